What follows belongs to an exercise in optimizing a design on an open flow for small area and few clock cycles per item; a production flow would make more cautious choices. At most, simulation tests tie the RTL to the original design; equivalence was not proved. The runs stand in the order in which they began. Some may have run side by side, so a run need not build on the results above it, and the first need not be the original design. Not every run is shown, and edits may drop behaviour that the tests do not exercise. For runs 1 to 6, only the layout was checked, not whether the RTL still works. Power figures rest on the tool's default switching activity, not on a simulated workload.

$ cat flow/config.mk
export PLATFORM = sky130hd
export DESIGN_NAME = cp_inserter
export DESIGN_NICKNAME = cp_inserter
export VERILOG_FILES = /design/flow/design.v
export SDC_FILE = /design/flow/constraint.sdc
export NUM_CORES = 4
export LEC_CHECK = 0
export CAP_MARGIN = 20
export CORE_MARGIN = 2
export CORE_UTILIZATION = 80
export CTS_CLUSTER_DIAMETER = 80
export CTS_CLUSTER_SIZE = 40
export SLEW_MARGIN = 20
$ cat flow/constraint.sdc
create_clock -name core_clock -period 6.0 [get_ports {clk}]
set_input_delay 1.2000 -clock core_clock [delete_from_list [all_inputs] [get_ports {clk}]]
set_output_delay 1.2000 -clock core_clock [all_outputs]
set_load 0.01 [all_outputs]
$ cat flow/design.v
`default_nettype none
package data_type;
  localparam int R_W = 16;
  typedef logic signed [R_W-1:0] r_t;
endpackage
module cp_inserter
#(
  parameter int N_FFT  = 64,
  parameter int CP_LEN = 16
) (
  input  logic clk,
  input  logic rst,
  input  logic in_valid,
  output logic in_ready,
  input  data_type::r_t in_real,
  input  data_type::r_t in_imag,
  output logic out_valid,
  input  logic out_ready,
  output data_type::r_t out_real,
  output data_type::r_t out_imag,
  output logic out_sop,
  output logic out_cp,
  output logic out_eop
);
  localparam int                 c_idx_w   = $clog2(N_FFT);
  localparam int                 c_seg_w   = $clog2(CP_LEN);
  localparam int                 c_nseg    = N_FFT / CP_LEN;
  localparam int                 c_pt_w    = (c_nseg > 1) ? $clog2(c_nseg) : 1;
  localparam logic [c_idx_w-1:0] c_last    = c_idx_w'(N_FFT - 1);
  localparam logic [c_idx_w-1:0] c_cp_base = c_idx_w'(N_FFT - CP_LEN);
  localparam logic [c_idx_w-1:0] c_one     = c_idx_w'(1);
  logic [31:0] r_ring [c_nseg][CP_LEN];
  logic [31:0] w_tap  [c_nseg];    
  logic [c_idx_w-1:0] r_cnt;       
  logic [c_idx_w-1:0] r_wr_idx;    
  logic [c_idx_w-1:0] r_rd_idx;    
  logic               r_body;      
  logic               r_pend;      
  logic [c_idx_w-1:0] w_wr_d, w_rd_d;
  logic               w_wr_align, w_rd_align;
  logic [c_pt_w-1:0]  w_wr_pt, w_rd_pt;
  logic               w_load, w_rd_fire, w_free, w_wr_fire, w_wr_last, w_rd_last;
  assign w_wr_d     = r_cnt - r_wr_idx;
  assign w_rd_d     = r_cnt - r_rd_idx;
  assign w_wr_align = (w_wr_d[c_seg_w-1:0] == '0);
  assign w_rd_align = (w_rd_d[c_seg_w-1:0] == '0);
  assign w_wr_pt    = c_pt_w'(w_wr_d >> c_seg_w);
  assign w_rd_pt    = c_pt_w'(w_rd_d >> c_seg_w);
  assign w_load    = !out_valid || out_ready;
  assign w_rd_fire = r_pend && w_rd_align && w_load;
  assign w_rd_last = r_body && (r_rd_idx == c_last);
  assign w_free    = !r_pend || (r_body && ((r_wr_idx != r_rd_idx) || w_rd_fire));
  assign in_ready  = w_wr_align && w_free;
  assign w_wr_fire = in_valid && in_ready;
  assign w_wr_last = (r_wr_idx == c_last);
  always_comb begin
    for (int i = 0; i < c_nseg; i++)
      w_tap[i] = r_ring[(i + c_nseg - 1) % c_nseg][CP_LEN-1];
  end
  always_ff @(posedge clk) begin
    for (int i = 0; i < c_nseg; i++) begin
      if (w_wr_fire && (w_wr_pt == c_pt_w'(i)))
        r_ring[i][0] <= {in_real, in_imag};
      else
        r_ring[i][0] <= w_tap[i];
      for (int j = 1; j < CP_LEN; j++)
        r_ring[i][j] <= r_ring[i][j-1];
    end
  end
  always_ff @(posedge clk) begin
    if (rst) begin
      r_cnt    <= '0;
      r_wr_idx <= '0;
      r_rd_idx <= c_cp_base;
      r_body   <= 1'b0;
      r_pend   <= 1'b0;
    end else begin
      r_cnt <= r_cnt + c_one;
      if (w_wr_fire)
        r_wr_idx <= r_wr_idx + c_one;
      if (w_rd_fire) begin
        if (w_rd_last) begin
          r_rd_idx <= c_cp_base;
          r_body   <= 1'b0;
        end else begin
          r_rd_idx <= r_rd_idx + c_one;
          if (r_rd_idx == c_last) r_body <= 1'b1;
        end
      end
      r_pend <= (r_pend && !(w_rd_fire && w_rd_last)) || (w_wr_fire && w_wr_last);
    end
  end
  always_ff @(posedge clk) begin
    if (rst) begin
      out_valid <= 1'b0;
    end else if (w_load) begin
      out_valid <= w_rd_fire;
    end
  end
  always_ff @(posedge clk) begin
    if (w_rd_fire) begin
      {out_real, out_imag} <= w_tap[w_rd_pt];
      out_sop <= !r_body && (r_rd_idx == c_cp_base);
      out_cp  <= !r_body;
      out_eop <= w_rd_last;
    end
  end
endmodule
`default_nettype wire
$ cat flow/run.sh
#!/bin/bash
# synth_recipe.tcl (not shown) runs the flow's synth.tcl, then flattens the netlist and writes it again
# the make line also repeats each setting of config.mk as NAME=value (left out here)
make -C /OpenROAD-flow-scripts/flow DESIGN_CONFIG=/design/flow/config.mk WORK_HOME=/design/flow/orfs CLKGATE_MAP_FILE= SYNTH_SCRIPT=/design/flow/synth_recipe.tcl finish
==> notes.md, run 1 <==
Placed design
The placer's final routability congestion estimate is approximately 0.75. The number of I/O port buffers is 72. The HPWL after detailed placement is 39.7 mm. The post-place setup slack is between 1 and 1.5 ns.

Clock network
The count of H-tree levels built during CTS is 2. No sink is reached through more buffers than the 3 on the longest clock path. The number of gates resized after CTS is 0. In this run the post-CTS setup repair buffer count came out at 0. In this run, CTS created clock tree buffers numbering 58. The number of sinks driven by the clock tree is 2104. The CTS root buffer is clkbuf_16. The hold buffer count at cts is 0.

Outcome
The flow did not finish. The tool reported: "[ERROR DPL-0033] detailed placement checks failed during check placement". The stage at which the flow ended is clock tree synthesis (4_1_cts).

Yosys
The total of flip-flops plus latches after synthesis is 2104. The share of synthesized area in the top cell type comes to 0.903. The mean post-synth cell area is 18.9 um^2. The post-synthesis compound-gate area fraction was 0.00472. The gate count after technology mapping is 2430. The simple-gate share of the synthesized area is 0.00688.

The post-synthesis share of cell area spent on full adders, half adders and majority gates is 0.00426. The unique cell type count in the Yosys netlist is 42. The Yosys warning count is 3. The most used flip-flop cell after synthesis is dfxtp_1. The proportion of synthesized chip area in sequential cells is 0.926.

The net count after synthesis is 2481. Measured against the total synthesized area, the mux share comes to 0.0474. The netlist area before placement is 0.0459 mm^2. The post-synthesis cell type with the largest combined area is dfxtp_1. By area the synthesized netlist is led by dfxtp_1 90%, edfxtp_1 2.3%, mux2_2 2.0%, mux4_2 1.6%, mux2_1 1.2%. By area, the combinational part of the netlist is dominated by multiplexers. The count of flip-flops with a built-in enable after synthesis is 35. Of all flip-flops after synthesis, the portion carrying an async set or reset was 0.

Of the total synthesized cell area, the portion taken by XOR and XNOR cells is 0.00516.

Floorplan
The initial utilization of the core area, before any placement, comes to 0.812. The boundary pin count is 73. The floorplan step set the die width to 243 um. From bottom edge to top edge, the die measures 243 um. The count of standard-cell rows is 87.
cell families after synthesis:
family	after synthesis
adders and majority gates	15
muxes	161
AOI/OAI and AO/OA	29
DFF	2104
xor gates and xnor gates	27
buffers and inverters	40
and+or+nand+nor	54
through the flow:
stage                     hold slack, ns  std cells  cell area (um^2)
after detailed placement           0.312       3249             47500
after floorplan                    0.310       2430             45900
after global placement             0.310       3249             47500
power groups by stage:
stage          logic [mW]  clock network [mW]  registers (mW)
3_5_place_dp        0.456                   0            17.4
3_3_place_gp        0.415                   0            17.2
2_1_floorplan       0.326                   0            16.9
Yosys cell counts (4+ instances only):
cell type,instances
a21oi_1,11
buf_2,4
buf_6,12
clkbuf_1,4
dfxtp_1,2069
edfxtp_1,35
ha_1,14
inv_1,18
mux2_1,48
mux2_2,80
mux4_2,32
nand2_1,11
nor2_1,15
nor3_4,4
o211ai_1,4
xnor2_1,16
xor2_1,11
worst max path at each step:
stage / to / start
floorplan: in_ready / r_rd_idx[2]
global placement: in_ready / out_ready
detailed placement: in_ready / out_ready
==> run 2, diff against run 1 <==
--- a/flow/config.mk
+++ b/flow/config.mk
@@ -10,4 +10,5 @@
 export CORE_UTILIZATION = 80
-export CTS_CLUSTER_DIAMETER = 80
-export CTS_CLUSTER_SIZE = 40
+export CTS_BUF_LIST = sky130_fd_sc_hd__clkbuf_8 sky130_fd_sc_hd__clkbuf_16
+export CTS_CLUSTER_DIAMETER = 150
+export CTS_CLUSTER_SIZE = 60
 export SLEW_MARGIN = 20
==> run 2 against run 1 <==
Synthesized cell count is the same. Area after synthesis is the same. The run again fails in clock tree synthesis (4_1_cts).
==> notes.md, run 2 <==
Clock network
The number of sinks driven by the clock tree is ~2100. Hold repair after CTS inserted 0 buffers. The number of gates resized after CTS is 0.

The TritonCTS buffer count is 41. The setup fix buffers added after clock tree synthesis is 0. Counting along the longest clock path gives a buffer depth of 3. Clock tree synthesis selected as its root buffer the cell clkbuf_16.

The count of H-tree levels built during CTS is 2.

Placed design
The number of I/O port buffers is 72. The total placed instance area is 0.0475 mm^2. The placer's final routability congestion estimate is 0.745. The post-place setup slack is 1.35 ns. The HPWL after detailed placement is just under 40 mm. The number of cells in the design after placement is 3249.

Yosys
The proportion of synthesized chip area in sequential cells is 0.926. Dividing the synthesized area by the synthesized cell count gives 18.9 um^2. The area share of the largest cell type after synthesis is 0.903.

The cell count after synthesis came out at 2430. During synthesis, Yosys emitted a total of 3 warnings. The post-synthesis cell type with the largest combined area is dfxtp_1. By count the netlist is led by 2069 x dfxtp_1, 80 x mux2_2, 48 x mux2_1. The total of flip-flops plus latches after synthesis is roughly 2100.

Counting flops with an async set or reset pin after synthesis yields a share of 0. The unique cell type count in the Yosys netlist is 42. The net count after synthesis is 2481.

By instance count, the leading cell after synthesis is dfxtp_1. The netlist area before placement is 0.0459 mm^2. Ranked by total cell area, the synthesized netlist is headed by dfxtp_1 90%, edfxtp_1 2.3%, mux2_2 2.0%, mux4_2 1.6%, mux2_1 1.2%. Counting flops with a built-in enable in the synthesized netlist gives 35.

The prevailing post-synth register cell is dfxtp_1.

Floorplan
Row generation in the floorplan step produced 87 rows. Measured along the x axis, the die boundary spans 243 um. The overall die height is approximately 240 um.

The boundary pin count is 73. The initial utilization of the core area, before any placement, comes to 0.812.

Outcome
The run stopped with a tool error. It got as far as clock tree synthesis (4_1_cts) and failed there. The tool reported: "[ERROR DPL-0033] detailed placement checks failed during check placement".
## run 2: cell counts after synthesis
No cell type changed its count.
## run 2: cell families after synthesis
family                     synth area share
xor gates and xnor gates            0.00516
muxes                                0.0474
buffers and inverters               0.00535
and+or+nand+nor                     0.00688
adders and majority gates           0.00426
DFF                                   0.926
AOI/OAI and AO/OA                   0.00472
## run 2: power groups by stage
stage                     combinational, mW  clock, mW  sequential [mW]
after floorplan                       0.326          0             16.9
after global placement                0.415          0             17.2
after detailed placement              0.456          0             17.4
## run 2: how the worst max path moves through the flow
stage | start | end | slack, ns | cells after the start
global placement | out_ready | in_ready | 1.36 | 6
detailed placement | out_ready | in_ready | 1.35 | 6
floorplan | r_rd_idx[2] | in_ready | 1.37 | 8
==> run 3, diff against run 2 <==
--- a/flow/design.v
+++ b/flow/design.v
@@ -100,9 +100,8 @@
   always_ff @(posedge clk) begin
-    if (w_rd_fire) begin
+    if (w_rd_fire)
       {out_real, out_imag} <= w_tap[w_rd_pt];
-      out_sop <= !r_body && (r_rd_idx == c_cp_base);
-      out_cp  <= !r_body;
-      out_eop <= w_rd_last;
-    end
   end
+  assign out_sop = !r_body && (r_rd_idx == c_cp_base + c_one);
+  assign out_eop = !r_body && (r_rd_idx == c_cp_base);
+  assign out_cp  = r_body ? (r_rd_idx == '0) : (r_rd_idx != c_cp_base);
 endmodule
==> flow/flow/run.sh (new file) <==
#!/bin/bash
set -euo pipefail
export CTS_ARGS="-sink_clustering_enable -repair_clock_nets -sink_clustering_size 30 -sink_clustering_max_diameter 60 -dont_use_dummy_load"
export BUFFER_PORTS_ARGS="-buffer_cell sky130_fd_sc_hd__buf_1"
bash standard.sh > standard.log 2>&1
==> flow/standard.sh (new file) <==
#!/bin/bash
# synth_recipe.tcl (not shown) runs the flow's synth.tcl, then flattens the netlist and writes it again
# the make line also repeats each setting of config.mk as NAME=value (left out here)
make -C /OpenROAD-flow-scripts/flow DESIGN_CONFIG=/design/flow/config.mk WORK_HOME=/design/flow/orfs CLKGATE_MAP_FILE= SYNTH_SCRIPT=/design/flow/synth_recipe.tcl "${@:-finish}"
--- a/flow/config.mk
+++ b/flow/config.mk
@@ -10,5 +10,4 @@
 export CORE_UTILIZATION = 80
-export CTS_BUF_LIST = sky130_fd_sc_hd__clkbuf_8 sky130_fd_sc_hd__clkbuf_16
-export CTS_CLUSTER_DIAMETER = 150
-export CTS_CLUSTER_SIZE = 60
+export CTS_CLUSTER_DIAMETER = 60
+export CTS_CLUSTER_SIZE = 30
 export SLEW_MARGIN = 20
removed: flow/run.sh
==> run 3 against run 2 <==
The run again fails in clock tree synthesis (4_1_cts). Synthesized cell count rose by 0.21%. Area after synthesis shrank 0.16%.
==> notes.md, run 3 <==
Yosys
The net count after synthesis is 2487. For this run, asynchronously set or reset flops after synthesis account for 0. The unique cell type count in the Yosys netlist is 46. By count the netlist is led by 2069 x dfxtp_1, 116 x mux2_2, 32 x edfxtp_1, 32 x mux4_2, 19 x nor2_1. The total of flip-flops plus latches after synthesis is 2101.

The share of the Yosys chip area taken by registers is 0.926. The synthesized design contains 32 enable-type register cells. Among all flip-flop cells after synthesis, the most frequent one is dfxtp_1.

The mapped netlist covers roughly 0.046 mm^2. Synthesis produced a netlist whose cell count is 2435. During synthesis, Yosys emitted a total of 3 warnings.

The average instance in the mapped netlist occupies 18.8 um^2. By area the synthesized netlist is led by dfxtp_1 90%, mux2_2 2.9%, edfxtp_1 2.1%, mux4_2 1.6%, ha_1 0.41%. Of the post-synthesis cell area, the dominant cell type holds 0.905. The most repeated cell in the gate-level netlist after synthesis is dfxtp_1. The post-synthesis cell type with the largest combined area is dfxtp_1.

Floorplan
The initial utilization of the core area, before any placement, comes to 0.810. Row generation in the floorplan step produced 87 rows. The overall die height is around 240 um. The horizontal die dimension is 243 um. between 70 and 80 I/O pins were placed.

Clock network
The number of buffers on the longest clock path is 3. The CTS root buffer is clkbuf_16. Post-CTS timing repair inserted 0 buffers for setup.

The count of H-tree levels built during CTS is 3. For this design, the sink count on the clock tree is 2101. The hold buffer count at cts is 0. Post-CTS repair changed the size of 0 cells.

Clock tree synthesis inserted a total of 80 buffers.

Outcome
The stage at which the flow ended is clock tree synthesis (4_1_cts). The tool reported: "[ERROR DPL-0033] detailed placement checks failed during check placement". The flow did not finish.

Placed design
The total placed instance area is 0.0470 mm^2. At the end of routability-driven placement, the weighted congestion stood at 0.752. The number of cells in the design after placement is 3248. The HPWL after detailed placement is 43.2 mm. The number of I/O port buffers is 72.
## run 3: per-stage QoR
| stage | worst slack, ns | utilization | hold WS, ns |
|---|---|---|---|
| 3_3_place_gp | 1.65 | 0.831 | 0.310 |
| 2_1_floorplan | 2.29 | - | 0.310 |
| 3_5_place_dp | 1.56 | 0.831 | 0.312 |
## run 3: logic make-up after synthesis
group                    Yosys count  share of synthesized area
AO/OA/AOI/OAI                     29                    0.00432
XOR/XNOR                          27                    0.00517
adder cells (fa/ha/maj)           16                    0.00454
buffers and inverters             40                    0.00533
flip-flops                      2101                      0.926
multiplexers                     162                     0.0477
AND/OR/NAND/NOR                   60                    0.00722
## run 3: how the worst min path moves through the flow
stage | to | slack [ns] | startpoint
after floorplan | r_ring[10][0] | 0.31 | r_ring[9][0]
after global placement | r_ring[28][5] | 0.31 | r_ring[27][5]
after detailed placement | r_ring[15][23] | 0.31 | r_ring[14][23]
## run 3: power groups by stage
stage          clock (mW)  sequential (mW)  combinational [mW]
2_1_floorplan           0             16.9               0.338
3_3_place_gp            0             17.1               0.411
3_5_place_dp            0             17.3               0.459
==> run 4, diff against run 3 <==
==> flow/flow/run.sh (replaced) <==
#!/bin/bash
set -euo pipefail
export CTS_ARGS="-sink_clustering_enable -repair_clock_nets -sink_clustering_size 20 -sink_clustering_max_diameter 50 -buf_list sky130_fd_sc_hd__clkbuf_8 -dont_use_dummy_load"
export RECOVER_POWER=100
export BUFFER_PORTS_ARGS="-buffer_cell sky130_fd_sc_hd__buf_1"
bash standard.sh > standard.log 2>&1
--- a/flow/config.mk
+++ b/flow/config.mk
@@ -9,3 +9,3 @@
 export CORE_MARGIN = 2
-export CORE_UTILIZATION = 80
+export CORE_UTILIZATION = 70
 export CTS_CLUSTER_DIAMETER = 60
==> run 4 against run 3 <==
Now fails the layout checks on capacitance limit, slew limit. Synthesized cell count unchanged. Area after synthesis stayed put.
==> notes.md, run 4 <==
Outcome
The flow ran to the end, but the layout failed its checks. The run did not pass the layout checks because of capacitance limit, slew limit.

Clock network
Hold repair after CTS inserted 0 buffers. Buffers inserted during clock tree synthesis total 133. In this run the number of H-tree levels came out at 4. The clock reaches the later pin of the worst-skew pair after ~0.77 ns. In this run the post-CTS setup repair buffer count came out at 0.

The CTS root buffer is clkbuf_8. The number of buffers on the longest clock path is 3. TritonCTS built the clock tree.

The clock transition at the register clock pins on the worst setup and hold paths after CTS is around 0.11 ns. The number of gates resized after CTS is 0. The number of sinks driven by the clock tree is 2101.

Floorplan
The overall die height is 260 um. The area of the die is 0.0675 mm^2. The boundary pin count is 73.

The count of standard-cell rows is 93. The horizontal die dimension is 260 um. The initial utilization of the core area, before any placement, comes to 0.709. After floorplanning, the core was sized to cover approximately 0.065 mm^2.

Power
The internal portion of the total power is 18.5 mW. The design draws 23.0 mW. In this run the power density over the cells is 471 mW/mm^2. Of the total power, the share spent switching nets is 0.196.

The switching power total is 4.51 mW. Across the VDD grid, the largest voltage drop is ~320 uV. The leakage power summed over all cells is a little under 20 nW. The logic gate share of total power is 0.019. The clock network fraction of total power is 0.247. The share of power burned in registers is 0.734.

Yosys
The net count after synthesis is 2487. Summed over all instances, the cell type with the most area after synthesis is dfxtp_1. Synthesis inferred 2101 register bits. The Yosys step of the flow raised 3 warnings.

Counting flops with an async set or reset pin after synthesis yields a share of 0. Yosys attributes the largest share of cell area to dfxtp_1 90%, mux2_2 2.9%, edfxtp_1 2.1%, mux4_2 1.6%, ha_1 0.41%. The netlist area before placement is 0.0458 mm^2. By count the netlist is led by 2069 x dfxtp_1, 116 x mux2_2, 32 x edfxtp_1, 32 x mux4_2, 19 x nor2_1. Of the post-synthesis cell area, the dominant cell type holds 0.905. Synthesis instantiated 46 different standard cells from the library. For this run, the register share of the synthesized area comes to 0.926.

Each instance of the synthesized netlist takes up on average 18.8 um^2. Counting every instance in the synthesized netlist gives 2435. The synthesized design contains 32 enable-type register cells. The prevailing post-synth register cell is dfxtp_1. By instance count, the leading cell after synthesis is dfxtp_1.

STA
Setup repair after global routing left no endpoint under its margin. For the pin with the worst max-slew slack, the measured transition is between 1.5 and 2 ns. The routed design could run at a clock period as short as 5.14 ns. The tightest slew margin relative to the limit is -0.295. The setup TNS after final layout is 0 ns. The setup slack of the critical path after layout is between 0.8 and 0.9 ns. Of the available clock period, the critical path in the final layout requires 0.857. The total count of max-transition violations in the final report is 22. The achievable frequency is 0.194 GHz. The final-report hold violation count is 0. The total of endpoints with negative setup slack in the final report is 0. On the final layout, the worst clock skew is 0.0927 ns.

Setup path
By startpoint and endpoint, the worst setup path is classified as reg2reg. The worst setup path is captured at a register. The critical path launch point type is a register. The largest single stage delay on the critical path is ~1.1 ns. Of all nets on the critical path, the largest fanout is 15. The worst register-to-register path has a setup slack of 0.86 ns.

The cell occurring most often along the worst timing path is inv_1. The worst path arrival time is 5.75 ns. Data on the critical path is required at its endpoint by 6.61 ns. The critical path goes through ha_1, inv_1, fa_1, xor2_1, nor3_1, o211ai_1, inv_1, o21ai_0, nor3_4, clkbuf_1, mux2_2.

The largest individual stage delay along the critical path comes from the cell clkbuf_1.

Finish
In the layout the commonest cells are 2069 x dfxtp_1, 133 x clkbuf_8, 115 x mux2_2. The number of flip-flops under the largest register name is around 2000. The total of fill cells in the finished design is 3594. The multi-input combinational cells in the finished layout cover a total of between 0.003 and 0.004 mm^2.

The post-layout net count is about 2700. Leaving out fill and tap cells, the most frequent cell in the layout is dfxtp_1. In the final layout, flip-flops and latches occupy 0.0424 mm^2. The post-synthesis to final-layout area growth is 6.72%. Of the cells placed in the final design, the portion with a size suffix greater than 1 is 0.113. The number of cells in the finished layout apart from fillers is 3484. The register with the most flip-flops in the final layout is r_ring.

Global route
For this run the aggregate overflow at the end of global routing stands at 0. The via count of the first global-routing pass is 16800. The initial antenna violation count was 2.

For this run, the total global-route usage over all layers was measured as 0.179. The largest net degree at the start of global routing is 30. The global-route wire length before repair is 91.2 mm.

Routing
The wire length after detailed routing is 58.1 mm. The residual DRC count is 0. In this run the remaining antenna-violating nets after routing total 0. The met2 routed wirelength is 24.8 mm.

The pre-antenna-repair detailed-routing pass consisted of 4 iterations. The highest layer touched by signal routing is met4. After detailed routing, the average wire length per cell comes to 16.7 um. Detailed routing placed a total of approximately 2.5 mm of wire on met3. The number of DRC markers in iteration 0 is 583. The via density per instance is 4.60.

The routed layout has 16000 vias. The detailed router put a total of about 29 mm of wire on met1.

Worst hold path
The classification of the worst-slack hold path is reg2reg.

Placed design
The congestion estimate from routability-driven global placement came to roughly 0.73. The number of placed instances, taps included, is 3349. The HPWL after detailed placement is 33.6 mm.

During placement, the flow inserted port buffers numbering 72. At the placement stage, the worst setup path has a slack of approximately 1.7 ns.

Run
Max-cap violations in this run came to 2.
-- run 4: cell counts after synthesis --
No cell type changed its count.
-- run 4: power groups by stage --
stage	clock network [mW]	logic [mW]	registers, mW
final	5.69	0.427	16.9
after global placement	0	0.408	17.1
after CTS	5.87	0.435	16.9
after global routing	6.33	0.457	17.1
after floorplan	0	0.338	16.9
after detailed placement	0	0.431	17.2
-- run 4: worst max-delay path, delay by kind of cell (launching register included) --
kind                       cells  cell delay (ns)
xor gates and xnor gates       1             0.18
buffers and inverters          3             1.63
muxes                          1             0.43
AOI/OAI and AO/OA              2             1.06
DFF                            1             0.47
and+or+nand+nor                2             0.63
adders and majority gates      2             0.62
-- run 4: layout make-up --
class                      count  area share
sequential                  2101       0.867
timing repair buffer          83     0.00707
clock buffer                 133      0.0375
inverter                      16     0.00123
antenna                        2    0.000102
multi-input combinational    294      0.0648
tap                          855      0.0219
-- run 4: worst paths after layout --
check           startpoint       endpoint  cells past startpoint
min reg2reg  r_ring[36][8]  r_ring[37][8]                      0
min          r_ring[36][8]  r_ring[37][8]                      0
max reg2reg    r_rd_idx[0]   r_ring[0][4]                     11
max            r_rd_idx[0]   r_ring[0][4]                     11
-- run 4: per-stage QoR --
stage | area (um^2) | utilization | hold WS, ns
3_3_place_gp | 47100 | 0.729 | 0.310
4_1_cts | 48900 | 0.757 | 0.264
3_5_place_dp | 47100 | 0.729 | 0.312
5_1_grt | 48900 | 0.756 | 0.264
2_1_floorplan | 45800 | - | 0.310
6_report | 48900 | 0.757 | 0.262
-- run 4: kinds of logic (layout without fill, tap and decap cells) --
family | Yosys count | in the layout | synth area share
flops | 2101 | 2101 | 0.926
mux | 162 | 162 | 0.0477
simple gates | 60 | 60 | 0.00722
buf+inv | 40 | 232 | 0.00533
compound gates | 29 | 29 | 0.00432
xor+xnor | 27 | 27 | 0.00517
fa+ha+maj | 16 | 16 | 0.00454
other cells | 0 | 2 | 0
-- run 4: layer usage --
layer  vias up  GRT usage
met4         0     0.0706
met5         -          0
met2       215      0.262
li1       8042          -
met1      7640      0.262
met3       118     0.0416
==> run 5, diff against run 4 <==
--- a/flow/design.v
+++ b/flow/design.v
@@ -38,3 +38,2 @@
   logic               r_pend;      
-  logic [c_idx_w-1:0] w_wr_d, w_rd_d;
   logic               w_wr_align, w_rd_align;
@@ -42,8 +41,6 @@
   logic               w_load, w_rd_fire, w_free, w_wr_fire, w_wr_last, w_rd_last;
-  assign w_wr_d     = r_cnt - r_wr_idx;
-  assign w_rd_d     = r_cnt - r_rd_idx;
-  assign w_wr_align = (w_wr_d[c_seg_w-1:0] == '0);
-  assign w_rd_align = (w_rd_d[c_seg_w-1:0] == '0);
-  assign w_wr_pt    = c_pt_w'(w_wr_d >> c_seg_w);
-  assign w_rd_pt    = c_pt_w'(w_rd_d >> c_seg_w);
+  assign w_wr_align = (r_cnt[c_seg_w-1:0] == r_wr_idx[c_seg_w-1:0]);
+  assign w_rd_align = (r_cnt[c_seg_w-1:0] == r_rd_idx[c_seg_w-1:0]);
+  assign w_wr_pt    = c_pt_w'((r_cnt >> c_seg_w) - (r_wr_idx >> c_seg_w));
+  assign w_rd_pt    = c_pt_w'((r_cnt >> c_seg_w) - (r_rd_idx >> c_seg_w));
   assign w_load    = !out_valid || out_ready;
==> run 5 against run 4 <==
The layout still fails its checks (capacitance limit, slew limit). Count of clock-buffer cells in the layout fell by 1. First-iteration DRC count grew 16%. Maximum frequency increased by 15%. Global-route usage decreased by 0.94 points. Hold slack improved by 0.026 ns. Critical path type unchanged. Largest cell class unchanged.
==> notes.md, run 5 <==
Outcome
The run finished, with violations left. The checks that failed: capacitance limit, slew limit.

Floorplan
The area of the die is 0.0681 mm^2. The horizontal die dimension is 261 um. The die is 261 um tall. After floorplanning, the core was divided into 94 placement rows. The initial core utilization is 0.705. The core area is 0.0655 mm^2. The boundary pin count is 73.

Placed design
At the end of routability-driven placement, the weighted congestion stood at 0.748. The total placed instance area is 0.0474 mm^2. The number of I/O port buffers is 72.

The HPWL after detailed placement is 29.7 mm. Once placement completed, the tool counted placed cells totaling roughly 3300.

Clock network
The hold buffer count at cts is 0. The tree is rooted in a clkbuf_8. The H-tree was split into 4 levels.

TritonCTS built the clock tree. The number of gates resized after CTS is 0. In this run the deepest clock path goes through 3 buffers. The TritonCTS buffer count is 132. Clock tree synthesis found a total of between 2000 and 2500 sinks. Clock-pin slew was measured on the worst setup and hold paths at approximately 0.11 ns. Buffers added to address setup during post-CTS repair amount to 0.

The clock latency on the worst-skew pair is 0.78 ns.

Yosys
The total of flip-flops plus latches after synthesis is 2101. The area share of the largest cell type after synthesis is 0.897. The unique cell type count in the Yosys netlist is 37. The most repeated cell in the gate-level netlist after synthesis is dfxtp_1. Ranked by total cell area, the synthesized netlist is headed by dfxtp_1 90%, mux2_4 3.9%, edfxtp_1 2.1%, mux4_2 1.6%, buf_6 0.39%. The post-synthesis cell type with the largest combined area is dfxtp_1. The number of nets in the synthesized netlist is 2469. The async set or reset register ratio after synthesis is 0. The Yosys warning count is 3. The netlist area before placement is 0.0462 mm^2. Counting flops with a built-in enable in the synthesized netlist gives 32.

The mean post-synth cell area is around 19 um^2. In the synthesized netlist the dominant register cell turns out to be dfxtp_1. Ranked by instance count, the synthesized netlist is headed by 2069 x dfxtp_1, 120 x mux2_4, 32 x edfxtp_1, 32 x mux4_2, 21 x nor2_1.

Counting every instance in the synthesized netlist gives 2426. Of the synthesized area, sequential elements account for 0.917.

Setup path
The worst reg2reg path endpoint is out_imag[5]. On the critical path the largest part of the delay comes from buffers and inverters. The worst register-to-register path begins at r_rd_idx[0].

Data arrives at the worst endpoint at 4.79 ns. In this run the worst path has a maximum fanout of 18. Across all register-to-register paths, the minimum setup slack is 1.54 ns. STA puts the critical path data required time at 6.33 ns. The number of cells on the worst reg-to-reg path is 5. The cell with the largest stage delay on the worst path is clkbuf_1. The critical path class is reg2reg. For this run, the slowest stage of the critical path takes between 1 and 1.5 ns. Walking the worst path, the cells encountered are xor2_1, a211o_1, or2_0, inv_1, clkbuf_1.

The worst setup path is captured at a register. The number of buffers and inverters on the critical path is 2. The critical path launch point type is a register.

Run
The tool flagged a number of max-cap violations equal to 7.

Global route
For this run, global-route usage on met2 was measured as 0.240. Entering global routing, the biggest net connects 33 pins. The via count of the first global-routing pass is between 15000 and 20000. For this run, the total global-route usage over all layers was measured as 0.170. The total overflow left after global routing is 0.

The first global-routing pass estimated 88.0 mm of wire. The met3 track demand over resource is 0.0433. The initial antenna violation count is 3. For this run, global-route usage on met1 was measured as 0.255. The busiest layer in global routing is met1.

STA
The final-report hold violation count came to 0. At the pin with the least slew margin, the transition time is 3.34 ns. The clock period minus final worst setup slack is ~4.5 ns. Derived from the worst setup path, the maximum achievable clock frequency is 0.224 GHz.

The tightest slew margin relative to the limit is -1.23. The portion of the clock cycle consumed by the worst path in the final layout is 0.743. The total count of max-transition violations in the final report came to 217.

The setup TNS after final layout is 0 ns. Setup violations remaining at the end of the flow were counted as 0. Setup repair after global routing left no endpoint under its margin. Hold is met by 0.288 ns. The setup skew after layout is between 0.05 and 0.06 ns.

Finish
Of the cells placed in the final design, the portion with a size suffix greater than 1 is 0.0706. The top cell types in the final layout, fill and taps aside, are 2069 x dfxtp_1, 132 x clkbuf_8, 123 x mux2_1. The number of flip-flops under the largest register name is 2048. The post-layout net count is 2653. The total of fill cells in the finished design is approximately 3900. Counting flops per register, the top entry is r_ring. The final non-filler cell area is 0.0487 mm^2. The commonest non-fill, non-tap cell in the layout is dfxtp_1. The number of cells in the finished layout apart from fillers is 3474. The post-synthesis to final-layout area growth is 5.48%.

Routing
The antenna violation net count after detailed routing is 0. In the routed design, unresolved DRC markers number 0. The average wire per cell in the routed design is 16.1 um. The wire length after detailed routing is roughly 56 mm. The via density per instance is 4.60.

The pre-antenna-repair detailed-routing pass consisted of 4 iterations. Detailed routing inserted a total of 16000 vias. The number of DRC markers in iteration 0 is 679.

Worst hold path
The path with the worst hold slack has its endpoint at r_ring[44][17]. The classification of the worst-slack hold path is reg2reg. The number of cells traversed by the worst hold path is 0.

In this run the most critical hold path is launched from r_ring[43][17].

Power
The leakage power summed over all cells is 19.6 nW. The power density over the cells is 436 mW/mm^2. The maximum vdd ir drop is 322 uV.
[run 5: cell types whose count changed in the layout (fill, tap and decap cells not counted), sizes merged, moves of 4 or more]
cell / before / now
nor3: 8 / 4
ha: 15 / 7
clkbuf: 144 / 140
nand2b: 1 / 5
o211ai: 5 / 0
inv: 16 / 8
nand4: 2 / 7
[run 5: report_power, final]
group | internal, mW | total, mW | switching, mW
logic | 0.0999 | 0.191 | 0.0908
registers | 15.1 | 15.4 | 0.297
clock network | 1.99 | 5.67 | 3.68
total | 17.2 | 21.2 | 4.07
[run 5: area by class of cell]
type	instances	area, um^2	area share
clock buffers	132	1820	0.0373
inverters	8	30.0	0.000616
flip-flops and latches	2101	42400	0.870
multi-input cells	289	3120	0.0640
well taps	864	1080	0.0222
diodes	2	5.00	0.000103
repair buffers	78	298	0.00611
[run 5: kinds of logic (layout without fill, tap and decap cells)]
kind of cell	after synthesis	in the layout	share of synthesized area
mux	166	166	0.0580
simple gates	71	71	0.00794
fa+ha+maj	7	7	0.00190
xor+xnor	28	28	0.00531
compound gates	17	17	0.00395
buf+inv	36	218	0.00558
other cells	0	2	0
flops	2101	2101	0.917
[run 5: per-layer routing]
layer  routed length (um)  part of all wire
met2                23200              0.41
met1                29200              0.52
met4                 1380             0.025
met3                 2250             0.040
met5                   21           0.00037
[run 5: worst max-delay path by stage]
stage | start | to | cells past startpoint
floorplan | out_ready | in_ready | 5
global placement | out_ready | in_ready | 6
detailed placement | out_ready | in_ready | 6
CTS | r_rd_idx[0] | in_ready | 4
global route | r_rd_idx[0] | r_rd_idx[1] | 7
finish | r_rd_idx[0] | out_imag[5] | 5
[run 5: worst register-to-register path, cell delays in order (launching register included)]
cell and delay (ns):
dfxtp_1 0.52, xor2_1 0.12, a211o_1 0.33, or2_0 0.62, inv_1 1.03, clkbuf_1 1.39
[run 5: through the flow]
step	util	total power [mW]	setup slack, ns
after floorplan	-	15.8	2.67
after global placement	0.723	15.9	2.44
after detailed placement	0.723	16.0	2.43
after CTS	0.751	21.5	1.95
after global routing	0.744	22.1	1.22
final	0.744	21.2	1.54
==> run 6, diff against run 5 <==
--- a/flow/design.v
+++ b/flow/design.v
@@ -38,2 +38,3 @@
   logic               r_pend;      
+  logic [c_idx_w-1:0] w_wr_d, w_rd_d;
   logic               w_wr_align, w_rd_align;
@@ -41,6 +42,8 @@
   logic               w_load, w_rd_fire, w_free, w_wr_fire, w_wr_last, w_rd_last;
-  assign w_wr_align = (r_cnt[c_seg_w-1:0] == r_wr_idx[c_seg_w-1:0]);
-  assign w_rd_align = (r_cnt[c_seg_w-1:0] == r_rd_idx[c_seg_w-1:0]);
-  assign w_wr_pt    = c_pt_w'((r_cnt >> c_seg_w) - (r_wr_idx >> c_seg_w));
-  assign w_rd_pt    = c_pt_w'((r_cnt >> c_seg_w) - (r_rd_idx >> c_seg_w));
+  assign w_wr_d     = r_cnt - r_wr_idx;
+  assign w_rd_d     = r_cnt - r_rd_idx;
+  assign w_wr_align = (w_wr_d[c_seg_w-1:0] == '0);
+  assign w_rd_align = (w_rd_d[c_seg_w-1:0] == '0);
+  assign w_wr_pt    = c_pt_w'(w_wr_d >> c_seg_w);
+  assign w_rd_pt    = c_pt_w'(w_rd_d >> c_seg_w);
   assign w_load    = !out_valid || out_ready;
@@ -48,3 +51,3 @@
   assign w_rd_last = r_body && (r_rd_idx == c_last);
-  assign w_free    = !r_pend || (r_body && ((r_wr_idx != r_rd_idx) || w_rd_fire));
+  assign w_free    = !r_pend || (r_body && (!w_rd_align || (w_wr_pt != w_rd_pt) || w_load));
   assign in_ready  = w_wr_align && w_free;
==> flow/flow/run.sh (replaced) <==
#!/bin/bash
set -euo pipefail
export CTS_ARGS="-sink_clustering_enable -repair_clock_nets -sink_clustering_size 12 -sink_clustering_max_diameter 40 -buf_list sky130_fd_sc_hd__clkbuf_4 -dont_use_dummy_load"
export BUFFER_PORTS_ARGS="-buffer_cell sky130_fd_sc_hd__buf_1"
bash standard.sh synth > synth.log 2>&1
DOWNSIZE_ODB=orfs/results/sky130hd/cp_inserter/base/1_synth.odb openroad -no_init -exit flow/downsize.tcl > downsize.log 2>&1
bash standard.sh > standard.log 2>&1
==> flow/flow/downsize.tcl (new file) <==
# Swap every combinational cell of the synthesized netlist to the smallest
# drive strength of the same cell family (same function and pins). Registers
# and everything else keep their cells; placement's repair_design and the
# timing repairs upsize again wherever slew, capacitance or timing need it.
set odb $::env(DOWNSIZE_ODB)
read_db $odb
set db [ord::get_db]
set masters [dict create]
foreach lib [$db getLibs] {
  foreach m [$lib getMasters] {
    set n [$m getName]
    if {[regexp {^(sky130_fd_sc_hd__[a-z0-9]+)_([0-9]+)$} $n -> base drive]} {
      dict lappend masters $base $m
    }
  }
}
proc pins {m} {
  set l {}
  foreach t [$m getMTerms] { lappend l [$t getName] }
  return [lsort $l]
}
set swapped 0
set saved 0.0
foreach inst [[ord::get_db_block] getInsts] {
  set m [$inst getMaster]
  set n [$m getName]
  if {![regexp {^(sky130_fd_sc_hd__[a-z0-9]+)_([0-9]+)$} $n -> base drive]} { continue }
  if {[regexp {__(df|edf|sdf|dl|clk|tap|fill|decap|diode|conb|probe|lpflow)} $base]} { continue }
  set best $m
  set ba [expr {[$m getWidth] * [$m getHeight]}]
  foreach c [dict get $masters $base] {
    set a [expr {[$c getWidth] * [$c getHeight]}]
    if {$a < $ba && [pins $c] eq [pins $m]} { set best $c; set ba $a }
  }
  if {$best ne $m} {
    set saved [expr {$saved + ([$m getWidth] * [$m getHeight] - $ba) / 1e6}]
    $inst swapMaster $best
    incr swapped
  }
}
puts "downsize: swapped $swapped cells, saved [format %.1f $saved] um2"
write_db $odb
==> run 6 against run 5 <==
Now clean on timing, DRC and antenna. Routed wire length down 0.53%. Flip-flop and latch count unchanged. Area after synthesis decreased by 1.1%. Non-clock buffer count grew 3. Clock skew increased by 0.057 ns. Power increased by 4.5%. Clock power down 8.8%. Highest routed layer is now met4. Sequential power grew 8%.
==> notes.md, run 6 <==
Global route
The initial antenna violation count is 2. The via count of the first global-routing pass is 17100. The first global-routing pass estimated roughly 89 mm of wire. The global router's overall resource usage is 0.172.

The largest net degree at the start of global routing is 33. After global routing the overflow that remains totals 0.

Power
Power spread over the standard cell area amounts to 457 mW/mm^2. VDD sags by at most 325 uV. The leakage power summed over all cells is 19.6 nW.

Routing
After detailed routing, the average wire length per cell comes to 15.7 um. The first TritonRoute pass finished after 6 iterations. After detailed routing, the number of vias per cell comes to about 4.7. The number of vias after detailed routing is between 15000 and 20000. The routed design has 55.7 mm of wire.

For this block, the initial DRC count from the detailed router was 622. The antenna violation net count after detailed routing is 0. After detailed routing, the number of remaining DRC violations is 0.

Clock network
The clock latency on the worst-skew pair is 1.05 ns. After clock tree synthesis, the clock-pin slew on the worst setup and hold paths is roughly 0.11 ns. Hold repair after CTS inserted 0 buffers. The count of H-tree levels built during CTS is 4. The setup fix buffers added after clock tree synthesis is 0.

Counting the buffers created by CTS gives 195. The CTS root buffer is clkbuf_4. TritonCTS built the clock tree. In this run the deepest clock path goes through 3 buffers. In this run, post-CTS repair resized a total of 0 instances. The tree built by TritonCTS fans out to 2101 sinks.

Setup path
STA classifies the critical path startpoint as a register. Counting buffers and inverters, the worst setup path is 9 cells deep. Traced cell by cell, the critical path runs through ha_1, inv_1, fa_1, xnor2_1, nand4b_1, nor3_1, and2_0, a21oi_1, buf_1. For the worst setup path, the data arrival time is 4.07 ns. The critical path is of the reg2out type. Of all nets on the critical path, the largest fanout is 7. The data required time at the worst endpoint is between 4 and 5 ns. The kind of capture point of the worst setup path is an output pin. The cell family contributing the most delay on the critical path is simple AND/OR/NAND/NOR gates. The slowest stage of the critical path belongs to the cell nor3_1. In this design, the stage delay of the slowest critical-path cell is 0.90 ns. The worst register-to-register path has a depth of 9.

The number of buffers and inverters on the critical path is 2.

Floorplan
The die covers about 0.067 mm^2. The core area is 0.0645 mm^2. The horizontal die dimension is 259 um.

The initialized floorplan defines between 90 and 100 standard-cell rows. The overall die height is 259 um. The initial core utilization is 0.709.

The boundary pin count is 73.

STA
In the final timing run, aggregate negative setup slack is 0 ns. The worst path meets setup with between 0.7 and 0.8 ns of slack. The final-report hold violation count is 0. Setup repair after global routing left no endpoint under its margin. The tightest slew margin relative to the limit is 0.278. The routed design could run at a clock period as short as 5.27 ns. The setup skew after layout is 0.108 ns. The total count of max-transition violations in the final report is 0. The slew at the pin closest to its max-slew limit is 1.07 ns. Dividing the final minimum period by the clock period gives 0.878.

Static timing analysis puts the maximum clock frequency at 0.190 GHz. The total of endpoints with negative setup slack in the final report is 0.

Finish
The library cell used most frequently in the layout, excluding fill and tap cells, is dfxtp_1. The area used by multi-input combinational logic is approximately 0.0032 mm^2. The layout cell share with drive strength beyond 1 is 0.115.

In the layout the commonest cells are 2069 x dfxtp_1, 195 x clkbuf_4, 72 x buf_1. The register containing the most flip-flops in the final layout is r_ring. The finished layout holds 3558 standard cells, fillers aside. Registers take roughly 0.042 mm^2. The final layout contains 2748 nets. The post-synthesis to final-layout area growth is 6.26%. The total of fill cells in the finished design is ~3800.

The register with the most flip-flops in the layout has 2048 of them.

Yosys
The net count after synthesis is 2492. The synthesis area per yosys is 0.0461 mm^2. Summed over all instances, the cell type with the most area after synthesis is dfxtp_1. The prevailing post-synth register cell is dfxtp_1. The mean post-synth cell area is 18.7 um^2. In the synthesized netlist, the number of instances is about 2400. The netlist area before placement is 0.0457 mm^2. The area share of the largest cell type after synthesis is 0.898. Of all flip-flops after synthesis, the portion carrying an async set or reset was 0. The proportion of synthesized chip area in sequential cells is 0.919. The total of flip-flops plus latches after synthesis is 2101. By count the netlist is led by 2069 x dfxtp_1, 65 x mux2_2, 60 x mux2_4. After synthesis, the cell types taking the most area are dfxtp_1 90%, edfxtp_1 2.1%, mux2_4 2.0%, mux2_2 1.6%, mux4_2 1.4%. The Yosys warning count is 3. Counting flops with a built-in enable in the synthesized netlist gives 32. The most repeated cell in the gate-level netlist after synthesis is dfxtp_1. After synthesis, the netlist uses 55 different library cells.

Placed design
In this run, placement finished with an instance count of 3354. At the end of routability-driven placement, the weighted congestion stood at 0.780. Buffers placed on the I/O ports in this run total 72. Summed over all nets, the half-perimeter wirelength after detailed placement is 30.7 mm. The post-place setup slack is roughly 1.8 ns.

Worst hold path
The classification of the worst-slack hold path is reg2reg. The number of cells traversed by the worst hold path is 0.

Run
The max-capacitance violation count is 0.

Outcome
The flow ran to the end and the layout has no timing, DRC or antenna violations.
## run 6: changes by cell type after synthesis, moves of 4 or more
| cell | before | now |
|---|---|---|
| mux2_2 | 1 | 65 |
| mux2_4 | 120 | 60 |
| ha_1 | 7 | 15 |
| xnor2_1 | 17 | 10 |
| a21oi_1 | 4 | 10 |
| clkbuf_1 | 10 | 4 |
| inv_1 | 8 | 14 |
| xor2_1 | 11 | 5 |
| nand3_1 | 7 | 2 |
| a21oi_4 | 4 | 0 |
| mux2_1 | 11 | 7 |
| o21a_1 | 0 | 4 |
## run 6: cell families after synthesis
group,Yosys count,share of synthesized area
flops,2101,0.919
mux,166,0.0534
compound gates,33,0.00600
fa+ha+maj,16,0.00450
xor+xnor,17,0.00355
buf+inv,36,0.00537
simple gates,71,0.00825
## run 6: layer usage
| metal | share of wire | GRT usage |
|---|---|---|
| met2 | 0.42 | 0.242 |
| met5 | 0 | 0 |
| met1 | 0.51 | 0.255 |
| met4 | 0.024 | 0.0717 |
| met3 | 0.043 | 0.0484 |
## run 6: report_power, final
| part | switching [mW] | leakage, nW | internal (mW) |
|---|---|---|---|
| registers | 0.553 | 17.2 | 16.1 |
| logic | 0.175 | 1.51 | 0.193 |
| clock network | 3.67 | 0.897 | 1.50 |
## run 6: layout make-up
cell class | instances | area share
Tap cell | 855 | 0.0220
Sequential cell | 2101 | 0.873
Inverter | 14 | 0.00108
Antenna cell | 9 | 0.000464
Multi-Input combinational cell | 303 | 0.0664
Timing Repair Buffer | 81 | 0.00696
Clock buffer | 195 | 0.0302
## run 6: worst reg2reg max path: cells and delay by family (launching register included)
| kind | cells | cell delay, ns |
|---|---|---|
| multiplexers | 1 | 0.37 |
| AND/OR/NAND/NOR | 2 | 1.08 |
| adder cells (fa/ha/maj) | 2 | 0.61 |
| buffers and inverters | 2 | 0.46 |
| flip-flops | 1 | 0.43 |
| AO/OA/AOI/OAI | 1 | 0.94 |
| XOR/XNOR | 1 | 0.16 |
## run 6: path summary, 6_finish.rpt
check                                    start        endpoint  slack (ns)
worst max-delay path               r_rd_idx[0]        in_ready        0.73
worst min-delay path            r_ring[53][25]  r_ring[54][25]        0.27
worst max register to register     r_rd_idx[0]   r_ring[0][17]        1.85
worst min register to register  r_ring[53][25]  r_ring[54][25]        0.27
## run 6: stage by stage
stage | utilization | total power, mW | hold WS [ns] | cell area, um^2
after floorplan | - | 17.0 | 0.310 | 45700
after global routing | 0.753 | 23.2 | 0.249 | 48600
final | 0.753 | 22.2 | 0.269 | 48600
after CTS | 0.753 | 22.5 | 0.265 | 48500
after global placement | 0.730 | 17.3 | 0.310 | 47100
after detailed placement | 0.730 | 17.4 | 0.312 | 47100
==> run 7, diff against run 6 <==
--- a/flow/design.v
+++ b/flow/design.v
@@ -38,3 +38,3 @@
   logic               r_pend;      
-  logic [c_idx_w-1:0] w_wr_d, w_rd_d;
+  logic               r_park;      
   logic               w_wr_align, w_rd_align;
@@ -42,8 +42,8 @@
   logic               w_load, w_rd_fire, w_free, w_wr_fire, w_wr_last, w_rd_last;
-  assign w_wr_d     = r_cnt - r_wr_idx;
-  assign w_rd_d     = r_cnt - r_rd_idx;
-  assign w_wr_align = (w_wr_d[c_seg_w-1:0] == '0);
-  assign w_rd_align = (w_rd_d[c_seg_w-1:0] == '0);
-  assign w_wr_pt    = c_pt_w'(w_wr_d >> c_seg_w);
-  assign w_rd_pt    = c_pt_w'(w_rd_d >> c_seg_w);
+  logic               w_wr_ok, w_acc, w_park_ld, w_park_wr;
+  logic [31:0]        w_wr_data;
+  assign w_wr_align = (r_cnt[c_seg_w-1:0] == r_wr_idx[c_seg_w-1:0]);
+  assign w_rd_align = (r_cnt[c_seg_w-1:0] == r_rd_idx[c_seg_w-1:0]);
+  assign w_wr_pt    = c_pt_w'((r_cnt >> c_seg_w) - (r_wr_idx >> c_seg_w));
+  assign w_rd_pt    = c_pt_w'((r_cnt >> c_seg_w) - (r_rd_idx >> c_seg_w));
   assign w_load    = !out_valid || out_ready;
@@ -52,4 +52,9 @@
   assign w_free    = !r_pend || (r_body && (!w_rd_align || (w_wr_pt != w_rd_pt) || w_load));
-  assign in_ready  = w_wr_align && w_free;
-  assign w_wr_fire = in_valid && in_ready;
+  assign w_wr_ok   = w_wr_align && w_free;
+  assign in_ready  = !r_park && (w_wr_ok || (!r_pend && w_load));
+  assign w_acc     = in_valid && in_ready;
+  assign w_park_ld = w_acc && !w_wr_ok;
+  assign w_park_wr = r_park && w_wr_align;
+  assign w_wr_fire = (w_acc && w_wr_ok) || w_park_wr;
+  assign w_wr_data = r_park ? {out_real, out_imag} : {in_real, in_imag};
   assign w_wr_last = (r_wr_idx == c_last);
@@ -62,3 +67,3 @@
       if (w_wr_fire && (w_wr_pt == c_pt_w'(i)))
-        r_ring[i][0] <= {in_real, in_imag};
+        r_ring[i][0] <= w_wr_data;
       else
@@ -76,2 +81,3 @@
       r_pend   <= 1'b0;
+      r_park   <= 1'b0;
     end else begin
@@ -90,2 +96,3 @@
       r_pend <= (r_pend && !(w_rd_fire && w_rd_last)) || (w_wr_fire && w_wr_last);
+      r_park <= (r_park && !w_park_wr) || w_park_ld;
     end
@@ -102,2 +109,4 @@
       {out_real, out_imag} <= w_tap[w_rd_pt];
+    else if (w_park_ld)
+      {out_real, out_imag} <= {in_real, in_imag};
   end
==> flow/flow/run.sh (replaced) <==
#!/bin/bash
set -euo pipefail
export CTS_ARGS="-sink_clustering_enable -repair_clock_nets -sink_clustering_size 12 -sink_clustering_max_diameter 40 -buf_list sky130_fd_sc_hd__clkbuf_4 -dont_use_dummy_load"
export BUFFER_PORTS_ARGS="-buffer_cell sky130_fd_sc_hd__buf_1"
bash standard.sh > standard.log 2>&1
removed: flow/flow/downsize.tcl
==> run 7 against run 6 <==
Still clean. Routed wire length is 8.0% higher. Maximum frequency is 25% higher. Final cell count is 1.2% higher. Setup slack better by 1.0 ns. Clock skew is 0.015 ns lower. Sequential power hardly changed. Hold slack better by 0.0058 ns. Area after synthesis is 1.8% higher. Power is 0.73% higher. Design area is 1.4% higher. Non-clock buffer count stayed put. Synthesized cell count is 2.0% higher. Largest cell class unchanged.
==> notes.md, run 7 <==
Outcome
The run finished with no timing, DRC or antenna violations.

Global route
The initial antenna violation count was 6. The largest net degree at the start of global routing is 33. The global router's overall resource usage is 0.181. The global-route wire length before repair is approximately 93 mm. Summed over all layers, the global routing overflow is 0. The via count of the first global-routing pass is 17400.

STA
The total count of max-transition violations in the final report is 0. Of the available clock period, the critical path in the final layout requires 0.704. Setup violations remaining at the end of the flow were counted as 0. The smallest clock period supported by the final layout is computed as 4.23 ns. The tightest slew margin relative to the limit is 0.326. Setup repair after global routing left no endpoint under its margin. The final-report hold violation count came to 0.

The setup skew after layout is 0.0936 ns. Based on the critical path, the design can be clocked at up to 0.237 GHz. The slew at the pin closest to its max-slew limit is 1.01 ns. Summed over all failing endpoints, the final setup total negative slack is 0 ns.

Yosys
Counting flops with a built-in enable in the synthesized netlist gives 32. The post-synthesis cell type with the largest combined area is dfxtp_1. The async set or reset register ratio after synthesis is 0. The number of nets handed over by synthesis was 2532. The unique cell type count in the Yosys netlist is 44. The Yosys warning count is 3. After synthesis, the mean cell area works out to 18.7 um^2. The prevailing post-synth register cell is dfxtp_1. In the post-synthesis netlist, the biggest area contributors are dfxtp_1 89%, mux2_2 3.9%, edfxtp_1 2.1%, mux4_2 1.5%, mux2_4 0.97%.

Of the post-synthesis cell area, the dominant cell type holds 0.891. The proportion of synthesized chip area in sequential cells is 0.912. The total of flip-flops plus latches after synthesis is ~2100. In the synthesized netlist, the number of instances is 2489. The most repeated cell in the gate-level netlist after synthesis is dfxtp_1. The netlist area before placement is ~0.047 mm^2. Sorting the synthesized cells by how often they occur yields 2070 x dfxtp_1, 163 x mux2_2, 32 x edfxtp_1, 32 x mux4_2, 30 x mux2_4.

Floorplan
The core area is approximately 0.066 mm^2. In this run the count of I/O pins placed on the die edge is 73. The initialized floorplan defines 94 standard-cell rows.

The area of the die is 0.0685 mm^2. The horizontal die dimension is 262 um. The overall die height is 262 um. For this configuration, the core starts out at a cell density of 0.707.

Setup path
The kind of capture point of the worst setup path is an output pin. The worst path arrival time is 3.03 ns. The critical path launch point type is a register. The critical path class is reg2out. The data required time at the worst endpoint is 4.80 ns. The maximum fanout encountered on the critical timing path is 9.

Routing
After detailed routing, the average wire length per cell comes to ~17 um. For this block, the initial DRC count from the detailed router was 661. The number of vias after detailed routing is 17000.

The antenna violation net count after detailed routing is 0. The via density per instance is around 4.7. The final layout contains routed wiring with a total length of about 60 mm.

Before antenna repair, the detailed router went through 4 iterations. The residual DRC count is 0.

Clock network
The clock reaches the later pin of the worst-skew pair after 1.03 ns. The number of clock buffers added by TritonCTS is 197. The hold buffer count at cts is 0. The H-tree was split into 4 levels. The CTS tree is done.

The CTS root buffer is clkbuf_4. The clock transition at the register clock pins on the worst setup and hold paths after CTS is about 0.11 ns. The setup fix buffers added after clock tree synthesis is 0. The clock passes through at most 3 buffers.

The number of gates resized after CTS was 0. Counting every sink on the clock net gives 2102.

Power
Summed over all nets, the switching power comes to 4.51 mW. The leakage power summed over all cells is ~20 nW. Of the total power, the share spent switching nets is 0.202. The worst-case IR drop observed on VDD is 325 uV. The share of total power dissipated in combinational logic is 0.025. The internal portion of the total power is 17.9 mW. The power density over the cells is 454 mW/mm^2. The clock network fraction of total power is 0.232. Of the total power, registers draw 0.743.

Finish
The number of cells in the finished layout apart from fillers is 3600. The post-layout net count is 2776. The top cell types in the final layout, fill and taps aside, are 2069 x dfxtp_1, 197 x clkbuf_4, 163 x mux2_2. Counting flops per register, the top entry is r_ring.

Of the cells placed in the final design, the portion with a size suffix greater than 1 is 0.163. Leaving out fill and tap cells, the most frequent cell in the layout is dfxtp_1. The post-synthesis to final-layout area growth is 5.85%. The number of flip-flops under the largest register name is 2048.

Run
Across the run, the number of max-cap violations was 0.

Placed design
The placer's final routability congestion estimate is 0.734. Detailed placement finished with a half-perimeter wire length of roughly 33 mm. The number of I/O port buffers is 72. The number of placed instances, taps included, is 3398.

Worst hold path
The tightest min-delay check is of the reg2reg type.
==> run 7: cell types whose count changed in the layout (fill, tap and decap cells not counted), moves of 4 or more <==
cell	before	now
xnor2_1	12	6
xor2_1	5	12
nand3_1	2	6
inv_1	13	7
nand2b_1	7	3
mux2_4	0	30
ha_1	15	6
mux2_1	67	1
nor2_1	22	13
mux2_2	65	163
diode_2	9	5
==> run 7: worst paths after layout <==
kind	cells past startpoint	startpoint	endpoint	slack, ns
hold reg to reg	0	r_ring[17][24]	r_ring[18][24]	0.28
setup / recovery	7	r_rd_idx[4]	in_ready	1.77
setup reg to reg	7	r_rd_idx[4]	r_ring[16][14]	2.61
hold / removal	0	r_ring[17][24]	r_ring[18][24]	0.28
==> run 7: routing by layer <==
layer / track usage / part of all wire
met2: 0.256 / 0.42
met5: 0 / 0.00061
met1: 0.260 / 0.51
met3: 0.0559 / 0.051
met4: 0.0758 / 0.022
==> run 7: cells by family (layout without fill, tap and decap cells) <==
family,Yosys count,after routing,synth area share
compound gates,23,23,0.00320
xor+xnor,22,22,0.00463
fa+ha+maj,7,7,0.00188
buf+inv,43,285,0.00538
flops,2102,2102,0.912
mux,227,227,0.0651
other cells,0,5,0
simple gates,65,65,0.00823
==> run 7: power by group through the flow <==
stage	Combinational, mW	Sequential, mW	Clock (mW)
floorplan	0.383	16.7	0
global placement	0.540	16.9	0
detailed placement	0.557	16.9	0
CTS	0.560	16.7	5.41
global route	0.592	16.8	5.92
finish	0.555	16.6	5.18
==> run 7: cell type report <==
cell class              instances  area [um^2]
clock buffers                 197         1480
fillers                      3866        16500
well taps                     864         1080
inverters                       7         26.3
flip-flops and latches       2102        42400
repair buffers                 81          339
diodes                          5         12.5
multi-input cells             344         3890
==> run 7: per-stage QoR <==
step	setup WS (ns)	total power [mW]	util	cell area (um^2)	hold WS [ns]
after floorplan	1.46	17.1	-	46500	0.310
after global placement	2.07	17.4	0.726	47700	0.309
after detailed placement	2.00	17.5	0.726	47700	0.312
after CTS	1.66	22.6	0.749	49200	0.272
after global routing	1.57	23.3	0.749	49200	0.269
final	1.77	22.4	0.749	49200	0.275
==> run 7: critical path: stages, from the launching register on <==
cell and delay (ns):
dfxtp_1 0.60, ha_2 0.29, xnor2_2 0.10, xnor2_1 0.29
nand2_1 0.09, o311ai_0 0.31, a211oi_1 0.18, buf_1 0.18
Testbench counts for the RTL of run 7, summed over its fixed seeds: cycles 15,880, symbols 192.
==> run 8, diff against run 7 <==
--- a/flow/flow/run.sh
+++ b/flow/flow/run.sh
@@ -4,2 +4,4 @@
 export BUFFER_PORTS_ARGS="-buffer_cell sky130_fd_sc_hd__buf_1"
+bash standard.sh synth > synth.log 2>&1
+DOWNSIZE_ODB=orfs/results/sky130hd/cp_inserter/base/1_synth.odb openroad -no_init -exit flow/downsize.tcl > downsize.log 2>&1
 bash standard.sh > standard.log 2>&1
==> flow/flow/downsize.tcl (new file) <==
# Swap every combinational cell of the synthesized netlist to the smallest
# drive strength of the same cell family (same function and pins). Registers
# and everything else keep their cells; placement's repair_design and the
# timing repairs upsize again wherever slew, capacitance or timing need it.
set odb $::env(DOWNSIZE_ODB)
read_db $odb
set db [ord::get_db]
set masters [dict create]
foreach lib [$db getLibs] {
  foreach m [$lib getMasters] {
    set n [$m getName]
    if {[regexp {^(sky130_fd_sc_hd__[a-z0-9]+)_([0-9]+)$} $n -> base drive]} {
      dict lappend masters $base $m
    }
  }
}
proc pins {m} {
  set l {}
  foreach t [$m getMTerms] { lappend l [$t getName] }
  return [lsort $l]
}
set swapped 0
set saved 0.0
foreach inst [[ord::get_db_block] getInsts] {
  set m [$inst getMaster]
  set n [$m getName]
  if {![regexp {^(sky130_fd_sc_hd__[a-z0-9]+)_([0-9]+)$} $n -> base drive]} { continue }
  if {[regexp {__(df|edf|sdf|dl|clk|tap|fill|decap|diode|conb|probe|lpflow)} $base]} { continue }
  set best $m
  set ba [expr {[$m getWidth] * [$m getHeight]}]
  foreach c [dict get $masters $base] {
    set a [expr {[$c getWidth] * [$c getHeight]}]
    if {$a < $ba && [pins $c] eq [pins $m]} { set best $c; set ba $a }
  }
  if {$best ne $m} {
    set saved [expr {$saved + ([$m getWidth] * [$m getHeight] - $ba) / 1e6}]
    $inst swapMaster $best
    incr swapped
  }
}
puts "downsize: swapped $swapped cells, saved [format %.1f $saved] um2"
write_db $odb
==> run 8 against run 7 <==
Design area fell by 0.28%. Global-route usage decreased by 0.17 points. Area after synthesis is 0.56% lower. Highest routed layer unchanged. Critical endpoint unchanged. Still clean.
==> notes.md, run 8 <==
Outcome
The flow ran to the end and the layout has no timing, DRC or antenna violations.

Setup path
The critical path ends at in_ready. Of all nets on the critical path, the largest fanout is 6. For this design, the slowest cell found on the critical path is nor4_1. The signal on the critical path passes through xor2_1, nor4_1, o311ai_0, a211oi_1, buf_1.

In this run the critical register-to-register path is launched from r_cnt[1]. The worst register-to-register path has a setup slack of ~2.3 ns. The worst stage delay on the critical path is roughly 0.95 ns. The critical path launch point type is a register. The worst reg2reg path endpoint is r_ring[32][0]. The critical path class is reg2out.

The launch point of the critical path is r_cnt[1]. The worst path arrival time is between 3 and 4 ns. The data required time at the worst endpoint is between 4 and 5 ns. The kind of capture point of the worst setup path is an output pin. Measured in cells, the most critical reg-to-reg path has a length of 6.

Power
Summed over all cells, the static leakage comes to roughly 20 nW. The power density over the cells is 455 mW/mm^2. The power consumption is around 22 mW. The maximum vdd ir drop is 270 uV.

Clock network
TritonCTS built the clock tree. Hold repair after CTS inserted 0 buffers. The number of buffers on the longest clock path is 3.

The clock latency on the worst-skew pair is 1.02 ns. The setup fix buffers added after clock tree synthesis is 0. The CTS root buffer is clkbuf_4. The count of H-tree levels built during CTS is 4. After clock tree synthesis, the repair step resized 0 gates. The clock transition at the register clock pins on the worst setup and hold paths after CTS is 0.11 ns. The number of sinks driven by the clock tree is 2102. Counting the buffers created by CTS gives 197.

Finish
Counting the fill cells in the layout gives 3863. The register with the most flip-flops in the layout has 2048 of them. The area taken by flip-flops and latches is 0.0424 mm^2. The commonest non-fill, non-tap cell in the layout is dfxtp_1. The post-layout net count is 2778. Once layout is complete, the cells apart from fillers number 3605.

In the final layout, the multi-input gates occupy 0.00372 mm^2. The post-synthesis to final-layout area growth is 6.15%. r_ring holds more flip-flops than any other register. In the layout the commonest cells are 2069 x dfxtp_1, 197 x clkbuf_4, 163 x mux2_2. The layout cell share with drive strength beyond 1 is 0.150.

The final non-filler cell area is roughly 0.049 mm^2.

Routing
Dividing the detail-routed wire length by the instance count gives 16.4 um. The final layout contains routed wiring with a total length of 59.0 mm. The via density per instance is roughly 4.7.

The number of DRC markers in iteration 0 is 743. The residual DRC count is 0. The antenna violation net count after detailed routing is 0. The routed layout has 16900 vias. The pre-antenna-repair detailed-routing pass consisted of 6 iterations.

STA
For the pin with the worst max-slew slack, the measured transition is 1.12 ns. The tightest slew margin relative to the limit is 0.249. The smallest clock period supported by the final layout is computed as 4.63 ns. The final-report hold violation count was 0. In the finished design, the share of the clock period the worst path needs comes to 0.772. In the post-route analysis, the smallest setup slack over all paths is approximately 1.4 ns. The setup skew after layout is 0.0985 ns. The setup TNS after final layout is 0 ns.

Setup violations remaining at the end of the flow were counted as 0. The total count of max-transition violations in the final report is 0. The achievable frequency is between 0.2 and 0.25 GHz.

Setup repair after global routing left no endpoint under its margin.

Placed design
Once detailed placement completed, the half-perimeter wirelength came to between 30 and 40 mm. After detailed placement, the total cell area comes to about 0.048 mm^2. The number of I/O port buffers is 72. The placer's final routability congestion estimate is 0.769. Including well taps, the total number of placed cells is 3400. Timing analysis after detailed placement gives a worst setup slack of 2.08 ns.

Floorplan
The area of the die is ~0.068 mm^2. For this configuration, the core starts out at a cell density of 0.705. In this run the core area contains between 90 and 100 standard-cell rows. The core area is 0.0656 mm^2.

For this design the top-level I/O count stands at 73. The die is 261 um wide. The floorplan step set the die height to 261 um.

Global route
The global router's overall resource usage is 0.179. Entering global routing, the biggest net connects 35 pins. The via count of the first global-routing pass came to 17500. The initial antenna violation count was 4. After global routing the overflow that remains totals 0. The first global-routing pass estimated 92.5 mm of wire.

Yosys
Summed over all instances, the cell type with the most area after synthesis is dfxtp_1. In the synthesized netlist the async set-or-reset flop fraction comes to 0. Yosys attributes the largest share of cell area to dfxtp_1 89%, mux2_2 3.9%, edfxtp_1 2.1%, mux4_2 1.5%, mux2_4 0.97%. The count of flip-flops with a built-in enable after synthesis is 32. The area share of the largest cell type after synthesis is 0.891.

The most repeated cell in the gate-level netlist after synthesis is dfxtp_1. The gate count after technology mapping is 2489. Synthesis instantiated 44 different standard cells from the library.

The netlist area before placement is 0.0463 mm^2. The total of flip-flops plus latches after synthesis is 2102. The share of the Yosys chip area taken by registers is 0.912.

The net count after synthesis is approximately 2500. Sorting the synthesized cells by how often they occur yields 2070 x dfxtp_1, 163 x mux2_2, 32 x edfxtp_1, 32 x mux4_2, 30 x mux2_4. For this run, the chip area from Yosys synthesis comes to 0.0465 mm^2. The Yosys step of the flow raised 3 warnings. The prevailing post-synth register cell is dfxtp_1. The mean post-synth cell area is 18.6 um^2.

Worst hold path
The classification of the worst-slack hold path is reg2reg. The start point of the worst hold path is r_ring[28][0].

Run
The tool flagged a number of max-cap violations equal to 0.
==> run 8: cell counts after synthesis <==
No cell type changed its count.
==> run 8: where the power goes <==
group / switching [mW] / internal, mW / leakage, nW / total (mW)
clock: 3.66 / 1.52 / 0.906 / 5.18
combinational: 0.259 / 0.249 / 1.65 / 0.507
sequential: 0.582 / 16.0 / 17.2 / 16.6
==> run 8: logic make-up (layout without fill, tap and decap cells) <==
group                      count (synthesis)  after routing  synth area share
buffers and inverters                     43            287           0.00538
and+or+nand+nor                           65             65           0.00823
xor gates and xnor gates                  22             22           0.00463
muxes                                    227            227            0.0651
other                                      0              8                 0
adders and majority gates                  7              7           0.00188
AOI/OAI and AO/OA                         23             23           0.00320
DFF                                     2102           2102             0.912
==> run 8: how the worst min path moves through the flow <==
| stage | slack [ns] | endpoint | cells past startpoint |
|---|---|---|---|
| 6_report | 0.26 | r_ring[29][0] | 0 |
| 5_1_grt | 0.26 | r_ring[29][0] | 0 |
| 4_1_cts | 0.27 | r_ring[29][0] | 0 |
| 3_5_place_dp | 0.31 | r_ring[2][5] | 0 |
| 3_3_place_gp | 0.31 | r_ring[8][6] | 0 |
| 2_1_floorplan | 0.31 | r_ring[10][0] | 0 |
==> run 8: area by class of cell <==
cell class | instances | area share
flip-flops and latches | 2102 | 0.864
repair buffers | 83 | 0.00744
inverters | 7 | 0.000535
diodes | 8 | 0.000408
clock buffers | 197 | 0.0301
multi-input cells | 344 | 0.0758
well taps | 864 | 0.0220
==> run 8: worst max-delay path: cells and delay by family (launching register included) <==
family / cells / cell delay [ns]
AND/OR/NAND/NOR: 1 / 0.95
AO/OA/AOI/OAI: 2 / 0.81
flip-flops: 1 / 0.37
buffers and inverters: 1 / 0.20
XOR/XNOR: 1 / 0.16
==> run 8: metal layers <==
metal  global-route usage  share of wire
met5                    0        0.00039
met4               0.0721          0.021
met3               0.0473          0.043
met2                0.260           0.43
met1                0.259           0.51
==> run 8: through the flow <==
| stage | util | hold slack (ns) |
|---|---|---|
| 2_1_floorplan | - | 0.310 |
| 3_3_place_gp | 0.725 | 0.309 |
| 3_5_place_dp | 0.725 | 0.312 |
| 4_1_cts | 0.748 | 0.268 |
| 5_1_grt | 0.748 | 0.260 |
| 6_report | 0.748 | 0.257 |
==> run 9, diff against run 8 <==
==> flow/flow/run.sh (replaced) <==
#!/bin/bash
set -euo pipefail
export CTS_ARGS="-sink_clustering_enable -repair_clock_nets -sink_clustering_size 12 -sink_clustering_max_diameter 30 -buf_list sky130_fd_sc_hd__clkbuf_4 -dont_use_dummy_load"
export BUFFER_PORTS_ARGS="-buffer_cell sky130_fd_sc_hd__buf_1"
bash standard.sh synth > synth.log 2>&1
DOWNSIZE_ODB=orfs/results/sky130hd/cp_inserter/base/1_synth.odb openroad -no_init -exit flow/downsize.tcl > downsize.log 2>&1
bash standard.sh > standard.log 2>&1
==> run 9 against run 8 <==
Die area unchanged. Utilization up 0.34 points. Hold slack better by 0.0077 ns. Still clean. Register-to-register slack worse by 0.07 ns. Power up 1.2%. Combinational power about the same. Largest power group unchanged. Critical path type unchanged. Critical endpoint unchanged.
==> notes.md, run 9 <==
Outcome
The run finished with no timing, DRC or antenna violations.

Finish
The post-layout net count is 2807. The library cells used most frequently in the layout, excluding fill and tap cells, are 2069 x dfxtp_1, 226 x clkbuf_4, 163 x mux2_2. The area used by multi-input combinational logic is 0.00372 mm^2. In the final layout, the share of cells above drive strength 1 is 0.159. The total of fill cells in the finished design is 3865.

The area growth from synthesis to layout is 6.62%. The final non-filler cell area is approximately 0.05 mm^2. The register containing the most flip-flops in the final layout is r_ring. The number of flip-flops under the largest register name is 2048. The area taken by flip-flops and latches is 0.0424 mm^2. The commonest non-fill, non-tap cell in the layout is dfxtp_1.

Setup path
For flop-to-flop paths, the worst setup slack is 2.24 ns. Together, buffers and inverters on the worst path number 1. The critical path launch point type is a register. The critical path crosses 5 cells after its start point. The cell with the largest stage delay on the worst path is nor4_1.

The number of cells on the worst reg-to-reg path is 6. The data required time at the worst endpoint is 4.80 ns. The worst stage delay on the critical path is 0.97 ns. The cell class contributing the biggest share of worst-path delay is simple AND/OR/NAND/NOR gates. The worst reg2reg path endpoint is r_ring[32][25].

Traced cell by cell, the critical path runs through xor2_1, nor4_1, o311ai_0, a211oi_1, buf_1. The worst setup path is captured at an output pin. The critical path starts at r_wr_idx[1]. The worst path arrival time is 3.43 ns. The critical path class is reg2out. In this run the critical register-to-register path is launched from r_wr_idx[1].

The most critical setup path has its endpoint at in_ready. The maximum fanout encountered on the critical timing path is 6.

Placed design
The post-place setup slack is 2.08 ns. The HPWL after detailed placement is 33.6 mm. The placer's final routability congestion estimate is slightly below 0.8. The number of I/O port buffers is 72. After detailed placement, the total cell area comes to 0.0476 mm^2.

Clock network
At the later pin of the worst-skew pair, clock insertion delay measures 1.05 ns. The setup fix buffers added after clock tree synthesis is 0. Buffers inserted to repair hold after CTS numbered 0. The clock transition at the register clock pins on the worst setup and hold paths after CTS is around 0.12 ns.

Counting every sink on the clock net gives 2102. The tree is rooted in a clkbuf_4. The CTS tree is done. The number of clock buffers added by TritonCTS is 226. The count of H-tree levels built during CTS is 4.

The number of buffers on the longest clock path is 3. The number of gates resized after CTS is 0.

Power
The share of power burned in registers is 0.736. For this design the total switching power over the nets is 4.57 mW. In this run the static leakage power is 19.9 nW. The power density over the cells is 458 mW/mm^2. The power consumption is 22.6 mW. The share of total power dissipated in the clock network is 0.242. The logic gate share of total power is 0.022. Of the total power, the share spent switching nets is 0.202. The design internal power is 18.0 mW. The worst-case IR drop observed on VDD is between 200 and 300 uV.

STA
The routed design could run at a clock period as short as 4.63 ns. Dividing the final minimum period by the clock period gives 0.771. Setup repair after global routing left no endpoint under its margin.

In the post-route analysis, the smallest setup slack over all paths is 1.37 ns. The setup skew after layout is 0.137 ns. The final-report hold violation count is 0.

The setup TNS after final layout is 0 ns. The tightest slew margin relative to the limit is 0.233. The total count of max-transition violations in the final report is 0. Setup violations remaining at the end of the flow were counted as 0. The slew at the pin closest to its max-slew limit is 1.14 ns. The achievable frequency is 0.216 GHz.

Floorplan
The area of the die is 0.0681 mm^2. In this run the vertical extent of the chip is 261 um. After floorplanning, the core was divided into 94 placement rows.

The initial core utilization is 0.705. The horizontal die dimension is 261 um. The region available for standard cell placement spans 0.0656 mm^2. 73 I/O pins were placed.

Yosys
The chip area line in the Yosys stat output reads 0.0465 mm^2. Of the total synthesized cell area, the portion taken by XOR and XNOR cells is 0.00463. The dominant combinational cell family by area after synthesis is multiplexers. Counting distinct cell types in the post-synthesis netlist gives 44. The number of nets handed over by synthesis was 2532. The netlist area before placement is 0.0463 mm^2. Of the total synthesized cell area, the portion taken by AND, OR, NAND and NOR gates is 0.00823. Yosys attributes the largest share of cell area to dfxtp_1 89%, mux2_2 3.9%, edfxtp_1 2.1%, mux4_2 1.5%, mux2_4 0.97%.

In this run, synthesis produced a sequential element count of 2102. The most repeated cell in the gate-level netlist after synthesis is dfxtp_1. By count the netlist is led by 2070 x dfxtp_1, 163 x mux2_2, 32 x edfxtp_1, 32 x mux4_2, 30 x mux2_4. After synthesis, the share of cell area in mux cells is 0.0651. The mean post-synth cell area is around 19 um^2.

Synthesis produced a netlist whose cell count is about 2500. The async set or reset register ratio after synthesis is 0. For this run, the register share of the synthesized area comes to 0.912. The share of synthesized area in the top cell type comes to 0.891.

The post-synthesis compound-gate area fraction is 0.00320. The post-synthesis share of cell area spent on full adders, half adders and majority gates is 0.00188. Counting flops with a built-in enable in the synthesized netlist gives 32. The Yosys warning count is 3.

The prevailing post-synth register cell is dfxtp_1. The synthesized design spends more area on one cell type than any other, namely dfxtp_1.

Routing
Summed over all layers, the routed wires come to 59.1 mm. The residual DRC count is 0. The number of DRC markers in iteration 0 is 777. The first detailed-routing pass ran for 4 iterations. The antenna violation net count after detailed routing is 0. The average wire per cell in the routed design is 16.3 um. For this block, the via count after detailed routing is between 15000 and 20000. In the routed layout, each cell is associated on average with a via count of 4.70.

Global route
The layer flagged by global routing as most heavily used is met2. The global-route wire length before repair is 92.3 mm. The global router's overall resource usage is 0.179. The via count of the first global-routing pass is between 15000 and 20000. In the global route stage, met2 resource usage came out at 0.259. The initial antenna violation count came to 7. The met3 track demand over resource is 0.0473.

The global-route congestion overflow total is 0. The global routing met1 resource utilization is 0.257. Entering global routing, the biggest net connects 35 pins.

Worst hold path
The classification of the worst-slack hold path is reg2reg.

Run
The max-capacitance violation count is 0.
-- run 9: layout make-up --
type,instances,share of cell area
Antenna cell,9,0.000457
Clock buffer,226,0.0344
Inverter,7,0.000533
Multi-Input combinational cell,344,0.0755
Sequential cell,2102,0.860
Tap cell,864,0.0219
Timing Repair Buffer,83,0.00741
-- run 9: power groups by stage --
stage	registers, mW	clock network [mW]	logic, mW
2_1_floorplan	16.7	0	0.337
3_3_place_gp	16.9	0	0.493
3_5_place_dp	17.0	0	0.513
4_1_cts	16.7	5.70	0.517
5_1_grt	16.8	6.22	0.546
6_report	16.6	5.46	0.508
-- run 9: stage by stage --
stage / cells / hold WS [ns] / util
after global placement: 3400 / 0.309 / 0.725
final: 3635 / 0.265 / 0.751
after detailed placement: 3400 / 0.312 / 0.725
after CTS: 3626 / 0.250 / 0.751
after floorplan: 2489 / 0.310 / -
after global routing: 3634 / 0.269 / 0.751
-- run 9: worst min path at each step --
stage / start / cells past startpoint / slack, ns / to
floorplan: r_ring[9][0] / 0 / 0.31 / r_ring[10][0]
global placement: r_ring[7][6] / 0 / 0.31 / r_ring[8][6]
detailed placement: r_ring[1][5] / 0 / 0.31 / r_ring[2][5]
CTS: r_ring[61][29] / 0 / 0.25 / r_ring[62][29]
global route: r_ring[46][28] / 0 / 0.27 / r_ring[47][28]
finish: r_ring[46][28] / 0 / 0.26 / r_ring[47][28]
-- run 9: worst register-to-register path, delay by kind of cell, from the launching register on --
kind | cells | cell delay, ns
and+or+nand+nor | 3 | 2.36
buffers and inverters | 1 | 0.41
muxes | 1 | 0.36
DFF | 1 | 0.35
xor gates and xnor gates | 1 | 0.17
-- run 9: metal layers --
| layer | part of all wire | vias up |
|---|---|---|
| li1 | - | 8534 |
| met1 | 0.51 | 8103 |
| met4 | 0.022 | 6 |
| met5 | 0.00058 | - |
| met2 | 0.43 | 314 |
| met3 | 0.046 | 134 |
-- run 9: cell families after synthesis --
kind of cell             Yosys count
adder cells (fa/ha/maj)            7
flip-flops                      2102
buffers and inverters             43
XOR/XNOR                          22
AO/OA/AOI/OAI                     23
AND/OR/NAND/NOR                   65
multiplexers                     227

-- what the ideal ports hide --
How much do the figures lean on ideal ports? The routed layouts below were timed once more, with nothing changed but the port constraints.
Step 1 assumes that a clkbuf_16 drives the clock port and a buf_2 every other input.
Step 2, shift: input delay + t, output delay - t, t = (earliest + latest rising clock arrival at the registers) / 2. This alone moves slack from input paths to output paths.
Three values: ideal ports, drivers, drivers and shift; two values: the first two.
run	shift t [ns]	slack for setup (ns)	clock arrival spread, ns	worst slew at a driven data input, ns	cell pins on the clock port's net
run 4	0.792	0.855 / 0.828 / 0.745	0.095 / 0.094	0.10	1
run 5	0.810	1.539 / 1.539 / 0.927	0.058 / 0.058	0.11	1
run 6	1.055	0.733 / 0.673 / 1.720	0.108 / 0.108	0.07	1
run 7	1.046	1.773 / 1.712 / 1.969	0.093 / 0.094	0.15	1
run 8	1.036	1.365 / 1.305 / 2.078	0.102 / 0.102	0.13	1
run 9	1.048	1.372 / 1.310 / 2.039	0.145 / 0.145	0.14	1
For run 5, which loses most, drivers alone change the setup slack by 0.000 ns; drivers and shift together by -0.612 ns.
